This design comes from an exercise in tuning for a short achievable clock period and few clock cycles on the open sky130 flow, not from production work. Only simulation tests tie the RTL to the original design; equivalence was not proved. Runs are listed by start time; runs that overlapped did not see each other's results, and the first one shown may already differ from the original design. Not every run is shown, and edits may drop behaviour that the tests do not exercise. Power is estimated from default activity; no workload was simulated.

[flow/design.v]
`timescale 1ns/10ps
`default_nettype none
module vde_config (
    input  wire        clk,
    input  wire        reset,
    input  wire        wb_cyc,
    input  wire        wb_stb,
    input  wire        wb_we,
    input  wire [1:0]  wb_adr,
    input  wire [15:0] wb_dat_i,
    output wire        wb_ack,
    output wire [15:0] wb_dat_o,
    output reg  [6:0]  cfg_max_var,
    output reg  [15:0] cfg_bump_step,
    output wire        wr_max,
    output wire [6:0]  max_var_wr
);
    reg        ack_q;
    reg [15:0] rdat_q;
    wire       wb_hit;
    assign wb_hit   = wb_cyc && wb_stb && !ack_q;
    assign wb_ack   = ack_q;
    assign wb_dat_o = rdat_q;
    assign wr_max = wb_hit && wb_we && wb_adr == 2'd0;
    assign max_var_wr = (wb_dat_i > 16'd32) ? 7'd32 : wb_dat_i[6:0];
    always @(posedge clk or posedge reset) begin
        if (reset) begin
            ack_q         <= 1'b0;
            rdat_q        <= 16'd0;
            cfg_max_var   <= 7'd0;
            cfg_bump_step <= 16'd16;
        end else begin
            ack_q <= wb_hit;
            if (wb_hit && wb_we) begin
                case (wb_adr)
                    2'd0:    cfg_max_var   <= max_var_wr;
                    2'd1:    cfg_bump_step <= wb_dat_i;
                    default: ;
                endcase
            end else if (wb_hit) begin
                case (wb_adr)
                    2'd0:    rdat_q <= {9'd0, cfg_max_var};
                    2'd1:    rdat_q <= cfg_bump_step;
                    default: rdat_q <= 16'd0;
                endcase
            end
        end
    end
endmodule
`default_nettype wire
`timescale 1ns/10ps
`default_nettype none
module heap_store (
    input  wire            clk,
    input  wire [15:0]     cfg_bump_step,
    input  wire            wr_max,
    input  wire [31:0]     bump_hit,
    output wire [511:0]    score_flat,
    output wire [1023:0]   ca,
    output wire [1023:0]   cb
);
    genvar a, b;
    generate
        for (a = 0; a < 32; a = a + 1) begin : g_var
            reg  [15:0] score;
            reg  [16:0] tsum;
            wire [15:0] sat_t = tsum[16] ? 16'hffff : tsum[15:0];
            always @(posedge clk) begin
                if (wr_max) begin
                    score <= 16'd0;
                end else if (bump_hit[a]) begin
                    score <= sat_t;
                end
                if (bump_hit[a]) begin
                    tsum <= {1'b0, sat_t} + {1'b0, cfg_bump_step};
                end else begin
                    tsum <= {1'b0, score} + {1'b0, cfg_bump_step};
                end
            end
            assign score_flat[a*16 +: 16] = score;
        end
        for (a = 0; a < 32; a = a + 1) begin : g_row
            for (b = 0; b < 32; b = b + 1) begin : g_col
                if (a < b) begin : g_pair
                    assign ca[a*32+b] = g_var[a].tsum >= {1'b0, g_var[b].score};
                    assign cb[a*32+b] = ({1'b0, g_var[a].score} >= g_var[b].tsum) || (&g_var[a].score);
                end else begin : g_none
                    assign ca[a*32+b] = 1'b0;
                    assign cb[a*32+b] = 1'b0;
                end
            end
        end
    endgenerate
endmodule
`default_nettype wire
`timescale 1ns/10ps
`default_nettype none
module heap_ctrl (
    input  wire          clk,
    input  wire          reset,
    input  wire          wr_max,
    input  wire [6:0]    max_var_wr,
    input  wire          cmd_valid,
    input  wire [1:0]    cmd_op,
    input  wire [6:0]    cmd_var,
    input  wire          cmd_value,
    output wire [31:0]   bump_hit,
    input  wire [1023:0] ca,
    input  wire [1023:0] cb,
    output reg           dec_valid_q,
    output reg  [6:0]    dec_var_q,
    output reg           dec_phase_q,
    output reg           dec_all_q
);
    localparam [1:0] OP_ASSIGN = 2'd0;
    localparam [1:0] OP_CLEAR  = 2'd1;
    localparam [1:0] OP_BUMP   = 2'd2;
    reg  [31:0]   live_q;
    reg  [31:0]   exists_q;
    reg  [31:0]   phase_q;
    wire [31:0]   hit, assign_hit, clear_hit;
    wire [31:0]   new_live;
    wire [1023:0] bt, bb;
    wire [31:0]   w, bw, win, win2;
    wire [6:0]    best_var, second_var;
    wire          best_phase, second_phase, any_live, has_second;
    wire          sel_cmd, sel_second, cmd_phase;
    function [6:0] encode;
        input [31:0] onehot;
        integer i;
        begin
            encode = 7'd0;
            for (i = 0; i < 32; i = i + 1) begin
                if (onehot[i]) encode = encode | (i + 1);
            end
        end
    endfunction
    genvar i, j;
    generate
        for (i = 0; i < 32; i = i + 1) begin : g_dec
            assign hit[i]        = cmd_valid && cmd_var == i + 1 && exists_q[i];
            assign assign_hit[i] = hit[i] && cmd_op == OP_ASSIGN;
            assign clear_hit[i]  = hit[i] && cmd_op == OP_CLEAR;
            assign bump_hit[i]   = hit[i] && cmd_op == OP_BUMP;
            assign new_live[i]   = max_var_wr > i;
        end
        for (i = 0; i < 32; i = i + 1) begin : g_row
            for (j = 0; j < 32; j = j + 1) begin : g_col
                if (i < j) begin : g_pair
                    reg g;
                    always @(posedge clk) begin
                        if (wr_max) begin
                            g <= 1'b1;
                        end else if (bump_hit[i]) begin
                            g <= ca[i*32+j];
                        end else if (bump_hit[j]) begin
                            g <= cb[i*32+j];
                        end
                    end
                    assign bt[i*32+j] = g;
                    assign bb[i*32+j] = ca[i*32+j];
                end else if (i > j) begin : g_mirror
                    assign bt[i*32+j] = ~g_row[j].g_col[i].g_pair.g;
                    assign bb[i*32+j] = ~cb[j*32+i];
                end else begin : g_self
                    assign bt[i*32+j] = 1'b1;
                    assign bb[i*32+j] = 1'b1;
                end
            end
            assign w[i]    = &(~live_q | bt[i*32 +: 32]);
            assign bw[i]   = live_q[i] && &(~live_q | bb[i*32 +: 32]);
            assign win[i]  = live_q[i] && w[i];
            assign win2[i] = live_q[i] && !win[i] && &(~live_q | win | bt[i*32 +: 32]);
        end
    endgenerate
    assign best_var     = encode(win);
    assign second_var   = encode(win2);
    assign best_phase   = |(win & phase_q);
    assign second_phase = |(win2 & phase_q);
    assign any_live     = |live_q;
    assign has_second   = |win2;
    assign cmd_phase    = |(hit & phase_q);
    assign sel_cmd    = |((clear_hit & w) | (bump_hit & bw));
    assign sel_second = |(assign_hit & win);
    always @(posedge clk or posedge reset) begin
        if (reset) begin
            live_q      <= 32'd0;
            exists_q    <= 32'd0;
            dec_valid_q <= 1'b0;
            dec_all_q   <= 1'b1;
            dec_var_q   <= 7'd0;
            dec_phase_q <= 1'b0;
        end else begin
            if (wr_max) begin
                live_q      <= new_live;
                exists_q    <= new_live;
                dec_valid_q <= max_var_wr != 7'd0;
                dec_all_q   <= max_var_wr == 7'd0;
                dec_var_q   <= 7'd1;
                dec_phase_q <= 1'b0;
            end else begin
                live_q      <= (live_q & ~assign_hit) | clear_hit;
                if (sel_cmd) begin
                    dec_valid_q <= 1'b1;
                    dec_all_q   <= 1'b0;
                    dec_var_q   <= cmd_var;
                    dec_phase_q <= cmd_phase;
                end else if (sel_second) begin
                    dec_valid_q <= has_second;
                    dec_all_q   <= !has_second;
                    dec_var_q   <= second_var;
                    dec_phase_q <= second_phase;
                end else begin
                    dec_valid_q <= any_live;
                    dec_all_q   <= !any_live;
                    dec_var_q   <= best_var;
                    dec_phase_q <= best_phase;
                end
            end
        end
    end
    always @(posedge clk) begin
        if (wr_max) begin
            phase_q <= 32'd0;
        end else begin
            phase_q <= (phase_q & ~assign_hit) | (assign_hit & {32{cmd_value}});
        end
    end
endmodule
`default_nettype wire
`timescale 1ns/10ps
`default_nettype none
module vde_top (
    input  wire        clk,
    input  wire        reset,
    input  wire        wb_cyc,
    input  wire        wb_stb,
    input  wire        wb_we,
    input  wire [1:0]  wb_adr,
    input  wire [15:0] wb_dat_i,
    output wire        wb_ack,
    output wire [15:0] wb_dat_o,
    input  wire        cmd_valid,
    input  wire [1:0]  cmd_op,
    input  wire [6:0]  cmd_var,
    input  wire        cmd_value,
    input  wire        request,
    output wire        decision_valid,
    output wire [6:0]  decision_var,
    output wire        decision_phase,
    output wire        all_assigned,
    output wire        busy
);
    wire [6:0]    cfg_max_var;
    wire [15:0]   cfg_bump_step;
    wire          wr_max;
    wire [6:0]    max_var_wr;
    wire [31:0]   bump_hit;
    wire [511:0]  score_flat;
    wire [1023:0] ca, cb;
    assign busy = 1'b0;
    vde_config i_config (
        .clk           (clk),
        .reset         (reset),
        .wb_cyc        (wb_cyc),
        .wb_stb        (wb_stb),
        .wb_we         (wb_we),
        .wb_adr        (wb_adr),
        .wb_dat_i      (wb_dat_i),
        .wb_ack        (wb_ack),
        .wb_dat_o      (wb_dat_o),
        .cfg_max_var   (cfg_max_var),
        .cfg_bump_step (cfg_bump_step),
        .wr_max        (wr_max),
        .max_var_wr    (max_var_wr)
    );
    heap_ctrl i_ctrl (
        .clk         (clk),
        .reset       (reset),
        .wr_max      (wr_max),
        .max_var_wr  (max_var_wr),
        .cmd_valid   (cmd_valid),
        .cmd_op      (cmd_op),
        .cmd_var     (cmd_var),
        .cmd_value   (cmd_value),
        .bump_hit    (bump_hit),
        .ca          (ca),
        .cb          (cb),
        .dec_valid_q (decision_valid),
        .dec_var_q   (decision_var),
        .dec_phase_q (decision_phase),
        .dec_all_q   (all_assigned)
    );
    heap_store i_store (
        .clk           (clk),
        .cfg_bump_step (cfg_bump_step),
        .wr_max        (wr_max),
        .bump_hit      (bump_hit),
        .score_flat    (score_flat),
        .ca            (ca),
        .cb            (cb)
    );
endmodule
`default_nettype wire
[flow/run.sh]
#!/bin/bash
# synth_recipe.tcl (not shown) runs the flow's synth.tcl, then flattens the netlist and writes it again
# the make line also repeats each setting of config.mk as NAME=value (left out here)
make -C /OpenROAD-flow-scripts/flow DESIGN_CONFIG=/design/flow/config.mk WORK_HOME=/design/flow/orfs CLKGATE_MAP_FILE= SYNTH_SCRIPT=/design/flow/synth_recipe.tcl finish
[flow/config.mk]
export PLATFORM = sky130hd
export DESIGN_NAME = vde_top
export DESIGN_NICKNAME = vde_top
export VERILOG_FILES = /design/flow/design.v
export SDC_FILE = /design/flow/constraint.sdc
export NUM_CORES = 4
export LEC_CHECK = 0
export CAP_MARGIN = 20
export CORE_MARGIN = 2
export CORE_UTILIZATION = 30
export PLACE_DENSITY = 0.55
export SLEW_MARGIN = 20
[flow/constraint.sdc]
create_clock -name core_clock -period 10.0 [get_ports {clk}]
set_input_delay 2.0000 -clock core_clock [delete_from_list [all_inputs] [get_ports {clk}]]
set_output_delay 2.0000 -clock core_clock [all_outputs]
set_load 0.01 [all_outputs]
==> implementation parameters, run 1 <==
Parameter                              Value

Clock network
  Buffer levels on the longest clock path ... 5
  Clock root cell ... clkbuf_16
  CTS Buf Count ... 279
  Post-CTS setup repair buffer count ... 0
  Clk sink count ... 1,698
  Depth of the CTS H-tree ... 5
  Number of cells upsized or downsized after cts ... 0
  Count of hold buffers inserted by post-cts repair ... 0

Yosys
  Post-synthesis area per instance ... 8.32 sq um
  Largest cells by area after synthesis ... ha_1 (46%), dfxtp_1 (7.2%), a21oi_1 (6.1%)
  Fraction of synthesized cell area taken by the top area cell type ... 46.4%
  Post-synth ARST share ... 6.71%
  Total standard cell area after synthesis ... 442,000 sq um
  Distinct cell type count after synthesis ... 117
  Warnings from Yosys ... 3
  Flip-flop cell with the highest count after synthesis ... dfxtp_1
  Gate count after technology mapping ... 53,100
  Number of synthesized flops with an enable pin ... 0
  Sequential share of the synthesized area ... 7.82%
  Register bit count reported by yosys ... 1,698
  Dominant cell type by area after synthesis ... ha_1

Placed design
  Final weighted congestion in routability-driven placement ... 1.33
  Number of buffers added on ports ... 60
  DP Worst Slack ... 1.19 ns
  HPWL Detailed ... 4,030,000 um

Die
  Height of the die ... 1220 um
  Die outline width ... 1220 um
  Total I/O pin count ... 63
  Floorplan row count ... 445
  Effective utilization at floorplan ... 30.1%

Global route
  Via count of the first global-routing pass ... 531,000
  Total routing resource utilization after global routing ... 69.5%
  First-pass GRT wire length ... 6,710,000 um
  Pin count of the biggest net entering global routing ... 174
  GRT overflow ... 42

Run status
  Failing step ... global routing (5_1_grt)
  Stop err ... [ERROR GRT-0116] Global routing finished with congestion. Check the congestion regions in the DRC Viewer.
  Result of the run ... did not finish
[layer usage]
metal	GRT usage, %	overflow
met3	53.7	0
met2	82.1	24
met1	73.2	1
met4	67.5	17
met5	29.6	0
[cells by family after synthesis]
logic type | share of synthesized area (%)
DFF | 7.82
buffers and inverters | 2.50
other | 0.000849
xor gates and xnor gates | 0.884
muxes | 0.286
AOI/OAI and AO/OA | 24.9
adders and majority gates | 46.5
and+or+nand+nor | 17.0
[power by group through the flow]
| stage | clock network [mW] | registers [mW] | logic (mW) |
|---|---|---|---|
| 3_5_place_dp | 0 | 18.3 | 191 |
| 3_3_place_gp | 0 | 18.4 | 190 |
| 4_1_cts | 11.1 | 18.2 | 192 |
| 2_1_floorplan | 0 | 15.3 | 82.8 |
[how the worst max path moves through the flow]
| stage | startpoint | to | slack (ns) | depth (start not counted) |
|---|---|---|---|---|
| CTS | i_ctrl.live_q[16] | i_ctrl.dec_valid_q | 2.22 | 18 |
| detailed placement | cmd_var[0] | i_ctrl.dec_var_q[0] | 1.19 | 18 |
| global placement | cmd_var[6] | i_ctrl.dec_var_q[0] | 0.82 | 18 |
| floorplan | cmd_var[5] | i_store.g_var[30].tsum[16] | 3.64 | 24 |
[synth_stat cells (310+ instances only)]
cell type / count
a2111oi_0: 394
a211oi_1: 909
a21o_1: 2064
a21oi_1: 5419
a221oi_1: 338
and2_1: 580
and4_1: 335
clkbuf_1: 774
dfxtp_1: 1584
ha_1: 16400
inv_1: 1730
nand2_1: 2913
nand2b_1: 658
nand3_1: 1788
nand4_1: 2562
nor2_1: 2420
nor2b_1: 891
nor3_1: 784
nor4_1: 522
o211ai_1: 831
o21a_1: 361
o21ai_0: 3527
o21bai_1: 368
xnor2_1: 310
[stage by stage]
step | total power, mW | std cells | instance area [sq um]
2_1_floorplan | 98.1 | 53100 | 442000
3_3_place_gp | 208 | 76000 | 505000
3_5_place_dp | 210 | 76100 | 505000
4_1_cts | 221 | 76600 | 515000
Testbench counts, summed over its fixed seeds: cycles 13,637.
==> inputs of run 2 (changes only) <==
--- a/flow/design.v
+++ b/flow/design.v
@@ -53,11 +53,15 @@
 module heap_store (
-    input  wire            clk,
-    input  wire [15:0]     cfg_bump_step,
-    input  wire            wr_max,
-    input  wire [31:0]     bump_hit,
-    output wire [511:0]    score_flat,
-    output wire [1023:0]   ca,
-    output wire [1023:0]   cb
+    input  wire          clk,
+    input  wire [15:0]   cfg_bump_step,
+    input  wire          wr_max,
+    input  wire [6:0]    cmd_var,
+    input  wire [31:0]   bump_hit,
+    output wire [511:0]  score_flat,
+    output wire [511:0]  bumped_flat,
+    output wire [31:0]   new_gt,
+    output wire [31:0]   new_ge
 );
-    genvar a, b;
+    wire [15:0] sel_bumped [0:63];
+    wire [15:0] x_bumped;
+    genvar a;
     generate
@@ -65,4 +69,7 @@
             reg  [15:0] score;
-            reg  [16:0] tsum;
-            wire [15:0] sat_t = tsum[16] ? 16'hffff : tsum[15:0];
+            reg  [15:0] bumped;
+            wire [16:0] sum_bumped = {1'b0, bumped} + {1'b0, cfg_bump_step};
+            wire [16:0] sum_kept   = {1'b0, score} + {1'b0, cfg_bump_step};
+            wire [15:0] sat_bumped = sum_bumped[16] ? 16'hffff : sum_bumped[15:0];
+            wire [15:0] sat_kept   = sum_kept[16] ? 16'hffff : sum_kept[15:0];
             always @(posedge clk) begin
@@ -71,24 +78,18 @@
                 end else if (bump_hit[a]) begin
-                    score <= sat_t;
-                end
-                if (bump_hit[a]) begin
-                    tsum <= {1'b0, sat_t} + {1'b0, cfg_bump_step};
-                end else begin
-                    tsum <= {1'b0, score} + {1'b0, cfg_bump_step};
+                    score <= bumped;
                 end
+                bumped <= ({16{bump_hit[a]}} & sat_bumped) | ({16{!bump_hit[a]}} & sat_kept);
             end
-            assign score_flat[a*16 +: 16] = score;
+            assign score_flat[a*16 +: 16]  = score;
+            assign bumped_flat[a*16 +: 16] = bumped;
+            assign sel_bumped[a + 1]        = bumped;
+            assign new_gt[a] = x_bumped > score;
+            assign new_ge[a] = x_bumped >= score;
         end
-        for (a = 0; a < 32; a = a + 1) begin : g_row
-            for (b = 0; b < 32; b = b + 1) begin : g_col
-                if (a < b) begin : g_pair
-                    assign ca[a*32+b] = g_var[a].tsum >= {1'b0, g_var[b].score};
-                    assign cb[a*32+b] = ({1'b0, g_var[a].score} >= g_var[b].tsum) || (&g_var[a].score);
-                end else begin : g_none
-                    assign ca[a*32+b] = 1'b0;
-                    assign cb[a*32+b] = 1'b0;
-                end
-            end
+        assign sel_bumped[0] = 16'd0;
+        for (a = 33; a < 64; a = a + 1) begin : g_none
+            assign sel_bumped[a] = 16'd0;
         end
     endgenerate
+    assign x_bumped = sel_bumped[cmd_var[5:0]];
 endmodule
@@ -107,4 +108,6 @@
     output wire [31:0]   bump_hit,
-    input  wire [1023:0] ca,
-    input  wire [1023:0] cb,
+    input  wire [511:0]  score_flat,
+    input  wire [511:0]  bumped_flat,
+    input  wire [31:0]   new_gt,
+    input  wire [31:0]   new_ge,
     output reg           dec_valid_q,
@@ -120,9 +123,11 @@
     reg  [31:0]   phase_q;
+    reg  [15:0]   best_score_q;
     wire [31:0]   hit, assign_hit, clear_hit;
     wire [31:0]   new_live;
-    wire [1023:0] bt, bb;
-    wire [31:0]   w, bw, win, win2;
-    wire [6:0]    best_var, second_var;
-    wire          best_phase, second_phase, any_live, has_second;
+    wire [1023:0] bt;
+    wire [31:0]   w, win, win2, is_best, below_best, bumped_beats, bw;
+    wire [6:0]    second_var;
+    wire          second_phase, any_live, has_second;
     wire          sel_cmd, sel_second, cmd_phase;
+    reg  [15:0]   cmd_score, second_score;
     function [6:0] encode;
@@ -145,2 +150,7 @@
             assign new_live[i]   = max_var_wr > i;
+            assign is_best[i]    = dec_valid_q && dec_var_q == i + 1;
+            assign below_best[i] = dec_var_q > i + 1;
+            assign bumped_beats[i] = bumped_flat[i*16 +: 16] > best_score_q
+                                     || (bumped_flat[i*16 +: 16] == best_score_q && below_best[i]);
+            assign bw[i] = live_q[i] && (is_best[i] || bumped_beats[i]);
         end
@@ -154,5 +164,5 @@
                         end else if (bump_hit[i]) begin
-                            g <= ca[i*32+j];
+                            g <= new_ge[j];
                         end else if (bump_hit[j]) begin
-                            g <= cb[i*32+j];
+                            g <= !new_gt[i];
                         end
@@ -160,9 +170,6 @@
                     assign bt[i*32+j] = g;
-                    assign bb[i*32+j] = ca[i*32+j];
                 end else if (i > j) begin : g_mirror
                     assign bt[i*32+j] = ~g_row[j].g_col[i].g_pair.g;
-                    assign bb[i*32+j] = ~cb[j*32+i];
                 end else begin : g_self
                     assign bt[i*32+j] = 1'b1;
-                    assign bb[i*32+j] = 1'b1;
                 end
@@ -170,3 +177,2 @@
             assign w[i]    = &(~live_q | bt[i*32 +: 32]);
-            assign bw[i]   = live_q[i] && &(~live_q | bb[i*32 +: 32]);
             assign win[i]  = live_q[i] && w[i];
@@ -175,5 +181,13 @@
     endgenerate
-    assign best_var     = encode(win);
+    always @(*) begin : p_scores
+        integer k;
+        cmd_score    = 16'd0;
+        second_score = 16'd0;
+        for (k = 0; k < 32; k = k + 1) begin
+            cmd_score    = cmd_score | ({16{clear_hit[k]}} & score_flat[k*16 +: 16])
+                                     | ({16{bump_hit[k]}} & bumped_flat[k*16 +: 16]);
+            second_score = second_score | ({16{win2[k]}} & score_flat[k*16 +: 16]);
+        end
+    end
     assign second_var   = encode(win2);
-    assign best_phase   = |(win & phase_q);
     assign second_phase = |(win2 & phase_q);
@@ -183,3 +197,3 @@
     assign sel_cmd    = |((clear_hit & w) | (bump_hit & bw));
-    assign sel_second = |(assign_hit & win);
+    assign sel_second = |(assign_hit & is_best);
     always @(posedge clk or posedge reset) begin
@@ -201,3 +215,3 @@
             end else begin
-                live_q      <= (live_q & ~assign_hit) | clear_hit;
+                live_q <= (live_q & ~assign_hit) | clear_hit;
                 if (sel_cmd) begin
@@ -212,7 +226,2 @@
                     dec_phase_q <= second_phase;
-                end else begin
-                    dec_valid_q <= any_live;
-                    dec_all_q   <= !any_live;
-                    dec_var_q   <= best_var;
-                    dec_phase_q <= best_phase;
                 end
@@ -223,5 +232,11 @@
         if (wr_max) begin
-            phase_q <= 32'd0;
+            phase_q      <= 32'd0;
+            best_score_q <= 16'd0;
         end else begin
             phase_q <= (phase_q & ~assign_hit) | (assign_hit & {32{cmd_value}});
+            if (sel_cmd) begin
+                best_score_q <= cmd_score;
+            end else if (sel_second) begin
+                best_score_q <= second_score;
+            end
         end
@@ -258,4 +273,4 @@
     wire [31:0]   bump_hit;
-    wire [511:0]  score_flat;
-    wire [1023:0] ca, cb;
+    wire [511:0]  score_flat, bumped_flat;
+    wire [31:0]   new_gt, new_ge;
     assign busy = 1'b0;
@@ -286,4 +301,6 @@
         .bump_hit    (bump_hit),
-        .ca          (ca),
-        .cb          (cb),
+        .score_flat  (score_flat),
+        .bumped_flat (bumped_flat),
+        .new_gt      (new_gt),
+        .new_ge      (new_ge),
         .dec_valid_q (decision_valid),
@@ -297,6 +314,8 @@
         .wr_max        (wr_max),
+        .cmd_var       (cmd_var),
         .bump_hit      (bump_hit),
         .score_flat    (score_flat),
-        .ca            (ca),
-        .cb            (cb)
+        .bumped_flat   (bumped_flat),
+        .new_gt        (new_gt),
+        .new_ge        (new_ge)
     );
--- a/flow/config.mk
+++ b/flow/config.mk
@@ -7,6 +7,8 @@
 export LEC_CHECK = 0
+export ABC_CLOCK_PERIOD_IN_PS = 4000
 export CAP_MARGIN = 20
 export CORE_MARGIN = 2
-export CORE_UTILIZATION = 30
-export PLACE_DENSITY = 0.55
+export CORE_UTILIZATION = 35
+export PLACE_DENSITY = 0.6
+export SETUP_SLACK_MARGIN = 5
 export SLEW_MARGIN = 20
==> implementation parameters, run 2 <==
Parameter                              Value

Clock network
  Clk sink count ... 1,682 (-0.94%)
  CTS Buf Count ... 233 (-16%)
  Buffer levels on the longest clock path ... 4 (-1)
  Depth of the CTS H-tree ... 4 (-1)
  Count of hold buffers inserted by post-cts repair ... 0 (unchanged)
  Clock root cell ... clkbuf_16

Yosys
  Compound-gate portion of the synthesized area ... 27.7% (+2.7 points)
  Top-count cell post-synth ... nand2_1
  Distinct cell type count after synthesis ... 114 (-2.6%)
  Post-synth ARST share ... 6.78% (+0.064 points)
  Dominant combinational cell family by area after synthesis ... compound AO/OA/AOI/OAI gates
  Portion of netlist area occupied by mux cells ... 0.359% (+0.073 points)
  Simple-gate share of the synthesized area ... 21.6% (+4.5 points)
  Flip-flop cell with the highest count after synthesis ... dfxtp_1
  Most frequent cells after synthesis ... nand2_1 (2,500), ha_1 (2,048), a21oi_1 (1,707)
  Gate count after technology mapping ... 19,400 (-64%)
  Post-synthesis area per instance ... 7.82 sq um (-6.0%)
  Xor-xnor portion of the synthesized cell area ... 4.27% (+3.4 points)
  Post-synthesis adder-cell area fraction ... 17.8% (-29 points)
  Fraction of synthesized cell area taken by the top area cell type ... 20.7% (-26 points)
  Number of synthesized flops with an enable pin ... 0 (unchanged)
  Register bit count reported by yosys ... 1,682 (-0.94%)
  Warnings from Yosys ... 3 (unchanged)
  Total standard cell area after synthesis ... 151,000 sq um (-66%)
  Dominant cell type by area after synthesis ... dfxtp_1
  Sequential share of the synthesized area ... 22.6% (+15 points)
  Largest cells by area after synthesis ... dfxtp_1 (21%), ha_1 (17%), nand2_1 (6.2%)

Die
  Total I/O pin count ... 63 (unchanged)
  Floorplan row count ... 241 (-46%)
  Height of the die ... 662 um (-46%)
  Die outline width ... 662 um (-46%)
  Effective utilization at floorplan ... 35.1% (+5.1 points)

Run status
  Failing step ... global routing (5_1_grt)
  Result of the run ... did not finish
  Stop err ... [ERROR GRT-0116] Global routing finished with congestion. Check the congestion regions in the DRC Viewer.

Placed design
  HPWL Detailed ... 1,270,000 um (-69%)
  Number of buffers added on ports ... 60 (unchanged)
  Final weighted congestion in routability-driven placement ... 1.31 (-0.85%)
  DP Worst Slack ... 0.825 ns (-0.369 ns)

Global route
  GRT overflow ... 4,701
  First-pass GRT wire length ... 2,530,000 um
  Via count of the first global-routing pass ... 221,000
  Total routing resource utilization after global routing ... 83.4%
  Pin count of the biggest net entering global routing ... 149
==> run 2: worst max path at each step <==
stage | from | end | slack [ns]
CTS | cmd_var[2] | i_ctrl.g_row[6].g_col[23].g_pair.g | 3.47
detailed placement | cmd_var[0] | i_ctrl.g_row[4].g_col[24].g_pair.g | 0.83
global placement | cmd_var[0] | i_ctrl.g_row[4].g_col[31].g_pair.g | 0.82
floorplan | cmd_var[3] | i_ctrl.g_row[2].g_col[18].g_pair.g | 3.67
==> run 2: per-layer routing <==
layer | GRT usage [%] | GRT overflow
met3 | 73.3 | 138
met2 | 94.6 | 2847
met5 | 51.5 | 15
met4 | 78.9 | 1580
met1 | 84.9 | 121
==> run 2: logic make-up after synthesis <==
group	after synthesis
AO/OA/AOI/OAI	6218
XOR/XNOR	737
adder cells (fa/ha/maj)	2112
buffers and inverters	2052
flip-flops	1682
multiplexers	52
other	1
AND/OR/NAND/NOR	6504
==> run 2: per-stage QoR <==
| stage | instance area, sq um | std cells | hold WS, ns | utilization (%) |
|---|---|---|---|---|
| after floorplan | 155000 | 19400 | 0.445 | - |
| after global placement | 171000 | 25600 | 0.442 | 39.6 |
| after detailed placement | 171000 | 25600 | 0.448 | 39.7 |
| after CTS | 190000 | 26500 | 0.457 | 44.1 |
==> run 2: timing repair <==
| action | CTS |
|---|---|
| resized for setup | 1275 |
| pin swaps | 343 |
| gates cloned | 48 |
| setup buffers | 409 |
| endpoints found under the setup margin | 1055 |
==> run 2: power groups by stage <==
| stage | Combinational (mW) | Clock (mW) | Sequential [mW] |
|---|---|---|---|
| 3_3_place_gp | 23.8 | 0 | 11.1 |
| 3_5_place_dp | 24.3 | 0 | 11.2 |
| 4_1_cts | 27.6 | 9.42 | 11.0 |
| 2_1_floorplan | 13.0 | 0 | 9.12 |
Testbench counts for the RTL of run 2, summed over its fixed seeds: cycles 13,637.
==> inputs of run 3 (changes only) <==
--- a/flow/design.v
+++ b/flow/design.v
@@ -56,11 +56,6 @@
     input  wire          wr_max,
-    input  wire [6:0]    cmd_var,
     input  wire [31:0]   bump_hit,
     output wire [511:0]  score_flat,
-    output wire [511:0]  bumped_flat,
-    output wire [31:0]   new_gt,
-    output wire [31:0]   new_ge
+    output wire [511:0]  bumped_flat
 );
-    wire [15:0] sel_bumped [0:63];
-    wire [15:0] x_bumped;
     genvar a;
@@ -84,12 +79,4 @@
             assign bumped_flat[a*16 +: 16] = bumped;
-            assign sel_bumped[a + 1]        = bumped;
-            assign new_gt[a] = x_bumped > score;
-            assign new_ge[a] = x_bumped >= score;
-        end
-        assign sel_bumped[0] = 16'd0;
-        for (a = 33; a < 64; a = a + 1) begin : g_none
-            assign sel_bumped[a] = 16'd0;
         end
     endgenerate
-    assign x_bumped = sel_bumped[cmd_var[5:0]];
 endmodule
@@ -110,4 +97,2 @@
     input  wire [511:0]  bumped_flat,
-    input  wire [31:0]   new_gt,
-    input  wire [31:0]   new_ge,
     output reg           dec_valid_q,
@@ -123,11 +108,19 @@
     reg  [31:0]   phase_q;
+    reg  [31:0]   best_q;
+    reg           any_q;
     reg  [15:0]   best_score_q;
+    reg  [31:0]   pend_q;
+    reg  [15:0]   pend_score_q;
+    reg  [6:0]    pend_var_q;
+    reg  [31:0]   pend_below_q;
     wire [31:0]   hit, assign_hit, clear_hit;
-    wire [31:0]   new_live;
+    wire [31:0]   new_live, cmd_below;
     wire [1023:0] bt;
-    wire [31:0]   w, win, win2, is_best, below_best, bumped_beats, bw;
+    wire [31:0]   below_best, bumped_beats, cleared_beats, pend_beats;
+    wire [31:0]   bw, cw, live_m, win2m, second_oh;
     wire [6:0]    second_var;
-    wire          second_phase, any_live, has_second;
+    wire          second_phase, has_second, pend_wins;
     wire          sel_cmd, sel_second, cmd_phase;
-    reg  [15:0]   cmd_score, second_score;
+    reg  [15:0]   cmd_score, bump_score, win2m_score;
+    wire [15:0]   second_score;
     function [6:0] encode;
@@ -144,3 +137,5 @@
     generate
-        for (i = 0; i < 32; i = i + 1) begin : g_dec
+        for (i = 0; i < 32; i = i + 1) begin : g_var
+            wire [15:0] score  = score_flat[i*16 +: 16];
+            wire [15:0] bumped = bumped_flat[i*16 +: 16];
             assign hit[i]        = cmd_valid && cmd_var == i + 1 && exists_q[i];
@@ -150,7 +145,9 @@
             assign new_live[i]   = max_var_wr > i;
-            assign is_best[i]    = dec_valid_q && dec_var_q == i + 1;
-            assign below_best[i] = dec_var_q > i + 1;
-            assign bumped_beats[i] = bumped_flat[i*16 +: 16] > best_score_q
-                                     || (bumped_flat[i*16 +: 16] == best_score_q && below_best[i]);
-            assign bw[i] = live_q[i] && (is_best[i] || bumped_beats[i]);
+            assign cmd_below[i]  = cmd_var <= i;
+            assign below_best[i] = |(best_q >> (i + 1));
+            assign bumped_beats[i]  = bumped > best_score_q || (bumped == best_score_q && below_best[i]);
+            assign cleared_beats[i] = score > best_score_q || (score == best_score_q && below_best[i]);
+            assign pend_beats[i] = pend_score_q > score || (pend_score_q == score && pend_below_q[i]);
+            assign bw[i] = live_q[i] && (best_q[i] || bumped_beats[i]);
+            assign cw[i] = !any_q || cleared_beats[i];
         end
@@ -163,6 +160,6 @@
                             g <= 1'b1;
-                        end else if (bump_hit[i]) begin
-                            g <= new_ge[j];
-                        end else if (bump_hit[j]) begin
-                            g <= !new_gt[i];
+                        end else if (pend_q[i]) begin
+                            g <= pend_beats[j];
+                        end else if (pend_q[j]) begin
+                            g <= !pend_beats[i];
                         end
@@ -176,24 +173,27 @@
             end
-            assign w[i]    = &(~live_q | bt[i*32 +: 32]);
-            assign win[i]  = live_q[i] && w[i];
-            assign win2[i] = live_q[i] && !win[i] && &(~live_q | win | bt[i*32 +: 32]);
+            assign win2m[i] = live_m[i] && !best_q[i] && &(~live_m | best_q | bt[i*32 +: 32]);
         end
     endgenerate
+    assign live_m    = live_q & ~pend_q;
+    assign pend_wins = |(pend_q & live_q & ~best_q) && &(~live_q | best_q | pend_q | pend_beats);
+    assign second_oh = pend_wins ? pend_q : win2m;
     always @(*) begin : p_scores
         integer k;
-        cmd_score    = 16'd0;
-        second_score = 16'd0;
+        cmd_score   = 16'd0;
+        bump_score  = 16'd0;
+        win2m_score = 16'd0;
         for (k = 0; k < 32; k = k + 1) begin
-            cmd_score    = cmd_score | ({16{clear_hit[k]}} & score_flat[k*16 +: 16])
-                                     | ({16{bump_hit[k]}} & bumped_flat[k*16 +: 16]);
-            second_score = second_score | ({16{win2[k]}} & score_flat[k*16 +: 16]);
+            cmd_score   = cmd_score | ({16{clear_hit[k]}} & score_flat[k*16 +: 16])
+                                    | ({16{bump_hit[k]}} & bumped_flat[k*16 +: 16]);
+            bump_score  = bump_score | ({16{bump_hit[k]}} & bumped_flat[k*16 +: 16]);
+            win2m_score = win2m_score | ({16{win2m[k]}} & score_flat[k*16 +: 16]);
         end
     end
-    assign second_var   = encode(win2);
-    assign second_phase = |(win2 & phase_q);
-    assign any_live     = |live_q;
-    assign has_second   = |win2;
+    assign second_score = pend_wins ? pend_score_q : win2m_score;
+    assign second_var   = pend_wins ? pend_var_q : encode(win2m);
+    assign second_phase = |(second_oh & phase_q);
+    assign has_second   = pend_wins || |win2m;
     assign cmd_phase    = |(hit & phase_q);
-    assign sel_cmd    = |((clear_hit & w) | (bump_hit & bw));
-    assign sel_second = |(assign_hit & is_best);
+    assign sel_cmd    = |((clear_hit & cw) | (bump_hit & bw));
+    assign sel_second = |(assign_hit & best_q);
     always @(posedge clk or posedge reset) begin
@@ -202,2 +202,5 @@
             exists_q    <= 32'd0;
+            best_q      <= 32'd0;
+            any_q       <= 1'b0;
+            pend_q      <= 32'd0;
             dec_valid_q <= 1'b0;
@@ -210,2 +213,5 @@
                 exists_q    <= new_live;
+                best_q      <= {31'd0, max_var_wr != 7'd0};
+                any_q       <= max_var_wr != 7'd0;
+                pend_q      <= 32'd0;
                 dec_valid_q <= max_var_wr != 7'd0;
@@ -216,3 +222,6 @@
                 live_q <= (live_q & ~assign_hit) | clear_hit;
+                pend_q <= bump_hit;
                 if (sel_cmd) begin
+                    best_q      <= hit;
+                    any_q       <= 1'b1;
                     dec_valid_q <= 1'b1;
@@ -222,2 +231,4 @@
                 end else if (sel_second) begin
+                    best_q      <= second_oh;
+                    any_q       <= has_second;
                     dec_valid_q <= has_second;
@@ -231,2 +242,5 @@
     always @(posedge clk) begin
+        pend_score_q <= bump_score;
+        pend_var_q   <= cmd_var;
+        pend_below_q <= cmd_below;
         if (wr_max) begin
@@ -274,3 +288,2 @@
     wire [511:0]  score_flat, bumped_flat;
-    wire [31:0]   new_gt, new_ge;
     assign busy = 1'b0;
@@ -303,4 +316,2 @@
         .bumped_flat (bumped_flat),
-        .new_gt      (new_gt),
-        .new_ge      (new_ge),
         .dec_valid_q (decision_valid),
@@ -314,8 +325,5 @@
         .wr_max        (wr_max),
-        .cmd_var       (cmd_var),
         .bump_hit      (bump_hit),
         .score_flat    (score_flat),
-        .bumped_flat   (bumped_flat),
-        .new_gt        (new_gt),
-        .new_ge        (new_ge)
+        .bumped_flat   (bumped_flat)
     );
--- a/flow/config.mk
+++ b/flow/config.mk
@@ -10,4 +10,4 @@
 export CORE_MARGIN = 2
-export CORE_UTILIZATION = 35
-export PLACE_DENSITY = 0.6
+export CORE_UTILIZATION = 28
+export PLACE_DENSITY = 0.5
 export SETUP_SLACK_MARGIN = 5
==> implementation parameters, run 3 <==
Parameter                              Value

Yosys
  Distinct cell type count after synthesis ... 92 (-19%)
  Xor-xnor portion of the synthesized cell area ... 4.16% (-0.10 points)
  Total standard cell area after synthesis ... 156,000 sq um (+3.0%)
  Simple-gate share of the synthesized area ... 19.3% (-2.3 points)
  Sequential share of the synthesized area ... 23.7% (+1.1 points)
  Post-synthesis adder-cell area fraction ... 21.4% (+3.6 points)
  Flip-flop cell with the highest count after synthesis ... dfxtp_1
  Warnings from Yosys ... 3 (unchanged)
  Portion of netlist area occupied by mux cells ... 0.637% (+0.28 points)
  Post-synth ARST share ... 9.88% (+3.1 points)
  Top-count cell post-synth ... ha_1
  Register bit count reported by yosys ... 1,801 (+7.1%)
  Dominant combinational cell family by area after synthesis ... compound AO/OA/AOI/OAI gates
  Number of synthesized flops with an enable pin ... 0 (unchanged)
  Most frequent cells after synthesis ... ha_1 (2,560), nand2_1 (2,455), a21oi_1 (2,031)
  Compound-gate portion of the synthesized area ... 26.3% (-1.4 points)
  Largest cells by area after synthesis ... dfxtp_1 (21%), ha_1 (21%), a21oi_1 (6.5%)
  Post-synthesis area per instance ... 7.89 sq um (+0.88%)
  Gate count after technology mapping ... 19,800 (+2.1%)
  Fraction of synthesized cell area taken by the top area cell type ... 20.8% (+0.094 points)
  Dominant cell type by area after synthesis ... dfxtp_1

Layout
  Multi-input gate area in the final layout ... 115,000 sq um
  Commonest cells after routing, fill and taps aside ... ha_1 (2,546), nand2_1 (2,392), a21oi_1 (1,926), dfxtp_1 (1,557), nor2_1 (1,196)
  Layout area overhead ... 20.3%
  Number of nets in the layout ... 23,100
  Most common cell after layout, fill and taps aside ... ha_1
  Biggest registers after layout ... i_store.g_var.bumped x512, i_store.g_var.score x512, i_ctrl.g_row.g_col.g_pair.g x496
  Register area ... 37,200 sq um
  Post-Route Utilization ... 33.8%
  Proportion of layout cells with a drive suffix above 1 ... 12.9%
  Fill cells ... 58,900

Placed design
  Final weighted congestion in routability-driven placement ... 1.12 (-15%)
  DP Worst Slack ... 1.32 ns (+0.498 ns)
  Number of buffers added on ports ... 60 (unchanged)
  HPWL Detailed ... 1,090,000 um (-14%)

Hold path
  Hold WC Path Type ... register to register

Pwr
  Net switching power figure ... 22.1 mW
  Maximum resistive drop on vdd ... 190 uV
  Sequential fraction of design power ... 22.5%
  Cell-internal power ... 22.0 mW
  Part of the total power dissipated in the clock network ... 23.8%
  Pleak ... 80.3 nW
  Logic gate share of total power ... 53.7%
  Overall power after layout ... 44.0 mW
  Switching part of the total ... 50.1%
  Power density relative to cell area ... 235 nW/um^2

Die
  Area enclosed by the die boundary ... 563,000 sq um
  Core box area ... 556,000 sq um
  Height of the die ... 750 um (+13%)
  Die outline width ... 750 um (+13%)
  Floorplan row count ... 274 (+14%)
  Total I/O pin count ... 63 (unchanged)
  Effective utilization at floorplan ... 28.1% (-7.1 points)

Timing
  Number of max-slew violations in the final report ... 0
  Crit path setup slack, layout ... 4.06 ns
  RSZ-0062 raised after global routing ... yes
  Setup TNS Final ... 0 ns
  Min Tclk post-route ... 5.94 ns
  Final Hold Viols ... 0
  Fin crit share ... 59.4%
  Worst slew pin tran ... 1.33 ns
  Highest clock rate ... 168 MHz
  Slew headroom ... 11.0%
  Worst-case clock skew ... 0.173 ns
  Final setup violation count ... 0

Worst setup path
  Most common cell type on the critical path ... buf_4
  Critical path buffer and inverter count ... 3
  Critical Path Source Type ... register
  Endpoint required time on the critical path ... 10.89 ns
  Highest cell delay on the worst timing path ... 1.06 ns
  Ordered cell list for the critical path ... nor3b_2 > buf_4 > a22o_1 > a221oi_1 > nand4_1 > and4b_1 > buf_4 > buf_4 > a22o_1 > a221oi_1 > nand4_1 > or4_1 > a311oi_2 > nor3_1
  CP max stage cell ... dfrtp_1
  Largest fanout on the critical path ... 21
  Top Family by Delay on Critical Path ... simple AND/OR/NAND/NOR gates
  Worst Path Class, Setup ... register to register
  Endpoint class of the critical path ... register
  Arrival time at the worst endpoint ... 6.82 ns

Route
  Final wirelength ... 1,420,000 um
  Total vias in the final route ... 185,000
  Routed wire length per instance ... 50.3 um
  Iteration-0 DRC count of the detailed router ... 28,200
  DRT antenna net count ... 0
  Detailed Routing Iterations Pass 1 ... 10
  DRC violations left ... 0
  Vias per cell ... 6.54

Clock network
  Clk sink count ... 1,801 (+7.1%)
  CTS Buf Count ... 267 (+15%)
  Buffer levels on the longest clock path ... 4 (unchanged)
  Clock latency at the later pin of the worst-skew pair ... 1.14 ns
  Depth of the CTS H-tree ... 5 (+1)
  Clock-pin slew on the worst setup and hold paths ... 0.06 ns
  CTS tree ... done
  Clock root cell ... clkbuf_16
  Count of hold buffers inserted by post-cts repair ... 0 (unchanged)

Global route
  Total routing resource utilization after global routing ... 48.4%
  First-pass GRT wire length ... 1,780,000 um
  Number of antenna violations at the first check in global routing ... 378
  GRT overflow ... 0
  Via count of the first global-routing pass ... 164,000
  Pin count of the biggest net entering global routing ... 180

Run status
  Result of the run ... complete, no violations

Job
  Number of violations of the max-capacitance limit ... 0
## run 3: worst paths after layout
kind	start	endpoint	slack, ns	cells after the start
worst max-delay path	i_ctrl.live_q[10]	i_ctrl.best_score_q[8]	4.06	14
worst min-delay path	i_ctrl.pend_var_q[6]	i_ctrl.dec_var_q[6]	0.35	2
worst max register to register	i_ctrl.live_q[10]	i_ctrl.best_score_q[8]	4.06	14
worst min register to register	i_ctrl.pend_var_q[6]	i_ctrl.dec_var_q[6]	0.35	2
max in group asynchronous	reset	i_ctrl.pend_q[23]	6.94	4
min in group asynchronous	reset	i_config.rdat_q[15]	1.46	3
## run 3: timing repair
action / 4_1_cts / 5_1_grt
gates resized for setup: 567 / 171
endpoints found under the setup margin: 610 / 235
setup buffers: 166 / 35
hold endpoints to repair: 0 / 0
cloned: 22 / 6
pin swaps: 106 / 64
## run 3: worst min-delay path: stages, from the launching register on
cell	delay, ns
dfxtp_1	0.30
nand3_1	0.07
a211oi_2	0.07
## run 3: cell families (layout without fill, tap and decap cells)
logic type | Yosys count | count (layout)
AOI/OAI and AO/OA | 6265 | 6266
muxes | 92 | 92
DFF | 1801 | 1801
buffers and inverters | 1892 | 2733
other | 1 | 262
xor gates and xnor gates | 741 | 741
adders and majority gates | 2624 | 2624
and+or+nand+nor | 6356 | 6357
## run 3: cell type report
class | count | area share [%]
timing repair buffer | 1273 | 6.36
clock inverter | 82 | 0.606
tap | 7452 | 4.97
inverter | 979 | 2.14
sequential | 1801 | 19.8
timing repair inverter | 1 | 0.00467
clock buffer | 398 | 4.22
antenna | 261 | 0.348
multi-input combinational | 16100 | 61.5
## run 3: routing by layer
metal  part of all wire (%)  track usage, %
met5                  0.049           0.391
met4                     11            43.7
met3                     11            17.6
met2                     40            67.7
met1                     38            57.6
## run 3: through the flow
stage	instance area, sq um	std cells	hold slack [ns]
after CTS	186000	28000	0.400
after detailed placement	172000	27400	0.447
after global placement	172000	27300	0.442
final	188000	28300	0.353
after floorplan	157000	19800	0.433
after global routing	187000	28100	0.403
## run 3: power by group through the flow
stage | Clock, mW | Sequential [mW] | Combinational [mW]
after floorplan | 0 | 8.91 | 11.9
after global placement | 0 | 10.0 | 20.8
after detailed placement | 0 | 9.98 | 20.8
after CTS | 10.4 | 9.85 | 22.2
after global routing | 10.7 | 9.85 | 24.4
final | 10.5 | 9.92 | 23.7
Testbench counts for the RTL of run 3, summed over its fixed seeds: cycles 13,637.
==> inputs of run 4 (changes only) <==
--- a/flow/design.v
+++ b/flow/design.v
@@ -109,3 +109,2 @@
     reg  [31:0]   best_q;
-    reg           any_q;
     reg  [15:0]   best_score_q;
@@ -122,3 +121,3 @@
     wire          second_phase, has_second, pend_wins;
-    wire          sel_cmd, sel_second, cmd_phase;
+    wire          sel_cmd, sel_second, cmd_phase, any_best;
     reg  [15:0]   cmd_score, bump_score, win2m_score;
@@ -151,3 +150,3 @@
             assign bw[i] = live_q[i] && (best_q[i] || bumped_beats[i]);
-            assign cw[i] = !any_q || cleared_beats[i];
+            assign cw[i] = !any_best || cleared_beats[i];
         end
@@ -176,2 +175,3 @@
     endgenerate
+    assign any_best  = |best_q;
     assign live_m    = live_q & ~pend_q;
@@ -203,3 +203,2 @@
             best_q      <= 32'd0;
-            any_q       <= 1'b0;
             pend_q      <= 32'd0;
@@ -214,3 +213,2 @@
                 best_q      <= {31'd0, max_var_wr != 7'd0};
-                any_q       <= max_var_wr != 7'd0;
                 pend_q      <= 32'd0;
@@ -225,3 +223,2 @@
                     best_q      <= hit;
-                    any_q       <= 1'b1;
                     dec_valid_q <= 1'b1;
@@ -232,3 +229,2 @@
                     best_q      <= second_oh;
-                    any_q       <= has_second;
                     dec_valid_q <= has_second;
--- a/flow/config.mk
+++ b/flow/config.mk
@@ -7,7 +7,7 @@
 export LEC_CHECK = 0
-export ABC_CLOCK_PERIOD_IN_PS = 4000
+export ABC_CLOCK_PERIOD_IN_PS = 2500
 export CAP_MARGIN = 20
 export CORE_MARGIN = 2
-export CORE_UTILIZATION = 28
-export PLACE_DENSITY = 0.5
+export CORE_UTILIZATION = 22
+export PLACE_DENSITY = 0.45
 export SETUP_SLACK_MARGIN = 5
==> implementation parameters, run 4 <==
Parameter                              Value

Timing
  Fin crit share ... 56.6% (-2.8 points)
  RSZ-0062 raised after global routing ... yes
  Final Hold Viols ... 0 (unchanged)
  Worst-case clock skew ... 0.154 ns (-0.0185 ns)
  Final setup violation count ... 0 (unchanged)
  Slew headroom ... 5.85% (-5.1 points)
  Setup TNS Final ... 0 ns (unchanged)
  Crit path setup slack, layout ... 4.34 ns (+0.280 ns)
  Worst slew pin tran ... 1.41 ns (+0.0798 ns)
  Number of max-slew violations in the final report ... 0 (unchanged)
  Highest clock rate ... 177 MHz (+4.9%)
  Min Tclk post-route ... 5.66 ns (-0.280 ns)

Global route
  GRT overflow ... 0 (unchanged)
  First-pass GRT wire length ... 1,760,000 um (-1.3%)
  Pin count of the biggest net entering global routing ... 174 (-3.3%)
  Total routing resource utilization after global routing ... 37.0% (-11 points)
  Number of antenna violations at the first check in global routing ... 364 (-3.7%)
  Via count of the first global-routing pass ... 166,000 (+1.4%)

Layout
  Commonest cells after routing, fill and taps aside ... ha_1 (2,555), nand2_1 (2,451), a21oi_1 (1,910), dfxtp_1 (1,533), nor2_1 (1,289)
  Layout area overhead ... 24.2%
  Design Area, Final ... 195,000 sq um (+3.8%)
  Register area ... 37,300 sq um (+0.24%)
  Most common cell after layout, fill and taps aside ... ha_1
  Post-Route Utilization ... 27.4% (-6.4 points)
  Biggest registers after layout ... i_store.g_var.bumped x512, i_store.g_var.score x512, i_ctrl.g_row.g_col.g_pair.g x496
  Fill cells ... 77,100 (+31%)
  Multi-input gate area in the final layout ... 117,000 sq um (+1.5%)
  Number of nets in the layout ... 23,500 (+2.0%)
  Proportion of layout cells with a drive suffix above 1 ... 14.1% (+1.2 points)

Yosys
  Total standard cell area after synthesis ... 157,000 sq um (+0.61%)
  Dominant cell type by area after synthesis ... dfxtp_1
  Largest cells by area after synthesis ... dfxtp_1 (21%), ha_1 (20%), a21oi_1 (6.6%)
  Register bit count reported by yosys ... 1,801 (unchanged)
  Warnings from Yosys ... 3 (unchanged)
  Most frequent cells after synthesis ... ha_1 (2,560), nand2_1 (2,494), a21oi_1 (2,077)
  Fraction of synthesized cell area taken by the top area cell type ... 20.7% (-0.13 points)
  Gate count after technology mapping ... 20,100 (+1.5%)
  Top-count cell post-synth ... ha_1
  Flip-flop cell with the highest count after synthesis ... dfxtp_1
  Post-synthesis area per instance ... 7.82 sq um (-0.87%)
  Distinct cell type count after synthesis ... 95 (+3.3%)
  Sequential share of the synthesized area ... 23.5% (-0.14 points)
  Number of synthesized flops with an enable pin ... 0 (unchanged)
  Post-synth ARST share ... 9.88% (unchanged)

Worst setup path
  Endpoint class of the critical path ... register
  Arrival time at the worst endpoint ... 6.60 ns (-0.22 ns)
  Endpoint required time on the critical path ... 10.94 ns (+0.05 ns)
  Worst Path Class, Setup ... register to register
  Largest fanout on the critical path ... 7 (-67%)
  Critical Path Source Type ... register

Die
  Core box area ... 712,000 sq um (+28%)
  Total I/O pin count ... 63 (unchanged)
  Area enclosed by the die boundary ... 720,000 sq um (+28%)
  Height of the die ... 848 um (+13%)
  Die outline width ... 848 um (+13%)
  Floorplan row count ... 310 (+13%)
  Effective utilization at floorplan ... 22.0% (-6.0 points)

Route
  DRC violations left ... 0 (unchanged)
  Total vias in the final route ... 187,000 (+0.78%)
  Final wirelength ... 1,400,000 um (-2.0%)
  Routed wire length per instance ... 45.4 um (-9.8%)
  Vias per cell ... 6.06 (-7.3%)
  Detailed Routing Iterations Pass 1 ... 7 (-3)
  Iteration-0 DRC count of the detailed router ... 28,500 (+1.2%)
  DRT antenna net count ... 0 (unchanged)

Job
  Number of violations of the max-capacitance limit ... 0 (unchanged)

Clock network
  Clock latency at the later pin of the worst-skew pair ... 1.15 ns (about the same)
  Clock root cell ... clkbuf_16
  CTS tree ... done
  Clk sink count ... 1,801 (unchanged)
  Clock-pin slew on the worst setup and hold paths ... 0.06 ns (about the same)
  Depth of the CTS H-tree ... 5 (unchanged)
  Buffer levels on the longest clock path ... 4 (unchanged)
  CTS Buf Count ... 274 (+2.6%)
  Count of hold buffers inserted by post-cts repair ... 0 (unchanged)

Run status
  Result of the run ... complete, no violations

Placed design
  Number of buffers added on ports ... 60 (unchanged)
  HPWL Detailed ... 1,060,000 um (-2.2%)
  Area post-placement ... 176,000 sq um (+2.5%)
  DP Worst Slack ... 1.84 ns (+0.516 ns)
  Final weighted congestion in routability-driven placement ... 1.11 (-1.4%)

Pwr
  Pleak ... 81.6 nW (+1.7%)
  Overall power after layout ... 45.5 mW (+3.4%)
  Power density relative to cell area ... 234 nW/um^2 (-0.42%)
  Maximum resistive drop on vdd ... 175 uV (-7.6%)

Hold path
  Hold WC Path Type ... register to register
## run 4: power breakdown
part	total [mW]	switching (mW)	internal [mW]
Combinational	24.8	16.3	8.47
Sequential	10.1	2.07	8.02
Clock	10.6	4.54	6.09
Total	45.5	23.0	22.6
## run 4: final cells by class
type | count | area share [%]
tap | 9516 | 6.11
clock buffer | 394 | 4.14
sequential | 1801 | 19.1
multi-input combinational | 16200 | 60.1
clock inverter | 90 | 0.605
inverter | 1081 | 2.27
timing repair buffer | 1448 | 7.33
timing repair inverter | 7 | 0.0315
antenna | 197 | 0.253
## run 4: per-stage QoR
| stage | instances | hold WS [ns] |
|---|---|---|
| 5_1_grt | 30600 | 0.478 |
| 6_report | 30800 | 0.454 |
| 4_1_cts | 30500 | 0.453 |
| 3_3_place_gp | 29700 | 0.454 |
| 2_1_floorplan | 20100 | 0.428 |
| 3_5_place_dp | 29700 | 0.438 |
## run 4: routing by layer
metal / global-route usage [%] / up-vias / share of wire [%]
met3: 13.3 / 3601 / 12
li1: - / 76500 / -
met2: 51.6 / 13100 / 39
met5: 0 / - / 0.076
met4: 26.0 / 130 / 8.6
met1: 47.0 / 93300 / 41
## run 4: worst max-delay path: stages (launching register included)
cell and delay (ns):
dfrtp_1 0.35, buf_4 0.25, nor3_2 0.71, nand4b_1 0.35, or4_4 0.71, o211ai_1 0.91, o2111a_1 0.32, nand4_1 0.26
or4_4 0.57, nand2b_4 0.16, a2111o_2 0.60, o221a_2 0.33
## run 4: kinds of logic after synthesis
family | share of synthesized area [%]
compound gates | 26.4
mux | 0.534
xor+xnor | 3.90
fa+ha+maj | 21.2
simple gates | 19.5
other cells | 0.00239
buf+inv | 4.89
flops | 23.5
## run 4: final timing paths
path	endpoint	slack [ns]	start	cells past startpoint
max	i_ctrl.best_q[25]	4.34	i_ctrl.best_q[9]	11
min	i_ctrl.dec_var_q[6]	0.45	i_ctrl.pend_var_q[6]	2
max reg2reg	i_ctrl.best_q[25]	4.34	i_ctrl.best_q[9]	11
min reg2reg	i_ctrl.dec_var_q[6]	0.45	i_ctrl.pend_var_q[6]	2
max in group asynchronous	i_ctrl.live_q[29]	7.03	reset	3
min in group asynchronous	i_config.cfg_bump_step[12]	1.38	reset	2
## run 4: repair_timing
action | CTS | global route
resized for setup | 903 | 267
pin swaps | 103 | 70
cloned | 34 | 3
endpoints found under the setup margin | 526 | 105
setup buffers | 254 | 84
Testbench counts for the RTL of run 4, summed over its fixed seeds: cycles 13,637.
==> inputs of run 5 (changes only) <==
--- a/flow/design.v
+++ b/flow/design.v
@@ -109,2 +109,4 @@
     reg  [31:0]   best_q;
+    reg  [6:0]    best_var_q;
+    reg  [31:0]   live_m_q;
     reg  [15:0]   best_score_q;
@@ -145,3 +147,3 @@
             assign cmd_below[i]  = cmd_var <= i;
-            assign below_best[i] = |(best_q >> (i + 1));
+            assign below_best[i] = best_var_q > i + 1;
             assign bumped_beats[i]  = bumped > best_score_q || (bumped == best_score_q && below_best[i]);
@@ -176,3 +178,3 @@
     assign any_best  = |best_q;
-    assign live_m    = live_q & ~pend_q;
+    assign live_m    = live_m_q;
     assign pend_wins = |(pend_q & live_q & ~best_q) && &(~live_q | best_q | pend_q | pend_beats);
@@ -201,2 +203,3 @@
             live_q      <= 32'd0;
+            live_m_q    <= 32'd0;
             exists_q    <= 32'd0;
@@ -211,2 +214,3 @@
                 live_q      <= new_live;
+                live_m_q    <= new_live;
                 exists_q    <= new_live;
@@ -219,4 +223,5 @@
             end else begin
-                live_q <= (live_q & ~assign_hit) | clear_hit;
-                pend_q <= bump_hit;
+                live_q   <= (live_q & ~assign_hit) | clear_hit;
+                live_m_q <= ((live_q & ~assign_hit) | clear_hit) & ~bump_hit;
+                pend_q   <= bump_hit;
                 if (sel_cmd) begin
@@ -238,2 +243,9 @@
     always @(posedge clk) begin
+        if (wr_max) begin
+            best_var_q <= 7'd1;
+        end else if (sel_cmd) begin
+            best_var_q <= cmd_var;
+        end else if (sel_second) begin
+            best_var_q <= second_var;
+        end
         pend_score_q <= bump_score;
--- a/flow/config.mk
+++ b/flow/config.mk
@@ -8,7 +8,7 @@
 export ABC_CLOCK_PERIOD_IN_PS = 2500
-export CAP_MARGIN = 20
+export CAP_MARGIN = 30
 export CORE_MARGIN = 2
-export CORE_UTILIZATION = 22
-export PLACE_DENSITY = 0.45
+export CORE_UTILIZATION = 30
+export PLACE_DENSITY = 0.55
 export SETUP_SLACK_MARGIN = 5
-export SLEW_MARGIN = 20
+export SLEW_MARGIN = 30
==> implementation parameters, run 5 <==
Parameter                              Value

Run status
  Result of the run ... complete, no violations

Worst setup path
  Worst Path Class, Setup ... register to register
  CP max stage cell ... nand4_1
  Depth of the most critical reg-to-reg path ... 22 (+11)
  Top Family by Delay on Critical Path ... simple AND/OR/NAND/NOR gates
  Largest fanout on the critical path ... 8 (+1)
  Startpoint of the most critical setup path ... i_store.g_var[26].score[6]
  Critical path buffer and inverter count ... 8 (+7)
  Arrival time at the worst endpoint ... 7.05 ns (+0.45 ns)
  Highest cell delay on the worst timing path ... 0.79 ns (-0.12 ns)
  Endpoint required time on the critical path ... 10.90 ns (-0.04 ns)
  R2R Setup Slk ... 3.84 ns (-0.50 ns)
  Critical Path Source Type ... register
  Endpoint class of the critical path ... register
  Ordered cell list for the critical path ... inv_1 > ha_4 > nand4_1 > nor4_4 > nor4b_4 > o31a_4 > nor4b_4 > or4b_1 > or4_4 > or4b_4 > nor2_4 > clkbuf_16 > buf_4 > buf_12 > buf_16 > buf_12 > buf_12 > buf_6 > or4_1 > o311a_1 > a221oi_2 > nor2_1
  Worst r2r dst ... i_ctrl.best_score_q[8]
  Most common cell type on the critical path ... buf_12
  Launch instance of the worst register-to-register path ... i_store.g_var[26].score[6]

Timing
  Fin crit share ... 61.6% (+5.0 points)
  Min Tclk post-route ... 6.16 ns (+0.499 ns)
  RSZ-0062 raised after global routing ... yes
  Number of max-slew violations in the final report ... 0 (unchanged)
  Worst-case clock skew ... 0.115 ns (-0.0396 ns)
  Final setup violation count ... 0 (unchanged)
  Highest clock rate ... 162 MHz (-8.1%)
  Worst slew pin tran ... 1.25 ns (-0.165 ns)
  Slew headroom ... 16.0% (+10 points)
  Crit path setup slack, layout ... 3.84 ns (-0.499 ns)
  Setup TNS Final ... 0 ns (unchanged)
  Worst hold slack across all endpoints ... 0.477 ns (+0.0229 ns)
  Final Hold Viols ... 0 (unchanged)

Clock network
  Buffer levels on the longest clock path ... 4 (unchanged)
  Depth of the CTS H-tree ... 5 (unchanged)
  CTS Buf Count ... 265 (-3.3%)
  Count of hold buffers inserted by post-cts repair ... 0 (unchanged)
  CTS tree ... done
  Clock-pin slew on the worst setup and hold paths ... 0.06 ns (about the same)
  Clk sink count ... 1,840 (+2.2%)
  Clock root cell ... clkbuf_16
  Clock latency at the later pin of the worst-skew pair ... 1.08 ns (-0.07 ns)

Yosys
  Top-count cell post-synth ... nand2_1
  Post-synth ARST share ... 11.4% (+1.5 points)
  Flip-flop cell with the highest count after synthesis ... dfxtp_1
  Dominant cell type by area after synthesis ... dfxtp_1
  Fraction of synthesized cell area taken by the top area cell type ... 20.8% (+0.076 points)
  Largest cells by area after synthesis ... dfxtp_1 (21%), ha_1 (20%), a21oi_1 (6.2%)
  Most frequent cells after synthesis ... nand2_1 (2,562), ha_1 (2,560), a21oi_1 (1,931)
  Distinct cell type count after synthesis ... 101 (+6.3%)
  Number of synthesized flops with an enable pin ... 0 (unchanged)
  Warnings from Yosys ... 3 (unchanged)
  Sequential share of the synthesized area ... 24.1% (+0.58 points)
  Gate count after technology mapping ... 20,000 (-0.45%)
  Post-synthesis area per instance ... 7.86 sq um (+0.51%)
  Register bit count reported by yosys ... 1,840 (+2.2%)
  Total standard cell area after synthesis ... 157,000 sq um (about the same)

Die
  Total I/O pin count ... 63 (unchanged)
  Effective utilization at floorplan ... 30.1% (+8.1 points)
  Area enclosed by the die boundary ... 529,000 sq um (-27%)
  Die outline width ... 727 um (-14%)
  Height of the die ... 727 um (-14%)
  Floorplan row count ... 265 (-15%)
  Core box area ... 521,000 sq um (-27%)

Global route
  Total routing resource utilization after global routing ... 45.2% (+8.2 points)
  Pin count of the biggest net entering global routing ... 180 (+3.4%)
  First-pass GRT wire length ... 1,600,000 um (-8.8%)
  Via count of the first global-routing pass ... 163,000 (-1.6%)
  Number of antenna violations at the first check in global routing ... 330 (-9.3%)
  GRT overflow ... 0 (unchanged)

Placed design
  Cell count after placement ... 27,000 (-9.1%)
  Number of buffers added on ports ... 60 (unchanged)
  Area post-placement ... 172,000 sq um (-2.3%)
  DP Worst Slack ... 1.44 ns (-0.394 ns)
  Final weighted congestion in routability-driven placement ... 1.19 (+7.6%)
  HPWL Detailed ... 942,000 um (-11%)

Layout
  Final instance count without filler cells ... 28,000 (-9.0%)
  Design Area, Final ... 188,000 sq um (-3.3%)
  Commonest cells after routing, fill and taps aside ... ha_1 (2,550), nand2_1 (2,520), a21oi_1 (1,820), dfxtp_1 (1,585), nor2_1 (1,349)
  Register area ... 38,100 sq um (+2.3%)
  Fill cells ... 54,100 (-30%)
  Proportion of layout cells with a drive suffix above 1 ... 12.3% (-1.8 points)
  Layout area overhead ... 20.0%
  Most common cell after layout, fill and taps aside ... ha_1
  Post-Route Utilization ... 36.2% (+8.8 points)
  Number of nets in the layout ... 23,300 (-0.96%)
  Multi-input gate area in the final layout ... 115,000 sq um (-1.4%)
  Biggest registers after layout ... i_store.g_var.bumped x512, i_store.g_var.score x512, i_ctrl.g_row.g_col.g_pair.g x496

Route
  Final wirelength ... 1,250,000 um (-10%)
  Vias per cell ... 6.64 (+9.5%)
  Routed wire length per instance ... 44.7 um (-1.4%)
  Detailed Routing Iterations Pass 1 ... 15 (+8)
  Total vias in the final route ... 186,000 (-0.30%)
  Iteration-0 DRC count of the detailed router ... 29,800 (+4.5%)
  DRT antenna net count ... 0 (unchanged)
  DRC violations left ... 0 (unchanged)

Pwr
  Maximum resistive drop on vdd ... 149 uV (-15%)
  Overall power after layout ... 35.9 mW (-21%)
  Power density relative to cell area ... 190 nW/um^2 (-19%)
  Pleak ... 80.6 nW (-1.2%)

Hold path
  Hold_sp ... i_config.cfg_max_var[0]
  Capture endpoint of the worst hold path ... i_config.cfg_max_var[0]
  Hold Crit Depth ... 2 (unchanged)
  Hold WC Path Type ... register to register

Job
  Number of violations of the max-capacitance limit ... 0 (unchanged)
-- run 5: metal layers --
metal | vias up | GRT usage (%) | routed length (um) | part of all wire, %
li1 | 75600 | - | - | -
met1 | 90800 | 54.0 | 473000 | 38
met2 | 15100 | 60.5 | 473000 | 38
met3 | 4472 | 20.8 | 176000 | 14
met4 | 134 | 38.5 | 130000 | 10
met5 | - | 0.200 | 1390 | 0.11
-- run 5: timing repair --
item / in CTS / in global routing
setup buffers: 195 / 56
gates cloned: 24 / 3
resized for setup: 584 / 207
endpoints found under the setup margin: 858 / 614
pin swaps: 114 / 70
-- run 5: tightest hold or removal path: stages, from the launching register on --
cell	delay, ns
dfrtp_1	0.35
nand2_1	0.05
nand2_1	0.05
-- run 5: how the worst max path moves through the flow --
| stage | end | slack [ns] | cells after the start |
|---|---|---|---|
| after floorplan | i_store.g_var[0].bumped[11] | 4.47 | 17 |
| after global placement | i_ctrl.best_score_q[8] | 1.45 | 17 |
| after detailed placement | i_ctrl.best_score_q[5] | 1.44 | 17 |
| after CTS | i_ctrl.dec_phase_q | 4.14 | 18 |
| after global routing | i_ctrl.dec_phase_q | 4.01 | 18 |
| final | i_ctrl.best_score_q[8] | 3.84 | 22 |
-- run 5: power breakdown --
group	leakage (nW)	switching, mW	internal (mW)
sequential	15.9	1.68	8.15
clock	4.36	4.38	5.84
combinational	60.4	10.2	5.58
total	80.6	16.3	19.6
-- run 5: cells by family after synthesis --
family                   synth area share, %
multiplexers                           0.641
adder cells (fa/ha/maj)                 21.2
other                                0.00239
AND/OR/NAND/NOR                         19.8
buffers and inverters                   4.71
XOR/XNOR                                3.77
flip-flops                              24.1
AO/OA/AOI/OAI                           25.7
-- run 5: cell type report --
class,count,share of cell area [%]
multi-input cells,16200,61.3
flip-flops and latches,1840,20.2
repair buffers,1308,6.62
well taps,6942,4.61
clock buffers,385,4.13
inverters,1028,2.19
clock inverters,92,0.574
diodes,233,0.310
repair inverters,3,0.0166
Testbench counts for the RTL of run 5, summed over its fixed seeds: cycles 13,637.
==> inputs of run 6 (changes only) <==
--- a/flow/design.v
+++ b/flow/design.v
@@ -109,4 +109,2 @@
     reg  [31:0]   best_q;
-    reg  [6:0]    best_var_q;
-    reg  [31:0]   live_m_q;
     reg  [15:0]   best_score_q;
@@ -124,2 +122,4 @@
     wire          sel_cmd, sel_second, cmd_phase, any_best;
+    wire [63:0]   takes_by_var;
+    wire [31:0]   takes;
     reg  [15:0]   cmd_score, bump_score, win2m_score;
@@ -147,3 +147,3 @@
             assign cmd_below[i]  = cmd_var <= i;
-            assign below_best[i] = best_var_q > i + 1;
+            assign below_best[i] = |(best_q >> (i + 1));
             assign bumped_beats[i]  = bumped > best_score_q || (bumped == best_score_q && below_best[i]);
@@ -153,2 +153,3 @@
             assign cw[i] = !any_best || cleared_beats[i];
+            assign takes[i] = exists_q[i] && ((cmd_op == OP_CLEAR && cw[i]) || (cmd_op == OP_BUMP && bw[i]));
         end
@@ -178,3 +179,3 @@
     assign any_best  = |best_q;
-    assign live_m    = live_m_q;
+    assign live_m    = live_q & ~pend_q;
     assign pend_wins = |(pend_q & live_q & ~best_q) && &(~live_q | best_q | pend_q | pend_beats);
@@ -198,3 +199,4 @@
     assign cmd_phase    = |(hit & phase_q);
-    assign sel_cmd    = |((clear_hit & cw) | (bump_hit & bw));
+    assign takes_by_var = {31'd0, takes, 1'b0};
+    assign sel_cmd      = cmd_valid && !cmd_var[6] && takes_by_var[cmd_var[5:0]];
     assign sel_second = |(assign_hit & best_q);
@@ -203,3 +205,2 @@
             live_q      <= 32'd0;
-            live_m_q    <= 32'd0;
             exists_q    <= 32'd0;
@@ -214,3 +215,2 @@
                 live_q      <= new_live;
-                live_m_q    <= new_live;
                 exists_q    <= new_live;
@@ -223,5 +223,4 @@
             end else begin
-                live_q   <= (live_q & ~assign_hit) | clear_hit;
-                live_m_q <= ((live_q & ~assign_hit) | clear_hit) & ~bump_hit;
-                pend_q   <= bump_hit;
+                live_q <= (live_q & ~assign_hit) | clear_hit;
+                pend_q <= bump_hit;
                 if (sel_cmd) begin
@@ -243,9 +242,2 @@
     always @(posedge clk) begin
-        if (wr_max) begin
-            best_var_q <= 7'd1;
-        end else if (sel_cmd) begin
-            best_var_q <= cmd_var;
-        end else if (sel_second) begin
-            best_var_q <= second_var;
-        end
         pend_score_q <= bump_score;
--- a/flow/config.mk
+++ b/flow/config.mk
@@ -7,3 +7,2 @@
 export LEC_CHECK = 0
-export ABC_CLOCK_PERIOD_IN_PS = 2500
 export CAP_MARGIN = 30
==> implementation parameters, run 6 <==
Parameter                              Value

Global route
  GRT overflow ... 0 (unchanged)
  Number of antenna violations at the first check in global routing ... 275 (-17%)
  Total routing resource utilization after global routing ... 45.2% (about the same)
  Via count of the first global-routing pass ... 160,000 (-2.2%)
  Pin count of the biggest net entering global routing ... 183 (+1.7%)
  First-pass GRT wire length ... 1,580,000 um (-1.6%)

Placed design
  Final weighted congestion in routability-driven placement ... 1.20 (+0.45%)
  HPWL Detailed ... 911,000 um (-3.3%)
  Area post-placement ... 169,000 sq um (-2.0%)
  Cell count after placement ... 26,300 (-2.8%)
  Number of buffers added on ports ... 60 (unchanged)

Route
  Total vias in the final route ... 184,000 (-1.4%)
  Routed wire length per instance ... 45.3 um (+1.3%)
  Vias per cell ... 6.74 (+1.5%)
  DRT antenna net count ... 0 (unchanged)
  Detailed Routing Iterations Pass 1 ... 13 (-2)
  Iteration-0 DRC count of the detailed router ... 30,700 (+2.9%)
  DRC violations left ... 0 (unchanged)
  Final wirelength ... 1,230,000 um (-1.6%)

Worst setup path
  Largest fanout on the critical path ... 67 (+59)
  Startpoint of the most critical setup path ... i_ctrl.pend_q[30]
  Most common cell type on the critical path ... buf_4
  Arrival time at the worst endpoint ... 6.49 ns (-0.56 ns)
  Endpoint required time on the critical path ... 10.96 ns (+0.06 ns)
  Critical Path Source Type ... register
  Endpoint class of the critical path ... register
  Worst Path Class, Setup ... register to register
  Highest cell delay on the worst timing path ... 0.65 ns (-0.14 ns)
  CP max stage cell ... a221oi_2
  Ordered cell list for the critical path ... buf_8 > or3b_1 > buf_6 > o21ai_0 > a221oi_2 > nand3_1 > nor3_2 > buf_4 > buf_4 > a22o_1 > a221oi_1 > nand4_1 > or4_1 > a311oi_2 > a211oi_2
  Launch instance of the worst register-to-register path ... i_ctrl.pend_q[30]

Timing
  Fin crit share ... 55.3% (-6.3 points)
  RSZ-0062 raised after global routing ... yes
  Worst slew pin tran ... 1.21 ns (-0.0372 ns)
  Min Tclk post-route ... 5.53 ns (-0.627 ns)
  Setup TNS Final ... 0 ns (unchanged)
  Slew headroom ... 19.4% (+3.4 points)
  Worst-case clock skew ... 0.171 ns (+0.0568 ns)
  Highest clock rate ... 181 MHz (+11%)
  Final Hold Viols ... 0 (unchanged)
  Number of max-slew violations in the final report ... 0 (unchanged)
  Final setup violation count ... 0 (unchanged)

Layout
  Layout area overhead ... 20.1%
  Number of nets in the layout ... 22,700 (-2.5%)
  Design Area, Final ... 186,000 sq um (-1.4%)
  Commonest cells after routing, fill and taps aside ... ha_1 (2,544), nand2_1 (2,233), a21oi_1 (2,058), dfxtp_1 (1,529), nor2_1 (1,096)
  Proportion of layout cells with a drive suffix above 1 ... 13.3% (+0.95 points)
  Fill cells ... 53,200 (-1.6%)
  Most common cell after layout, fill and taps aside ... ha_1
  Biggest registers after layout ... i_store.g_var.bumped x512, i_store.g_var.score x512, i_ctrl.g_row.g_col.g_pair.g x496
  Final instance count without filler cells ... 27,200 (-2.8%)

Yosys
  Largest cells by area after synthesis ... dfxtp_1 (21%), ha_1 (21%), a21oi_1 (6.9%)
  Gate count after technology mapping ... 19,500 (-2.5%)
  Top-count cell post-synth ... ha_1
  Register bit count reported by yosys ... 1,801 (-2.1%)
  Fraction of synthesized cell area taken by the top area cell type ... 21.0% (+0.23 points)
  Total standard cell area after synthesis ... 155,000 sq um (-1.5%)
  Most frequent cells after synthesis ... ha_1 (2,560), nand2_1 (2,304), a21oi_1 (2,117)
  Sequential share of the synthesized area ... 23.9% (-0.23 points)
  Number of synthesized flops with an enable pin ... 0 (unchanged)
  Flip-flop cell with the highest count after synthesis ... dfxtp_1
  Distinct cell type count after synthesis ... 98 (-3.0%)
  Post-synthesis area per instance ... 7.94 sq um (+1.0%)
  Post-synth ARST share ... 9.88% (-1.5 points)
  Dominant cell type by area after synthesis ... dfxtp_1
  Warnings from Yosys ... 3 (unchanged)

Clock network
  Clk sink count ... 1,801 (-2.1%)
  Clock-pin slew on the worst setup and hold paths ... 0.06 ns (about the same)
  Buffer levels on the longest clock path ... 4 (unchanged)
  CTS Buf Count ... 244 (-7.9%)
  Count of hold buffers inserted by post-cts repair ... 0 (unchanged)
  Clock root cell ... clkbuf_16
  CTS tree ... done
  Depth of the CTS H-tree ... 4 (-1)
  Clock latency at the later pin of the worst-skew pair ... 1.14 ns (+0.06 ns)

Hold path
  Hold_sp ... i_config.cfg_max_var[0]
  Hold WC Path Type ... register to register

Die
  Floorplan row count ... 263 (-0.75%)
  Core box area ... 513,000 sq um (-1.5%)
  Effective utilization at floorplan ... 30.1% (about the same)
  Total I/O pin count ... 63 (unchanged)
  Height of the die ... 722 um (-0.76%)
  Die outline width ... 722 um (-0.76%)
  Area enclosed by the die boundary ... 521,000 sq um (-1.5%)

Run status
  Result of the run ... complete, no violations

Pwr
  Power density relative to cell area ... 200 nW/um^2 (+4.8%)
  Pleak ... 79.2 nW (-1.8%)
  Maximum resistive drop on vdd ... 206 uV (+38%)

Job
  Number of violations of the max-capacitance limit ... 0 (unchanged)
==> run 6: changes by cell type after synthesis, sizes merged, moves of 73 or more <==
cell,previous run,this run
a211oi,415,583
a21oi,1931,2117
a22oi,383,536
a2bb2oi,93,166
a31oi,68,176
nand2,2562,2305
nand2b,218,86
nor2,1393,1153
nor2b,319,149
o211ai,237,141
o21ai,940,743
o21bai,128,204
xnor2,388,470
==> run 6: layout make-up <==
cell class | instances | area, sq um | area share, %
antenna | 233 | 583 | 0.314
clock buffer | 357 | 7120 | 3.83
clock inverter | 85 | 1090 | 0.585
inverter | 1069 | 4300 | 2.31
multi-input combinational | 15700 | 115000 | 61.8
sequential | 1801 | 37300 | 20.1
tap | 6757 | 8450 | 4.55
timing repair buffer | 1236 | 12100 | 6.51
timing repair inverter | 7 | 61.3 | 0.0330
==> run 6: final timing paths <==
| path | cells past startpoint | to | slack (ns) |
|---|---|---|---|
| worst max-delay path | 15 | i_ctrl.best_score_q[8] | 4.47 |
| max in group asynchronous | 4 | i_ctrl.pend_q[11] | 7.17 |
| min in group asynchronous | 3 | i_config.rdat_q[12] | 1.33 |
| worst min register to register | 2 | i_config.cfg_max_var[0] | 0.48 |
| worst max register to register | 15 | i_ctrl.best_score_q[8] | 4.47 |
| worst min-delay path | 2 | i_config.cfg_max_var[0] | 0.48 |
==> run 6: metal layers <==
| metal | wire length, um | track usage (%) |
|---|---|---|
| met5 | 1200 | 1.32 |
| met4 | 137000 | 40.3 |
| met3 | 175000 | 21.2 |
| met2 | 466000 | 60.4 |
| met1 | 455000 | 53.0 |
==> run 6: through the flow <==
| stage | hold WS, ns | power (mW) | setup WS, ns | util (%) |
|---|---|---|---|---|
| after floorplan | 0.438 | 18.7 | 4.48 | - |
| after global placement | 0.455 | 25.3 | 1.56 | 32.9 |
| after detailed placement | 0.464 | 25.5 | 1.47 | 32.9 |
| after CTS | 0.478 | 35.6 | 4.88 | 35.6 |
| after global routing | 0.497 | 38.0 | 4.78 | 36.1 |
| final | 0.477 | 37.1 | 4.47 | 36.2 |
==> run 6: critical path: cells and delay by family, from the launching register on <==
kind / cells / cell delay (ns)
DFF: 1 / 0.36
and+or+nand+nor: 5 / 1.37
AOI/OAI and AO/OA: 6 / 1.73
buffers and inverters: 4 / 1.80
==> run 6: repair_timing <==
item / CTS / global route
cloned: 22 / 12
pin swaps: 92 / 64
gates resized for setup: 782 / 304
setup endpoints to repair: 794 / 235
setup buffers: 155 / 85
==> run 6: kinds of logic after synthesis <==
kind of cell	share of synthesized area (%)
other	0.00243
flip-flops	23.9
AO/OA/AOI/OAI	26.8
adder cells (fa/ha/maj)	21.5
AND/OR/NAND/NOR	18.0
XOR/XNOR	4.27
buffers and inverters	4.87
multiplexers	0.569
==> run 6: power by group <==
part | total (mW) | leakage [nW] | internal [mW] | switching [mW]
Combinational | 17.7 | 59.7 | 6.24 | 11.5
Sequential | 9.86 | 15.5 | 7.96 | 1.89
Clock | 9.50 | 4.01 | 5.36 | 4.14
Testbench counts for the RTL of run 6, summed over its fixed seeds: cycles 13,637.
==> inputs of run 7 (changes only) <==
--- a/flow/design.v
+++ b/flow/design.v
@@ -11,3 +11,3 @@
     output wire        wb_ack,
-    output wire [15:0] wb_dat_o,
+    output reg  [15:0] wb_dat_o,
     output reg  [6:0]  cfg_max_var,
@@ -15,2 +15,3 @@
     output wire        wr_max,
+    output wire        wr_step,
     output wire [6:0]  max_var_wr
@@ -18,9 +19,15 @@
     reg        ack_q;
-    reg [15:0] rdat_q;
     wire       wb_hit;
-    assign wb_hit   = wb_cyc && wb_stb && !ack_q;
-    assign wb_ack   = ack_q;
-    assign wb_dat_o = rdat_q;
-    assign wr_max = wb_hit && wb_we && wb_adr == 2'd0;
+    assign wb_hit = wb_cyc && wb_stb && !ack_q;
+    assign wb_ack = wb_hit;
+    assign wr_max  = wb_hit && wb_we && wb_adr == 2'd0;
+    assign wr_step = wb_hit && wb_we && wb_adr == 2'd1;
     assign max_var_wr = (wb_dat_i > 16'd32) ? 7'd32 : wb_dat_i[6:0];
+    always @(*) begin
+        case (wb_adr)
+            2'd0:    wb_dat_o = {9'd0, cfg_max_var};
+            2'd1:    wb_dat_o = cfg_bump_step;
+            default: wb_dat_o = 16'd0;
+        endcase
+    end
     always @(posedge clk or posedge reset) begin
@@ -28,3 +35,2 @@
             ack_q         <= 1'b0;
-            rdat_q        <= 16'd0;
             cfg_max_var   <= 7'd0;
@@ -33,14 +39,7 @@
             ack_q <= wb_hit;
-            if (wb_hit && wb_we) begin
-                case (wb_adr)
-                    2'd0:    cfg_max_var   <= max_var_wr;
-                    2'd1:    cfg_bump_step <= wb_dat_i;
-                    default: ;
-                endcase
-            end else if (wb_hit) begin
-                case (wb_adr)
-                    2'd0:    rdat_q <= {9'd0, cfg_max_var};
-                    2'd1:    rdat_q <= cfg_bump_step;
-                    default: rdat_q <= 16'd0;
-                endcase
+            if (wr_max) begin
+                cfg_max_var <= max_var_wr;
+            end
+            if (wr_step) begin
+                cfg_bump_step <= wb_dat_i;
             end
@@ -56,2 +55,4 @@
     input  wire          wr_max,
+    input  wire          wr_step,
+    input  wire [15:0]   wb_dat_i,
     input  wire [31:0]   bump_hit,
@@ -60,2 +61,23 @@
 );
+    function [15:0] sat_add;
+        input [15:0] x;
+        input [15:0] y;
+        reg   [15:0] p, g, pp, gg;
+        integer k, d;
+        begin
+            p = x ^ y;
+            g = x & y;
+            for (d = 1; d < 16; d = d * 2) begin
+                pp = p;
+                gg = g;
+                for (k = d; k < 16; k = k + 1) begin
+                    gg[k] = g[k] | (p[k] & g[k - d]);
+                    pp[k] = p[k] & p[k - d];
+                end
+                p = pp;
+                g = gg;
+            end
+            sat_add = g[15] ? 16'hffff : ((x ^ y) ^ {g[14:0], 1'b0});
+        end
+    endfunction
     genvar a;
@@ -65,6 +87,5 @@
             reg  [15:0] bumped;
-            wire [16:0] sum_bumped = {1'b0, bumped} + {1'b0, cfg_bump_step};
-            wire [16:0] sum_kept   = {1'b0, score} + {1'b0, cfg_bump_step};
-            wire [15:0] sat_bumped = sum_bumped[16] ? 16'hffff : sum_bumped[15:0];
-            wire [15:0] sat_kept   = sum_kept[16] ? 16'hffff : sum_kept[15:0];
+            wire [15:0] sat_bumped = sat_add(bumped, cfg_bump_step);
+            wire [15:0] sat_kept   = sat_add(score, cfg_bump_step);
+            wire [15:0] sat_new    = sat_add(score, wb_dat_i);
             always @(posedge clk) begin
@@ -75,3 +96,9 @@
                 end
-                bumped <= ({16{bump_hit[a]}} & sat_bumped) | ({16{!bump_hit[a]}} & sat_kept);
+                if (wr_max) begin
+                    bumped <= cfg_bump_step;
+                end else if (wr_step) begin
+                    bumped <= sat_new;
+                end else begin
+                    bumped <= ({16{bump_hit[a]}} & sat_bumped) | ({16{!bump_hit[a]}} & sat_kept);
+                end
             end
@@ -284,3 +311,3 @@
     wire [15:0]   cfg_bump_step;
-    wire          wr_max;
+    wire          wr_max, wr_step;
     wire [6:0]    max_var_wr;
@@ -302,2 +329,3 @@
         .wr_max        (wr_max),
+        .wr_step       (wr_step),
         .max_var_wr    (max_var_wr)
@@ -325,2 +353,4 @@
         .wr_max        (wr_max),
+        .wr_step       (wr_step),
+        .wb_dat_i      (wb_dat_i),
         .bump_hit      (bump_hit),
==> implementation parameters, run 7 <==
Parameter                              Value

Timing
  Number of max-slew violations in the final report ... 12 (+12)
  Setup TNS Final ... 0 ns (unchanged)
  Final setup violation count ... 0 (unchanged)
  RSZ-0062 raised after global routing ... yes
  Worst hold slack across all endpoints ... 0.455 ns (-0.0220 ns)
  Final Hold Viols ... 0 (unchanged)
  Worst slew pin tran ... 1.69 ns (+0.479 ns)
  Min Tclk post-route ... 6.35 ns (+0.817 ns)
  Crit path setup slack, layout ... 3.65 ns (-0.817 ns)
  Fin crit share ... 63.5% (+8.2 points)
  Worst-case clock skew ... 0.149 ns (-0.0221 ns)
  Highest clock rate ... 158 MHz (-13%)
  Slew headroom ... -12.9% (-32 points)

Placed design
  HPWL Detailed ... 1,380,000 um (+52%)
  Final weighted congestion in routability-driven placement ... 1.23 (+2.8%)
  DP Worst Slack ... 1.28 ns (-0.188 ns)
  Cell count after placement ... 31,300 (+19%)
  Number of buffers added on ports ... 60 (unchanged)

Run status
  Layout violations ..... max-capacitance violations, max-slew violations
  Result of the run ... finished with violations

Global route
  Total routing resource utilization after global routing ... 57.3% (+12 points)
  Pin count of the biggest net entering global routing ... 127 (-31%)
  GRT overflow ... 0 (unchanged)
  First-pass GRT wire length ... 2,240,000 um (+42%)
  Via count of the first global-routing pass ... 198,000 (+24%)
  Met3 Resource Use GR ... 28.7% (+7.6 points)
  Met2 Use GR ... 75.3% (+15 points)
  Top Usage Layer GRT ... met2
  Global-route track usage on met1 ... 66.8% (+14 points)
  Number of antenna violations at the first check in global routing ... 524 (+91%)

Die
  Core box area ... 594,000 sq um (+16%)
  Height of the die ... 776 um (+7.5%)
  Die outline width ... 776 um (+7.5%)
  Floorplan row count ... 283 (+7.6%)
  Area enclosed by the die boundary ... 602,000 sq um (+16%)
  Total I/O pin count ... 63 (unchanged)
  Effective utilization at floorplan ... 30.1% (about the same)

Worst setup path
  Most common cell type on the critical path ... buf_6
  Ordered cell list for the critical path ... buf_6 > buf_8 > or2_4 > nor2_4 > and4b_2 > nand2b_4 > nor2_1 > buf_6 > buf_4 > nand2_1 > nand4_1 > or4_1 > o21ai_0 > a21oi_1
  Endpoint required time on the critical path ... 10.87 ns (-0.09 ns)
  Arrival time at the worst endpoint ... 7.21 ns (+0.72 ns)
  Largest fanout on the critical path ... 11 (-84%)
  Launch instance of the worst register-to-register path ... i_ctrl.best_q[15]
  Startpoint of the most critical setup path ... cmd_var[3]
  Critical Path Source Type ... primary input
  CP max stage cell ... nand4_1
  Endpoint class of the critical path ... register
  Highest cell delay on the worst timing path ... 1.54 ns (+0.89 ns)
  Worst Path Class, Setup ... primary input to register

Yosys
  Most frequent cells after synthesis ... ha_1 (3,072), nand2_1 (2,591), a21oi_1 (2,563)
  Post-synthesis area per instance ... 7.71 sq um (-2.8%)
  Post-synth ARST share ... 9.08% (-0.81 points)
  Dominant cell type by area after synthesis ... ha_1
  Register bit count reported by yosys ... 1,785 (-0.89%)
  Flip-flop cell with the highest count after synthesis ... dfxtp_1
  Largest cells by area after synthesis ... ha_1 (21%), dfxtp_1 (18%), a21oi_1 (7.2%)
  Sequential share of the synthesized area ... 20.4% (-3.5 points)
  Distinct cell type count after synthesis ... 92 (-6.1%)
  Fraction of synthesized cell area taken by the top area cell type ... 21.5% (+0.48 points)
  Gate count after technology mapping ... 23,200 (+19%)
  Top-count cell post-synth ... ha_1
  Total standard cell area after synthesis ... 179,000 sq um (+16%)
  Number of synthesized flops with an enable pin ... 0 (unchanged)
  Warnings from Yosys ... 3 (unchanged)

Hold path
  Hold WC Path Type ... register to register
  Hold_sp ... i_store.g_var[23].score[0]

Route
  DRC violations left ... 0 (unchanged)
  Iteration-0 DRC count of the detailed router ... 44,100 (+44%)
  Routed wire length per instance ... 55.6 um (+23%)
  Vias per cell ... 7.12 (+5.7%)
  Total vias in the final route ... 233,000 (+27%)
  Detailed Routing Iterations Pass 1 ... 11 (-2)
  Final wirelength ... 1,820,000 um (+48%)
  DRT antenna net count ... 0 (unchanged)

Clock network
  Count of hold buffers inserted by post-cts repair ... 0 (unchanged)
  CTS Buf Count ... 274 (+12%)
  Clock latency at the later pin of the worst-skew pair ... 1.10 ns (-0.04 ns)
  Depth of the CTS H-tree ... 5 (+1)
  Clk sink count ... 1,785 (-0.89%)
  Clock root cell ... clkbuf_16
  CTS tree ... done
  Clock-pin slew on the worst setup and hold paths ... 0.06 ns (about the same)
  Buffer levels on the longest clock path ... 4 (unchanged)

Pwr
  Maximum resistive drop on vdd ... 140 uV (-32%)
  Logic gate share of total power ... 50.6% (+2.8 points)
  Pleak ... 96.6 nW (+22%)
  Sequential fraction of design power ... 23.3% (-3.3 points)
  Net switching power figure ... 20.8 mW (+18%)
  Part of the total power dissipated in the clock network ... 26.1% (+0.5 points)
  Switching part of the total ... 49.8% (+2.5 points)
  Power density relative to cell area ... 190 nW/um^2 (-5.1%)
  Cell-internal power ... 20.9 mW (+7.1%)

Job
  Number of violations of the max-capacitance limit ... 1 (+1)

Layout
  Layout area overhead ... 23.1%
  Biggest registers after layout ... i_store.g_var.bumped x512, i_store.g_var.score x512, i_ctrl.g_row.g_col.g_pair.g x496
  Number of nets in the layout ... 27,400 (+21%)
  Proportion of layout cells with a drive suffix above 1 ... 14.1% (+0.83 points)
  Final instance count without filler cells ... 32,700 (+20%)
  Commonest cells after routing, fill and taps aside ... ha_1 (3,049), nand2_1 (2,509), a21oi_1 (2,472), nor2_1 (1,519), dfxtp_1 (1,478)
  Most common cell after layout, fill and taps aside ... ha_1
## run 7: cell types whose count changed in the layout (fill, tap and decap cells not counted), sizes merged, moves of 224 or more
| cell | previous run | this run |
|---|---|---|
| a21o | 321 | 545 |
| inv | 1062 | 1307 |
| ha | 2560 | 3072 |
| a21oi | 2117 | 2563 |
| nand2 | 2305 | 2591 |
| diode | 233 | 488 |
| o22ai | 188 | 595 |
| xnor2 | 470 | 841 |
| a221oi | 245 | 609 |
| nor2 | 1153 | 1627 |
| buf | 1159 | 1759 |
## run 7: power by group through the flow
stage                     clock, mW  sequential (mW)  combinational [mW]
after CTS                      10.8             9.57                19.4
after detailed placement          0             9.77                18.1
final                          10.9             9.71                21.1
after floorplan                   0             8.69                10.3
after global placement            0             9.81                18.0
after global routing           11.0             9.58                21.4
## run 7: logic make-up (layout without fill, tap and decap cells)
group	count (synthesis)	after routing	share of synthesized area, %
multiplexers	75	75	0.428
adder cells (fa/ha/maj)	3168	3168	22.6
AO/OA/AOI/OAI	7656	7656	27.8
buffers and inverters	2385	3612	5.02
AND/OR/NAND/NOR	6972	6976	18.2
other	1	489	0.00210
flip-flops	1785	1785	20.4
XOR/XNOR	1140	1140	5.58
## run 7: path summary, 6_finish.rpt
check                                              to  slack [ns]  cells past startpoint
max in group asynchronous           i_ctrl.pend_q[24]        6.86                      4
min reg2reg                i_store.g_var[23].score[0]        0.45                      2
max                           i_ctrl.best_score_q[13]        3.65                     14
max reg2reg                   i_ctrl.best_score_q[13]        4.13                     16
min                        i_store.g_var[23].score[0]        0.45                      2
min in group asynchronous           i_ctrl.best_q[29]        1.33                      2
## run 7: critical path: cells and delay by family
kind	cells	cell delay, ns
and+or+nand+nor	8	4.10
AOI/OAI and AO/OA	2	0.35
buffers and inverters	4	0.68
## run 7: layout make-up
class | count | area (sq um)
clock buffers | 396 | 8050
multi-input cells | 19000 | 139000
fillers | 61700 | 374000
inverters | 1311 | 5180
well taps | 7837 | 9810
clock inverters | 91 | 1360
flip-flops and latches | 1785 | 36900
repair buffers | 1814 | 18400
diodes | 488 | 1220
## run 7: routing by layer
metal	up-vias	wire length, um
li1	89200	-
met1	115000	664000
met2	22600	679000
met3	6403	274000
met4	114	201000
met5	-	1600
## run 7: timing repair
action,4_1_cts,5_1_grt
setup buffers,343,113
endpoints found under the setup margin,859,384
endpoints found under the hold margin,0,0
gates resized for setup,1114,209
pin swaps,164,92
gates cloned,25,10
## run 7: stage by stage
step | power, mW | area (sq um) | util (%)
2_1_floorplan | 19.0 | 181000 | -
3_3_place_gp | 27.8 | 198000 | 33.4
3_5_place_dp | 27.9 | 199000 | 33.4
4_1_cts | 39.7 | 217000 | 36.5
5_1_grt | 42.0 | 219000 | 36.9
6_report | 41.7 | 220000 | 37.1
Testbench counts for the RTL of run 7, summed over its fixed seeds: cycles 13,555.
==> inputs of run 8 (changes only) <==
--- a/flow/design.v
+++ b/flow/design.v
@@ -136,2 +136,4 @@
     reg  [31:0]   best_q;
+    reg  [6:0]    best_var_q;
+    reg  [31:0]   live_m_q;
     reg  [15:0]   best_score_q;
@@ -174,3 +176,3 @@
             assign cmd_below[i]  = cmd_var <= i;
-            assign below_best[i] = |(best_q >> (i + 1));
+            assign below_best[i] = best_var_q > i + 1;
             assign bumped_beats[i]  = bumped > best_score_q || (bumped == best_score_q && below_best[i]);
@@ -206,3 +208,3 @@
     assign any_best  = |best_q;
-    assign live_m    = live_q & ~pend_q;
+    assign live_m    = live_m_q;
     assign pend_wins = |(pend_q & live_q & ~best_q) && &(~live_q | best_q | pend_q | pend_beats);
@@ -232,2 +234,3 @@
             live_q      <= 32'd0;
+            live_m_q    <= 32'd0;
             exists_q    <= 32'd0;
@@ -242,2 +245,3 @@
                 live_q      <= new_live;
+                live_m_q    <= new_live;
                 exists_q    <= new_live;
@@ -250,4 +254,5 @@
             end else begin
-                live_q <= (live_q & ~assign_hit) | clear_hit;
-                pend_q <= bump_hit;
+                live_q   <= (live_q & ~assign_hit) | clear_hit;
+                live_m_q <= ((live_q & ~assign_hit) | clear_hit) & ~bump_hit;
+                pend_q   <= bump_hit;
                 if (sel_cmd) begin
@@ -269,2 +274,9 @@
     always @(posedge clk) begin
+        if (wr_max) begin
+            best_var_q <= 7'd1;
+        end else if (sel_cmd) begin
+            best_var_q <= cmd_var;
+        end else if (sel_second) begin
+            best_var_q <= second_var;
+        end
         pend_score_q <= bump_score;
==> implementation parameters, run 8 <==
Parameter                              Value

Run status
  Result of the run ... finished with violations
  Layout violations ..... antenna violations

Yosys
  Post-synthesis area per instance ... 7.70 sq um (-0.21%)
  Most frequent cells after synthesis ... ha_1 (3,072), nand2_1 (2,850), a21oi_1 (2,353)
  Top-count cell post-synth ... ha_1
  Flip-flop cell with the highest count after synthesis ... dfxtp_1
  Fraction of synthesized cell area taken by the top area cell type ... 20.7% (-0.78 points)
  Number of synthesized flops with an enable pin ... 0 (unchanged)
  Largest cells by area after synthesis ... ha_1 (21%), dfxtp_1 (18%), a21oi_1 (6.3%)
  Register bit count reported by yosys ... 1,824 (+2.2%)
  Sequential share of the synthesized area ... 20.2% (-0.23 points)
  Dominant cell type by area after synthesis ... ha_1
  Total standard cell area after synthesis ... 186,000 sq um (+3.7%)
  Post-synth ARST share ... 10.6% (+1.6 points)
  Distinct cell type count after synthesis ... 100 (+8.7%)
  Gate count after technology mapping ... 24,100 (+4.0%)
  Warnings from Yosys ... 3 (unchanged)

Global route
  Total routing resource utilization after global routing ... 49.1% (-8.2 points)
  Via count of the first global-routing pass ... 202,000 (+2.1%)
  Pin count of the biggest net entering global routing ... 116 (-8.7%)
  First-pass GRT wire length ... 2,040,000 um (-8.6%)
  Number of antenna violations at the first check in global routing ... 395 (-25%)
  GRT overflow ... 0 (unchanged)

Clock network
  Clock-pin slew on the worst setup and hold paths ... 0.06 ns (about the same)
  CTS tree ... done
  Buffer levels on the longest clock path ... 4 (unchanged)
  CTS Buf Count ... 274 (unchanged)
  Depth of the CTS H-tree ... 5 (unchanged)
  Clk sink count ... 1,824 (+2.2%)
  Clock latency at the later pin of the worst-skew pair ... 1.21 ns (+0.11 ns)
  Clock root cell ... clkbuf_16
  Count of hold buffers inserted by post-cts repair ... 0 (unchanged)

Timing
  Setup TNS Final ... 0 ns (unchanged)
  Highest clock rate ... 175 MHz (+11%)
  Final Hold Viols ... 0 (unchanged)
  Worst slew pin tran ... 1.25 ns (-0.442 ns)
  Number of max-slew violations in the final report ... 0 (-12)
  Final setup violation count ... 0 (unchanged)
  RSZ-0062 raised after global routing ... yes
  Worst hold slack across all endpoints ... 0.470 ns (+0.0150 ns)
  Fin crit share ... 57.1% (-6.3 points)
  Min Tclk post-route ... 5.71 ns (-0.630 ns)
  Crit path setup slack, layout ... 4.29 ns (+0.630 ns)
  Worst-case clock skew ... 0.167 ns (+0.0174 ns)
  Slew headroom ... 16.6% (+29 points)

Job
  Number of violations of the max-capacitance limit ... 0 (-1)

Pwr
  Logic gate share of total power ... 46.9% (-3.7 points)
  Part of the total power dissipated in the clock network ... 28.2% (+2.1 points)
  Cell-internal power ... 20.4 mW (-2.5%)
  Switching part of the total ... 47.6% (-2.2 points)
  Power density relative to cell area ... 177 nW/um^2 (-6.7%)
  Pleak ... 95.8 nW (-0.78%)
  Overall power after layout ... 38.9 mW (-6.7%)
  Net switching power figure ... 18.5 mW (-11%)
  Maximum resistive drop on vdd ... 142 uV (+1.0%)
  Sequential fraction of design power ... 24.9% (+1.6 points)

Route
  Routed wire length per instance ... 48.3 um (-13%)
  Final wirelength ... 1,620,000 um (-11%)
  Iteration-0 DRC count of the detailed router ... 41,400 (-6.0%)
  Detailed Routing Iterations Pass 1 ... 16 (+5)
  DRC violations left ... 0 (unchanged)
  DRT antenna net count ... 1 (+1)
  Total vias in the final route ... 234,000 (+0.37%)
  Vias per cell ... 6.98 (-2.0%)

Layout
  Register area ... 37,700 sq um (+2.0%)
  Most common cell after layout, fill and taps aside ... ha_1
  Number of nets in the layout ... 28,000 (+2.1%)
  Proportion of layout cells with a drive suffix above 1 ... 11.5% (-2.6 points)
  Layout area overhead ... 18.7%
  Design Area, Final ... 220,000 sq um (about the same)
  Biggest registers after layout ... i_store.g_var.bumped x512, i_store.g_var.score x512, i_ctrl.g_row.g_col.g_pair.g x496
  Commonest cells after routing, fill and taps aside ... ha_1 (3,070), nand2_1 (2,784), a21oi_1 (2,307), dfxtp_1 (1,580), nor2_1 (1,557)
  Multi-input gate area in the final layout ... 144,000 sq um (+3.8%)
  Final instance count without filler cells ... 33,500 (+2.4%)
  Post-Route Utilization ... 35.8% (-1.3 points)
  Fill cells ... 64,400 (+4.3%)

Worst setup path
  Endpoint required time on the critical path ... 10.96 ns (+0.09 ns)
  Largest fanout on the critical path ... 18 (+7)
  Critical Path Source Type ... register
  Worst Path Class, Setup ... register to register
  Arrival time at the worst endpoint ... 6.68 ns (-0.53 ns)
  Endpoint class of the critical path ... register

Hold path
  Hold WC Path Type ... register to register

Placed design
  Number of buffers added on ports ... 60 (unchanged)
  Final weighted congestion in routability-driven placement ... 1.18 (-3.5%)
  Area post-placement ... 205,000 sq um (+3.1%)
  HPWL Detailed ... 1,230,000 um (-11%)
  Cell count after placement ... 32,400 (+3.7%)
  DP Worst Slack ... 1.57 ns (+0.289 ns)

Die
  Core box area ... 615,000 sq um (+3.6%)
  Height of the die ... 790 um (+1.8%)
  Total I/O pin count ... 63 (unchanged)
  Die outline width ... 790 um (+1.8%)
  Area enclosed by the die boundary ... 625,000 sq um (+3.7%)
  Floorplan row count ... 288 (+1.8%)
  Effective utilization at floorplan ... 30.1% (about the same)
run 8: path summary, 6_finish.rpt:
check / start / end / slack (ns) / cells after the start
worst min-delay path: i_store.g_var[11].score[0] / i_store.g_var[11].score[0] / 0.47 / 2
worst max-delay path: i_ctrl.best_q[27] / i_ctrl.best_score_q[11] / 4.29 / 15
max in group asynchronous: reset / i_config.cfg_bump_step[14] / 6.69 / 4
worst min register to register: i_store.g_var[11].score[0] / i_store.g_var[11].score[0] / 0.47 / 2
min in group asynchronous: reset / i_config.cfg_max_var[4] / 1.27 / 2
worst max register to register: i_ctrl.best_q[27] / i_ctrl.best_score_q[11] / 4.29 / 15
run 8: power by group through the flow:
| stage | clock [mW] | sequential (mW) | combinational (mW) |
|---|---|---|---|
| floorplan | 0 | 8.88 | 9.72 |
| global route | 11.1 | 9.60 | 18.8 |
| CTS | 10.8 | 9.55 | 17.0 |
| global placement | 0 | 9.84 | 16.2 |
| finish | 11.0 | 9.70 | 18.3 |
| detailed placement | 0 | 9.81 | 16.4 |
run 8: cell type report:
class / instances / area share (%)
Clock inverter: 100 / 0.640
Clock buffer: 389 / 3.63
Timing Repair Buffer: 1486 / 6.12
Multi-Input combinational cell: 20200 / 65.6
Antenna cell: 404 / 0.459
Sequential cell: 1824 / 17.1
Inverter: 1027 / 1.86
Tap cell: 8120 / 4.62
run 8: cells by family (layout without fill, tap and decap cells):
kind of cell,after synthesis,in the layout,synth area share (%)
XOR/XNOR,1124,1124,5.31
other,1,405,0.00202
flip-flops,1824,1824,20.2
adder cells (fa/ha/maj),3168,3168,21.8
AND/OR/NAND/NOR,8116,8117,20.7
AO/OA/AOI/OAI,7676,7676,27.2
buffers and inverters,2105,3002,4.33
multiplexers,88,88,0.476
run 8: metal layers:
layer | vias up | global-route usage (%) | wire (um) | share of wire (%)
li1 | 92200 | - | - | -
met1 | 115000 | 58.9 | 600000 | 37
met2 | 21000 | 65.2 | 607000 | 37
met3 | 6233 | 22.7 | 242000 | 15
met4 | 168 | 41.9 | 167000 | 10
met5 | - | 1.56 | 2570 | 0.16
run 8: worst max-delay path: stages, from the launching register on:
cell and delay, ns:
dfrtp_1 0.36, buf_4 0.24, nand2b_2 0.50, buf_4 0.38
o22ai_1 0.49, a221oi_1 0.12, nand4_1 0.36, nor3_2 0.07
buf_4 0.25, buf_6 0.26, a221oi_2 0.87, nand3_2 0.43
nor3_2 0.45, a21oi_2 0.18, a211oi_1 0.34, a211oi_2 0.07
run 8: what timing repair did:
item / 4_1_cts / 5_1_grt
pin swaps: 53 / 35
setup buffers: 121 / 48
resized for setup: 614 / 131
setup endpoints to repair: 708 / 315
cloned: 7 / 3
Testbench counts for the RTL of run 8, summed over its fixed seeds: cycles 13,555.
==> inputs of run 9 (changes only) <==
--- a/flow/config.mk
+++ b/flow/config.mk
@@ -9,4 +9,4 @@
 export CORE_MARGIN = 2
-export CORE_UTILIZATION = 30
-export PLACE_DENSITY = 0.55
+export CORE_UTILIZATION = 22
+export PLACE_DENSITY = 0.45
 export SETUP_SLACK_MARGIN = 5
==> implementation parameters, run 9 <==
Parameter                              Value

Placed design
  Final weighted congestion in routability-driven placement ... 1.13 (-4.7%)
  HPWL Detailed ... 1,290,000 um (+5.1%)
  Cell count after placement ... 35,500 (+9.6%)
  DP Worst Slack ... 2.20 ns (+0.636 ns)
  Number of buffers added on ports ... 60 (unchanged)

Die
  Height of the die ... 922 um (+17%)
  Area enclosed by the die boundary ... 851,000 sq um (+36%)
  Floorplan row count ... 337 (+17%)
  Core box area ... 841,000 sq um (+37%)
  Effective utilization at floorplan ... 22.1% (-8.1 points)
  Total I/O pin count ... 63 (unchanged)
  Die outline width ... 922 um (+17%)

Route
  Met3 routed wirelength ... 213,000 um (-12%)
  Highest routed metal layer ... met5
  Routed wl met2 ... 665,000 um (+9.5%)
  Vias per cell ... 6.34 (-9.2%)
  DRC violations left ... 0 (unchanged)
  DRT antenna net count ... 0 (-1)
  Routed length on met1 ... 653,000 um (+8.8%)
  Final wirelength ... 1,710,000 um (+5.3%)
  Total vias in the final route ... 232,000 (-0.87%)
  Detailed Routing Iterations Pass 1 ... 9 (-7)
  Iteration-0 DRC count of the detailed router ... 38,500 (-7.0%)
  Routed wire length per instance ... 46.6 um (-3.6%)

Yosys
  Dominant cell type by area after synthesis ... ha_1
  Top-count cell post-synth ... ha_1
  Largest cells by area after synthesis ... ha_1 (21%), dfxtp_1 (18%), a21oi_1 (6.3%)
  Fraction of synthesized cell area taken by the top area cell type ... 20.7% (unchanged)
  Number of synthesized flops with an enable pin ... 0 (unchanged)
  Sequential share of the synthesized area ... 20.2% (unchanged)
  Warnings from Yosys ... 3 (unchanged)
  Most frequent cells after synthesis ... ha_1 (3,072), nand2_1 (2,850), a21oi_1 (2,353)
  Post-synth ARST share ... 10.6% (unchanged)
  Distinct cell type count after synthesis ... 100 (unchanged)
  Flip-flop cell with the highest count after synthesis ... dfxtp_1
  Total standard cell area after synthesis ... 186,000 sq um (unchanged)
  Gate count after technology mapping ... 24,100 (unchanged)
  Register bit count reported by yosys ... 1,824 (unchanged)
  Post-synthesis area per instance ... 7.70 sq um (unchanged)

Timing
  Worst slew pin tran ... 1.33 ns (+0.0864 ns)
  Fin crit share ... 54.6% (-2.5 points)
  Highest clock rate ... 183 MHz (+4.7%)
  Setup TNS Final ... 0 ns (unchanged)
  Min Tclk post-route ... 5.46 ns (-0.255 ns)
  RSZ-0062 raised after global routing ... yes
  Final Hold Viols ... 0 (unchanged)
  Worst-case clock skew ... 0.111 ns (-0.0562 ns)
  Number of max-slew violations in the final report ... 0 (unchanged)
  Crit path setup slack, layout ... 4.54 ns (+0.255 ns)
  Final setup violation count ... 0 (unchanged)
  Slew headroom ... 10.9% (-5.6 points)

Pwr
  Cell-internal power ... 20.6 mW (+0.72%)
  Maximum resistive drop on vdd ... 153 uV (+7.8%)
  Net switching power figure ... 18.9 mW (+2.0%)
  Pleak ... 96.7 nW (+0.95%)
  Power density relative to cell area ... 175 nW/um^2 (-1.0%)
  Part of the total power dissipated in the clock network ... 28.1% (about the same)
  Sequential fraction of design power ... 24.6% (-0.3 points)
  Switching part of the total ... 47.9% (+0.31 points)
  Logic gate share of total power ... 47.2% (+0.3 points)

Clock network
  Depth of the CTS H-tree ... 5 (unchanged)
  Clock root cell ... clkbuf_16
  Clock latency at the later pin of the worst-skew pair ... 1.12 ns (-0.09 ns)
  Clk sink count ... 1,824 (unchanged)
  Buffer levels on the longest clock path ... 4 (unchanged)
  CTS tree ... done
  CTS Buf Count ... 278 (+1.5%)
  Clock-pin slew on the worst setup and hold paths ... 0.06 ns (about the same)
  Count of hold buffers inserted by post-cts repair ... 0 (unchanged)

Global route
  GRT overflow ... 0 (unchanged)
  Number of antenna violations at the first check in global routing ... 418 (+5.8%)
  Pin count of the biggest net entering global routing ... 152 (+31%)
  Total routing resource utilization after global routing ... 37.9% (-11 points)
  Via count of the first global-routing pass ... 202,000 (-0.22%)
  First-pass GRT wire length ... 2,130,000 um (+4.4%)

Layout
  Final instance count without filler cells ... 36,600 (+9.2%)
  Most common cell after layout, fill and taps aside ... ha_1
  Commonest cells after routing, fill and taps aside ... ha_1 (3,072), nand2_1 (2,755), a21oi_1 (2,304), dfxtp_1 (1,591), nor2_1 (1,536)
  Layout area overhead ... 21.4%
  Biggest registers after layout ... i_store.g_var.bumped x512, i_store.g_var.score x512, i_ctrl.g_row.g_col.g_pair.g x496
  Proportion of layout cells with a drive suffix above 1 ... 12.0% (+0.52 points)
  Number of nets in the layout ... 28,100 (+0.25%)
  Register area ... 37,700 sq um (about the same)
  Fill cells ... 91,200 (+42%)
  Multi-input gate area in the final layout ... 145,000 sq um (+0.31%)

Worst setup path
  Worst Path Class, Setup ... register to register
  Endpoint class of the critical path ... register
  Arrival time at the worst endpoint ... 6.42 ns (-0.26 ns)
  Critical Path Source Type ... register
  Depth of the most critical reg-to-reg path ... 12 (-3)
  Endpoint required time on the critical path ... 10.96 ns (about the same)
  Launch instance of the worst register-to-register path ... i_ctrl.best_q[3]
  Largest fanout on the critical path ... 23 (+5)
  Startpoint of the most critical setup path ... i_ctrl.best_q[3]

Run status
  Result of the run ... complete, no violations

Job
  Number of violations of the max-capacitance limit ... 0 (unchanged)

Hold path
  Hold Crit Depth ... 2 (unchanged)
  Hold WC Path Type ... register to register
## run 9: critical path, stage by stage (launching register included)
cell       delay (ns)
dfrtp_2          0.68
nor2b_4          0.10
buf_4            0.29
a22oi_1          0.84
o211ai_1         0.52
a2111oi_0        0.45
and4_4           0.83
a22oi_1          0.42
nand4_1          0.24
nor4_1           0.10
a21oi_2          0.28
a211oi_2         0.12
a211oi_2         0.26
## run 9: stage by stage
step | util, % | hold slack (ns) | total power, mW | area [sq um]
finish | 26.8 | 0.458 | 39.4 | 225000
global route | 26.7 | 0.470 | 40.2 | 225000
CTS | 26.4 | 0.458 | 38.0 | 222000
detailed placement | 24.8 | 0.450 | 26.5 | 209000
global placement | 24.8 | 0.445 | 26.4 | 209000
floorplan | - | 0.436 | 18.6 | 187000
## run 9: final timing paths
check | endpoint | slack [ns]
setup / recovery | i_ctrl.best_score_q[14] | 4.54
setup reg to reg | i_ctrl.best_score_q[14] | 4.54
max in group asynchronous | i_config.cfg_bump_step[9] | 6.76
hold / removal | register | 0.46
hold reg to reg | register | 0.46
min in group asynchronous | i_config.cfg_max_var[5] | 1.20
## run 9: cell type report
| cell class | instances | share of cell area (%) |
|---|---|---|
| Timing Repair inverter | 3 | 0.0117 |
| Antenna cell | 338 | 0.375 |
| Inverter | 1027 | 1.85 |
| Sequential cell | 1824 | 16.7 |
| Timing Repair Buffer | 1550 | 6.32 |
| Multi-Input combinational cell | 20200 | 64.2 |
| Clock inverter | 105 | 0.664 |
| Tap cell | 11200 | 6.21 |
| Clock buffer | 399 | 3.59 |
## run 9: cells by family after synthesis
group	count (synthesis)	synth area share [%]
mux	88	0.476
buf+inv	2105	4.33
fa+ha+maj	3168	21.8
simple gates	8116	20.7
xor+xnor	1124	5.31
flops	1824	20.2
other cells	1	0.00202
compound gates	7676	27.2
## run 9: power by group through the flow
| stage | logic, mW | registers [mW] | clock network, mW |
|---|---|---|---|
| global placement | 16.5 | 9.89 | 0 |
| CTS | 17.3 | 9.64 | 11.1 |
| floorplan | 9.72 | 8.88 | 0 |
| global route | 19.2 | 9.65 | 11.3 |
| finish | 18.6 | 9.72 | 11.1 |
| detailed placement | 16.7 | 9.87 | 0 |
## run 9: repair_timing
| action | CTS | global route |
|---|---|---|
| pin swaps | 81 | 51 |
| gates resized for setup | 553 | 254 |
| endpoints found under the setup margin | 605 | 270 |
| cloned | 16 | 11 |
| setup buffers | 129 | 61 |
## run 9: metal layers
layer  vias to the layer above  track usage (%)
met5                         -                0
met4                       144             31.7
met3                      5281             14.0
met2                     19100             52.6
met1                    115000             46.1
li1                      92400                -

-- port drivers added, routing unchanged --
The results above use ideal ports. As a check the final layouts listed here were re-extracted and re-timed, cells and wires unchanged. Step 1 sets driving cells, clkbuf_16 on the clock port and buf_2 on the other inputs (assumed; they add their load-dependent delay and slew). Step 2 times the ports against the registers' clock, not the clock port: input delays grow and output delays shrink by t, the midpoint of the rising clock arrivals with the driver on. Three values: ideal, step 1, step 2; two values: the first two.
run | t (ns) | slack for setup (ns) | hold slack, ns | worst setup path at the end
run 3 | 1.198 | 4.064 / 4.064 / 3.094 | 0.353 / 0.353 / 0.353 | input to register
run 4 | 1.216 | 4.343 / 4.343 / 3.434 | 0.454 / 0.454 / 0.454 | input to register
run 5 | 1.152 | 3.844 / 3.844 / 3.045 | 0.477 / 0.477 / 0.477 | input to register
run 6 | 1.195 | 4.471 / 4.471 / 3.620 | 0.477 / 0.477 / 0.477 | input to register
run 7 | 1.166 | 3.655 / 3.587 / 2.421 | 0.455 / 0.455 / 0.455 | input to register
run 8 | 1.233 | 4.285 / 4.285 / 3.280 | 0.470 / 0.470 / 0.470 | input to register
run 9 | 1.228 | 4.540 / 4.540 / 3.347 | 0.458 / 0.458 / 0.458 | input to register
The setup slack of run 7, which loses most, moves by -0.068 ns with the drivers and by -1.234 ns with both steps.
